This is an optimization exercise on Yosys and OpenROAD, whose aim is small area and a short achievable clock period, not a production implementation. Where RTL was checked, it was by simulation tests only, not by an equivalence proof against the original. Runs are listed by start time; runs that overlapped did not see each other's results, and the first one shown may already differ from the original design. The series may have gaps, and a smaller design here may also do less where the tests do not look. For run 2, only the layout was checked, not whether the RTL still works. No activity file was given, so power comes from the tool's default toggle rates.

**design/flow/constraint.sdc**
```tcl
create_clock -name core_clock -period 7.0 [get_ports {clk}]
set_input_delay 1.4000 -clock core_clock [delete_from_list [all_inputs] [get_ports {clk}]]
set_output_delay 1.4000 -clock core_clock [all_outputs]
set_load 0.01 [all_outputs]
```
**design/flow/run.sh**
```bash
#!/bin/bash
# synth_recipe.tcl (not shown) runs the flow's synth.tcl, then flattens the netlist and writes it again
# the make line also repeats each setting of config.mk as NAME=value (left out here)
make -C /OpenROAD-flow-scripts/flow DESIGN_CONFIG=/design/flow/config.mk WORK_HOME=/design/flow/orfs CLKGATE_MAP_FILE= SYNTH_SCRIPT=/design/flow/synth_recipe.tcl finish
```
**design/flow/config.mk**
```make
export PLATFORM = sky130hd
export DESIGN_NAME = data_memory_ctrl
export DESIGN_NICKNAME = data_memory_ctrl
export VERILOG_FILES = /design/flow/design.v
export SDC_FILE = /design/flow/constraint.sdc
export NUM_CORES = 4
export LEC_CHECK = 0
export CAP_MARGIN = 20
export CORE_MARGIN = 2
export CORE_UTILIZATION = 40
export SLEW_MARGIN = 20
```
**design/flow/design.v**
```verilog
module data_memory_ctrl #(
  parameter  int DATA_W = 16,
  parameter  int ADDR_W = 8,
  localparam int BE_W   = DATA_W / 8
) (
  input  logic              clk,
  input  logic              rst,
  input  logic              req_valid,
  output logic              req_ready,
  input  logic              req_write,
  input  logic [ADDR_W-1:0] req_addr,
  input  logic [DATA_W-1:0] req_wdata,
  input  logic [BE_W-1:0]   req_be,
  output logic              rsp_valid,
  output logic [DATA_W-1:0] rsp_rdata,
  output logic              init_done
);
  localparam int DEPTH = 2 ** ADDR_W;
  localparam logic [ADDR_W:0] CLR_LAST = (ADDR_W + 1)'(DEPTH - 1);
  typedef enum logic {
    ST_CLEAR,
    ST_RUN
  } state_e;
  state_e            state_q, state_d;
  logic [ADDR_W:0]   clr_cnt_q, clr_cnt_d;
  logic              clr_we;
  logic              accept, wr_en, rd_en;
  logic              rsp_valid_q;
  logic [DATA_W-1:0] rsp_rdata_q;
  logic [DATA_W-1:0] mem [DEPTH];
  always_ff @(posedge clk) begin
    if (rst) begin
      state_q   <= ST_CLEAR;
      clr_cnt_q <= '0;
    end else begin
      state_q   <= state_d;
      clr_cnt_q <= clr_cnt_d;
    end
  end
  always_comb begin
    state_d   = state_q;
    clr_cnt_d = clr_cnt_q;
    clr_we    = 1'b0;
    unique case (state_q)
      ST_CLEAR: begin
        clr_we    = 1'b1;
        clr_cnt_d = clr_cnt_q + (ADDR_W + 1)'(1);
        if (clr_cnt_q == CLR_LAST) state_d = ST_RUN;
      end
      ST_RUN: state_d = ST_RUN;
      default: state_d = ST_CLEAR;
    endcase
  end
  assign req_ready = (state_q == ST_RUN);
  assign init_done = (state_q == ST_RUN);
  assign accept    = req_valid && req_ready;
  assign wr_en     = accept && req_write;
  assign rd_en     = accept && !req_write;
  always_ff @(posedge clk) begin
    if (!rst) begin
      if (clr_we) begin
        mem[clr_cnt_q[ADDR_W-1:0]] <= '0;
      end else if (wr_en) begin
        for (int i = 0; i < BE_W; i++) begin
          if (req_be[i]) mem[req_addr][8*i +: 8] <= req_wdata[8*i +: 8];
        end
      end
    end
  end
  always_ff @(posedge clk) begin
    if (rst) begin
      rsp_valid_q <= 1'b0;
      rsp_rdata_q <= '0;
    end else begin
      rsp_valid_q <= rd_en;
      if (rd_en) rsp_rdata_q <= mem[req_addr];
    end
  end
  assign rsp_valid = rsp_valid_q;
  assign rsp_rdata = rsp_rdata_q;
endmodule
```
==> results_dict.tcl, run 1 <==
set metrics [dict create \
    tritoncts "built" \
    grt_pass1_wl_um 599000 \
    root_buffer "clkbuf_16" \
    whs_endpoint "clr_cnt_q[8]" \
    wirelength_um 421000 \
    post_drt_wl_per_cell_um 30.9 \
    die_y_um 635 \
    hold_class "flip-flop to flip-flop" \
    syn_area_mm2 0.159 \
    vias_per_cell 5.86 \
    drc 0 \
    final-seq-area_mm2 0.124 \
    final_cell_mix "4096 x edfxtp_1, 767 x mux4_2, 649 x nor2_1" \
    r2r_start "state_q" \
    postCtsHoldBufs 0 \
    clkLatencyLatePin_ns 0.98 \
    synth_area_leaders "edfxtp_1 77%, mux4_2 11%, mux2i_1 3.4%, nor2_1 1.5%, a22oi_1 1.1%" \
    finalInstanceArea_mm2 0.180 \
    synth_comb_area_leader "multiplexers" \
    final.setup_skew_ns 0.0565 \
    htree_levels 5 \
    num_rows 231 \
    yosys.area.top_type "edfxtp_1" \
    place_area_mm2 0.166 \
    finalNetCount 8036 \
    hp-start "clr_cnt_q[8]" \
    r2r_setup_slack_ns 1.96 \
    fmax_mhz 187 \
    ant_nets 0 \
    clk_pin_slew_ns 0.06 \
    cts_sinks 4123 \
    dp_hpwl_um 255000 \
    whs_ns 0.503 \
    rr_worst_depth 9 \
    fp.dieW_um 635 \
    cts_setup_buffers 0 \
    synthArstFlopShare_pct 0 \
    p_leak_nw 58.9 \
    cp-start-kind "input pin" \
    firstDrtPassIters 6 \
    antenna_found_initial 8 \
    synth_compound_area_share_pct 3.68 \
    io_buffers 48 \
    status "finished clean" \
    grt_start_max_net_pins 142 \
    final_common_cell "edfxtp_1" \
    post-route-period-util_pct 76.5 \
    crit_type "input pin to flip-flop" \
    globalplace.congestion 0.858 \
    multi_input_area_mm2 0.0335 \
    ir_worst_vdd_v 0.000219 \
    finalMaxSlewViolations 0 \
    rsz0062_at_grt "no" \
    critical_path.endpoint_type "flip-flop" \
    cts_buffer_depth 4 \
    muxShareOfSynthArea_pct 14.3 \
    fin_crit_ns 5.35 \
    layout-drive-gt1-share_pct 19.8 \
    worst_slew_pin_slew_ns 1.18 \
    crit_required_ns 7.57 \
    yosysTopAreaCellShare_pct 77.1 \
    synthXorXnorAreaFrac_pct 0.0385 \
    ys.flop_type "edfxtp_1" \
    initial_core_util_pct 40.2 \
    fillers 32578 \
    grt_overflow 0 \
    yosys_warnings 1 \
    via_count 79590 \
    synth_nets 7845 \
    synthDistinctLibCells 58 \
    r2r-end "mem[203][15]" \
    cp_max_fo 23 \
    critPathArrivalTime_ns 5.92 \
    grt_pass1_vias 79918 \
    setup_viol 0 \
    synth-edff-count 4096 \
    yosys.area_share.adder_pct 0.0157 \
    hold_path_depth 2 \
    die-area_mm2 0.404 \
    relSlewSlack_pct 21.0 \
    ios 49 \
    area_growth_syn_to_layout_pct 12.6 \
    cap_violations 0 \
    ys_seq_area_share_pct 77.5 \
    cts_buffers 396 \
    powerDensity_mw_per_mm2 278 \
    avgSynthCellArea_um2 20.4 \
    coreArea_mm2 0.396 \
    post_cts_resized 0 \
    syn_inst 7813 \
    setup_tns_ns 0 \
    synth_simple_gate_area_share_pct 2.83 \
    hold_viol_final 0 \
    dr.first_iter.drc_count 9860 \
    grtUsageTotal_pct 20.4 \
    ys_ff_latch 4123 \
]
## flip-flops by register name (all words and copies together), names as in the netlist
register and cells:
clr_cnt_q 9, rsp_rdata_q 16, mem 4096, state_q 1, rsp_valid_q 1
## power breakdown
| group | total (mW) | switching (mW) | internal [mW] |
|---|---|---|---|
| Clock | 21.4 | 9.27 | 12.1 |
| Combinational | 1.79 | 1.10 | 0.694 |
| Sequential | 26.7 | 0.00719 | 26.7 |
## area by class of cell
class                   count  area share (%)
repair buffers            269            1.65
flip-flops and latches   4123            68.8
inverters                   3         0.00627
clock buffers             477            5.76
clock inverters           256            1.45
well taps                5242            3.65
diodes                     10          0.0139
multi-input cells        3211            18.7
## worst max path at each step
stage,cells past startpoint,to,slack (ns),from
floorplan,6,mem[0][10],0.54,req_valid
global placement,9,mem[102][5],0.76,req_write
detailed placement,9,mem[174][13],0.53,req_valid
CTS,8,mem[226][5],1.51,req_valid
global route,9,mem[203][12],1.50,req_write
finish,9,mem[203][15],1.65,req_write
## worst max-delay path, cell delays in order
cell	delay, ns
clkdlybuf4s50_1	0.61
o21ai_1	0.16
nor3_4	0.66
buf_4	0.40
nand3_1	0.11
o21ai_1	0.60
nand3_2	0.76
buf_4	0.50
nor2_1	0.66
## routing by layer
metal / up-vias / wire, um / track usage, %
met1: 42296 / 167000 / 27.7
met5: - / 0 / 0
li1: 32859 / - / -
met4: 0 / 18000 / 7.84
met3: 655 / 34400 / 3.61
met2: 3780 / 201000 / 32.9
## Yosys cell counts (3+ instances only)
library cell  count
nand3b_1         10
a221oi_1         16
nand2b_1          9
a32oi_1          15
buf_4            53
a211oi_1         63
edfxtp_1       4096
xnor2_1           3
a22oi_1         242
nand4_1          32
nand3_1          93
o221ai_1         97
buf_1            42
mux2i_1         545
and3_1           18
buf_2           111
o31ai_1          49
nor3_1           23
o22ai_1         144
mux4_2          767
nand2_1         179
buf_6            70
o21ai_1          12
o21ai_0          33
a2111oi_0        15
a21oi_1          84
xor2_1            4
dfxtp_1          27
a22o_1           16
nor2_1          650
and2_1           18
nor4_1           17
a31oi_1          15
clkbuf_1        197
nor2_2            3
o22a_1           15
## cells by family (layout without fill, tap and decap cells)
| group | after synthesis | after routing |
|---|---|---|
| adders and majority gates | 2 | 2 |
| and+or+nand+nor | 1069 | 1069 |
| muxes | 1312 | 1312 |
| DFF | 4123 | 4123 |
| buffers and inverters | 479 | 1005 |
| other | 0 | 10 |
| xor gates and xnor gates | 7 | 7 |
| AOI/OAI and AO/OA | 821 | 821 |
## metrics by stage
step           total power [mW]  std cells  worst slack [ns]  util, %
3_3_place_gp               29.0      12842             0.759     42.0
6_report                   49.9      13591              1.65     45.3
3_5_place_dp               29.1      12844             0.534     42.0
4_1_cts                    50.2      13577              1.51     45.3
2_1_floorplan              28.5       7813             0.544        -
5_1_grt                    51.2      13583              1.50     45.3
==> inputs of run 2 (changes only) <==
==> design/flow/design.v (replaced) <==
module data_memory_ctrl #(
  parameter  int DATA_W = 16,
  parameter  int ADDR_W = 8,
  localparam int BE_W   = DATA_W / 8
) (
  input  logic              clk,
  input  logic              rst,
  input  logic              req_valid,
  output logic              req_ready,
  input  logic              req_write,
  input  logic [ADDR_W-1:0] req_addr,
  input  logic [DATA_W-1:0] req_wdata,
  input  logic [BE_W-1:0]   req_be,
  output logic              rsp_valid,
  output logic [DATA_W-1:0] rsp_rdata,
  output logic              init_done
);
  localparam int DEPTH = 2 ** ADDR_W;
  localparam int LO_W  = ADDR_W / 2;
  localparam int HI_W  = ADDR_W - LO_W;
  localparam int NLO   = 2 ** LO_W;
  localparam int NHI   = 2 ** HI_W;
  logic              ready_q;
  logic [ADDR_W-1:0] clr_cnt_q;
  logic              rsp_valid_q;
  logic [DATA_W-1:0] rsp_rdata_q, rsp_rdata_d;
  logic [2*NHI*DATA_W-1:0] half_all;  
  logic [NHI*DATA_W-1:0]   grp_n;     
  logic [4*DATA_W-1:0]     quad;      
  logic [2*DATA_W-1:0]     pair_nq;   
  always_ff @(posedge clk) begin
    if (rst) begin
      ready_q   <= 1'b0;
      clr_cnt_q <= '0;
    end else begin
      if (clr_cnt_q == ADDR_W'(DEPTH - 1)) ready_q <= 1'b1;
      clr_cnt_q <= clr_cnt_q + ADDR_W'(1);
    end
  end
  assign req_ready = ready_q;
  assign init_done = ready_q;
  logic [NLO-1:0]      rd_lo;    
  logic [NHI-1:0]      rd_hi;    
  logic [NLO-1:0]      clr_lo;   
  logic [NHI-1:0]      clr_hi;   
  logic [NHI*BE_W-1:0] wr_hi;    
  logic [BE_W-1:0]     wr_lane;
  logic [DATA_W-1:0]   wdata;
  assign wdata = ready_q ? req_wdata : '0;
  genvar h, l, i;
  generate
    for (i = 0; i < BE_W; i++) begin : g_lane
      assign wr_lane[i] = ready_q && req_valid && req_write && req_be[i];
    end
    for (l = 0; l < NLO; l++) begin : g_lo
      assign rd_lo[l]  = (req_addr[LO_W-1:0] == LO_W'(l));
      assign clr_lo[l] = (clr_cnt_q[LO_W-1:0] == LO_W'(l));
    end
    for (h = 0; h < NHI; h++) begin : g_hi
      assign rd_hi[h]  = (req_addr[ADDR_W-1:LO_W] == HI_W'(h));
      assign clr_hi[h] = !ready_q && (clr_cnt_q[ADDR_W-1:LO_W] == HI_W'(h));
      for (i = 0; i < BE_W; i++) begin : g_lane
        assign wr_hi[h*BE_W+i] = wr_lane[i] && rd_hi[h];
      end
    end
    for (h = 0; h < NHI; h++) begin : g_grp
      logic [NLO*DATA_W-1:0] mem_q;
      for (l = 0; l < NLO; l++) begin : g_word
        for (i = 0; i < BE_W; i++) begin : g_byte
          always_ff @(posedge clk) begin
            if ((wr_hi[h*BE_W+i] && rd_lo[l]) || (clr_hi[h] && clr_lo[l]))
              mem_q[l*DATA_W + 8*i +: 8] <= wdata[8*i +: 8];
          end
        end
      end
      for (l = 0; l < 2; l++) begin : g_half
        for (genvar b = 0; b < DATA_W; b++) begin : u_sel
          logic [7:0] d8;
          for (genvar k = 0; k < 8; k++) begin : g_k
            assign d8[k] = mem_q[(8*l+k)*DATA_W + b];
          end
          dmem_sel8 u_g (
            .s (rd_lo[8*l +: 8]),
            .d (d8),
            .o (half_all[(2*h+l)*DATA_W + b])
          );
        end
      end
      for (genvar b = 0; b < DATA_W; b++) begin : u_grp
        dmem_oai21 u_g (
          .a (half_all[(2*h)*DATA_W + b]),
          .b (half_all[(2*h+1)*DATA_W + b]),
          .s (rd_hi[h]),
          .o (grp_n[h*DATA_W + b])
        );
      end
    end
  endgenerate
  always_ff @(posedge clk) begin
    if (rst) rsp_valid_q <= 1'b0;
    else     rsp_valid_q <= req_valid && ready_q && !req_write;
  end
  generate
    for (h = 0; h < 4; h++) begin : g_quad
      for (genvar b = 0; b < DATA_W; b++) begin : u_nand
        dmem_nand4 u_g (
          .a (grp_n[(4*h+0)*DATA_W + b]),
          .b (grp_n[(4*h+1)*DATA_W + b]),
          .c (grp_n[(4*h+2)*DATA_W + b]),
          .d (grp_n[(4*h+3)*DATA_W + b]),
          .o (quad[h*DATA_W + b])
        );
      end
    end
    for (h = 0; h < 2; h++) begin : g_nor
      for (genvar b = 0; b < DATA_W; b++) begin : u_nor
        dmem_nor2 u_g (
          .a (quad[(2*h)*DATA_W + b]),
          .b (quad[(2*h+1)*DATA_W + b]),
          .o (pair_nq[h*DATA_W + b])
        );
      end
    end
  endgenerate
  for (genvar b = 0; b < DATA_W; b++) begin : u_rd_out
    dmem_nand2 u_g (
      .a (pair_nq[b]),
      .b (pair_nq[DATA_W + b]),
      .o (rsp_rdata_d[b])
    );
  end
  always_ff @(posedge clk) rsp_rdata_q <= rsp_rdata_d;
  assign rsp_rdata = rsp_rdata_q;
  assign rsp_valid = rsp_valid_q;
endmodule
module dmem_aoi22 (
  input  logic s0, a, s1, b,
  output logic o
);
  assign o = ~((a & s0) | (b & s1));
endmodule
module dmem_sel8 (
  input  logic [7:0] s, d,
  output logic       o
);
  assign o = |(s & d);
endmodule
module dmem_oai21 (
  input  logic a, b, s,
  output logic o
);
  assign o = ~((a | b) & s);
endmodule
module dmem_nand4 (
  input  logic a, b, c, d,
  output logic o
);
  assign o = ~(a & b & c & d);
endmodule
module dmem_nor2 (
  input  logic a, b,
  output logic o
);
  assign o = ~(a | b);
endmodule
module dmem_nand2 (
  input  logic a, b,
  output logic o
);
  assign o = ~(a & b);
endmodule
--- a/design/flow/config.mk
+++ b/design/flow/config.mk
@@ -10,2 +10,7 @@
 export CORE_UTILIZATION = 40
+export CTS_BUF_LIST = sky130_fd_sc_hd__clkbuf_8 sky130_fd_sc_hd__clkbuf_16
+export CTS_CLUSTER_DIAMETER = 80
+export CTS_CLUSTER_SIZE = 30
+export SETUP_SLACK_MARGIN = 4.0
 export SLEW_MARGIN = 20
+export SYNTH_HIERARCHICAL = 1
==> run 2 against run 1 <==
Effect of this change:
- sequential power about the same
- core utilization increased by 1.8 points
- die area decreased by 6.3%
- register-to-register slack improved by 2.0 ns
- clock power decreased by 43%
- flip-flop and latch count decreased by 1
- global-route usage increased by 5.5 points
- maximum frequency increased by 57%
- cell count about the same
- worst setup slack improved by 1.9 ns
- power decreased by 18%
- critical path type unchanged
- critical endpoint is now rsp_rdata_q[4]
==> results_dict.tcl, run 2 <==
set metrics [dict create \
    coreArea_mm2 0.372 \
    dr.max_layer_used "met5" \
    hold_class "flip-flop to flip-flop" \
    grt_pass1_vias 85818 \
    status "finished clean" \
    cts_buffers 172 \
    largest_reg_flops 4096 \
    crit_type "input pin to flip-flop" \
    grt_overflow 0 \
    die-area_mm2 0.378 \
    final_common_cell "edfxtp_1" \
    p_comb_share_pct 4.4 \
    ys.flop_type "edfxtp_1" \
    final.setup_skew_ns 0.0622 \
    final_cell_mix "4096 x edfxtp_1, 1916 x a22oi_1, 580 x nand4_1" \
    firstDrtPassIters 6 \
    cts_buffer_depth 4 \
    yosys_warnings 7 \
    setup_viol 0 \
    ir_worst_vdd_v 0.000198 \
    io_buffers 48 \
    post-route-period-util_pct 48.6 \
    root_buffer "clkbuf_16" \
    top_regs "g_grp.mem_q (4096), rsp_rdata_q (16), clr_cnt_q (8)" \
    powerDensity_mw_per_mm2 234 \
    post_drt_wl_per_cell_um 38.0 \
    ant_nets 0 \
    initial_core_util_pct 40.1 \
    ios 49 \
    synth_common_cells "4096 x edfxtp_1, 2048 x a22oi_1, 580 x nand4_1" \
    fin_crit_ns 3.41 \
    tritoncts "built" \
    p_clk_share_pct 30.1 \
    finalNetCount 8568 \
    clk_pin_slew_ns 0.11 \
    dr.first_iter.drc_count 15765 \
    met1_length_um 187000 \
    wl_met3_um 64500 \
    antenna_found_initial 36 \
    ys_ff_latch 4122 \
    post-place-ws_ns 1.35 \
    avgSynthCellArea_um2 18.8 \
    finalMaxSlewViolations 0 \
    synthDistinctLibCells 41 \
    critical_path.endpoint_type "flip-flop" \
    die_y_um 615 \
    switchingPower_mw 8.74 \
    wirelength_um 517000 \
    power.total_mw 40.9 \
    synthArstFlopShare_pct 0 \
    finalWorstSetupSlack_ns 3.59 \
    synth-edff-count 4096 \
    postCtsHoldBufs 0 \
    cap_violations 0 \
    vias_per_cell 6.73 \
    num_rows 224 \
    synth_area_leaders "edfxtp_1 82%, a22oi_1 10%, nand4_1 2.4%, o22ai_1 2.0%, o21ai_1 0.86%" \
    finish.utilization_pct 47.1 \
    relSlewSlack_pct 15.8 \
    p_leak_nw 48.2 \
    clkLatencyLatePin_ns 0.92 \
    p_seq_share_pct 65.5 \
    syn_area_mm2 0.149 \
    fmax_mhz 294 \
    netSwitchingFraction_pct 21.4 \
    crit_required_ns 7.81 \
    area_growth_syn_to_layout_pct 17.3 \
    dr_wl_met2_um 235000 \
    cp_max_fo 88 \
    grtUsageTotal_pct 25.9 \
    fp.dieW_um 615 \
    drc 0 \
    rsz0062_at_grt "yes" \
    ys_seq_area_share_pct 82.7 \
    critPathArrivalTime_ns 4.22 \
    htree_levels 4 \
    synth_nets 7972 \
    dp_hpwl_um 270000 \
    layout-drive-gt1-share_pct 19.1 \
    synth_most_common_cell "edfxtp_1" \
    cp-start-kind "input pin" \
    internal_power_mw 32.2 \
    via_count 91531 \
    grt_pass1_wl_um 692000 \
    yosysTopAreaCellShare_pct 82.4 \
    cts_sinks 4122 \
    grt_start_max_net_pins 211 \
    top_register "g_grp.mem_q" \
    yosys.area.top_type "edfxtp_1" \
    globalplace.congestion 0.876 \
    syn_inst 7938 \
    worst_slew_pin_slew_ns 1.26 \
    hold_viol_final 0 \
]
==> run 2: cell types whose count changed in the layout (fill, tap and decap cells not counted), moves of 118 or more <==
cell,delta
mux4_2,-767
nor2_1,-623
o22ai_4,+304
clkbuf_16,-209
buf_4,+118
nand2_1,-119
a22oi_2,+132
a22oi_1,+1674
o21ai_1,+140
nand4_1,+548
o22ai_2,+164
mux2i_1,-545
==> run 2: power by group through the flow <==
stage / Combinational [mW] / Clock [mW] / Sequential, mW
after floorplan: 0.723 / 0 / 27.3
after global placement: 1.35 / 0 / 27.3
after detailed placement: 1.35 / 0 / 27.3
after CTS: 1.66 / 12.3 / 26.8
after global routing: 1.80 / 13.1 / 26.8
final: 1.78 / 12.3 / 26.8
==> run 2: logic make-up (layout without fill, tap and decap cells) <==
family / count (synthesis) / count (layout) / share of synthesized area [%]
AO/OA/AOI/OAI: 2823 / 2823 / 13.4
flip-flops: 4122 / 4122 / 82.7
AND/OR/NAND/NOR: 774 / 780 / 3.17
other: 0 / 23 / 0
adder cells (fa/ha/maj): 4 / 4 / 0.0335
buffers and inverters: 212 / 877 / 0.627
XOR/XNOR: 3 / 3 / 0.0176
==> run 2: routing by layer <==
metal	track usage [%]	up-vias
met3	5.58	1163
met1	35.1	47646
li1	-	36002
met4	12.6	12
met2	39.8	6708
met5	0	-
==> run 2: cell type report <==
type,instances,area (um2)
Tap cell,4972,6220
Sequential cell,4122,124000
Multi-Input combinational cell,3610,31500
Clock buffer,176,4370
Fill cell,30515,197000
Antenna cell,23,57.6
Clock inverter,73,647
Timing Repair Buffer,609,8530
Inverter,19,124
==> run 2: per-module statistics from Yosys (local to each module, per instance) <==
module            flip-flops and latches  cell area, um2  times used
dmem_nand2                             0            3.75          16
data_memory_ctrl                    4122          129000           1
dmem_nor2                              0            3.75          32
dmem_nand4                             0            6.26          64
dmem_sel8                              0            36.3         512
dmem_oai21                             0            5.00         256
==> run 2: worst paths after layout <==
check	from	to	slack, ns	depth (start not counted)
min	clr_cnt_q[0]	clr_cnt_q[0]	0.52	1
max reg2reg	clr_cnt_q[1]	g_grp[14].mem_q[158]	3.91	5
min reg2reg	clr_cnt_q[0]	clr_cnt_q[0]	0.52	1
max	req_addr[0]	rsp_rdata_q[4]	3.59	11
==> run 2: what timing repair did <==
item	CTS	global route
gates cloned	57	19
pin swaps	174	164
endpoints found under the setup margin	4214	1293
setup buffers	167	80
gates resized for setup	1232	218
==> run 2: stage by stage <==
step           std cells  hold WS [ns]  cell area [um2]  TNS (ns)
5_1_grt            13593         0.561           175000         0
3_5_place_dp       13007         0.495           158000         0
3_3_place_gp       13006         0.475           158000         0
6_report           13604         0.519           175000         0
4_1_cts            13480         0.519           173000         0
2_1_floorplan       7938         0.456           149000  -3543.52
==> run 2: critical path, stage by stage <==
cell,delay [ns]
buf_16,0.13
nor4b_4,0.14
buf_12,0.15
buf_16,0.18
buf_12,0.19
a22oi_2,0.37
nand4_1,0.25
o21ai_2,0.25
nand4_1,0.49
nor2_2,0.25
nand2_1,0.11
==> inputs of run 3 (changes only) <==
--- a/design/flow/design.v
+++ b/design/flow/design.v
@@ -23,5 +23,5 @@
   logic              ready_q;
+  logic              ready_o_q, init_o_q;  
   logic [ADDR_W-1:0] clr_cnt_q;
   logic              rsp_valid_q;
-  logic [DATA_W-1:0] rsp_rdata_q, rsp_rdata_d;
   logic [2*NHI*DATA_W-1:0] half_all;  
@@ -29,3 +29,6 @@
   logic [4*DATA_W-1:0]     quad;      
+  logic [4*DATA_W-1:0]     quad_q;
   logic [2*DATA_W-1:0]     pair_nq;   
+  logic clr_last;
+  assign clr_last = (clr_cnt_q == ADDR_W'(DEPTH - 1));
   always_ff @(posedge clk) begin
@@ -33,5 +36,9 @@
       ready_q   <= 1'b0;
+      ready_o_q <= 1'b0;
+      init_o_q  <= 1'b0;
       clr_cnt_q <= '0;
     end else begin
-      if (clr_cnt_q == ADDR_W'(DEPTH - 1)) ready_q <= 1'b1;
+      if (clr_last) ready_q <= 1'b1;
+      ready_o_q <= ready_q || clr_last;
+      init_o_q  <= ready_o_q || clr_last;
       clr_cnt_q <= clr_cnt_q + ADDR_W'(1);
@@ -39,4 +46,4 @@
   end
-  assign req_ready = ready_q;
-  assign init_done = ready_q;
+  assign req_ready = ready_o_q;
+  assign init_done = init_o_q;
   logic [NLO-1:0]      rd_lo;    
@@ -48,2 +55,9 @@
   logic [DATA_W-1:0]   wdata;
+  logic [NLO-1:0]      rd_lo_n, clr_lo_n;      
+  logic [NHI-1:0]      clr_hi_n;               
+  logic [NHI*BE_W-1:0] wr_hi_n;
+  assign rd_lo_n  = ~rd_lo;
+  assign clr_lo_n = ~clr_lo;
+  assign clr_hi_n = ~clr_hi;
+  assign wr_hi_n  = ~wr_hi;
   assign wdata = ready_q ? req_wdata : '0;
@@ -69,5 +83,12 @@
         for (i = 0; i < BE_W; i++) begin : g_byte
+          logic we;
+          dmem_oai22 u_we (
+            .a (wr_hi_n[h*BE_W+i]),
+            .b (rd_lo_n[l]),
+            .c (clr_hi_n[h]),
+            .d (clr_lo_n[l]),
+            .o (we)
+          );
           always_ff @(posedge clk) begin
-            if ((wr_hi[h*BE_W+i] && rd_lo[l]) || (clr_hi[h] && clr_lo[l]))
-              mem_q[l*DATA_W + 8*i +: 8] <= wdata[8*i +: 8];
+            if (we) mem_q[l*DATA_W + 8*i +: 8] <= wdata[8*i +: 8];
           end
@@ -75,14 +96,25 @@
       end
-      for (l = 0; l < 2; l++) begin : g_half
-        for (genvar b = 0; b < DATA_W; b++) begin : u_sel
-          logic [7:0] d8;
-          for (genvar k = 0; k < 8; k++) begin : g_k
-            assign d8[k] = mem_q[(8*l+k)*DATA_W + b];
-          end
-          dmem_sel8 u_g (
-            .s (rd_lo[8*l +: 8]),
-            .d (d8),
-            .o (half_all[(2*h+l)*DATA_W + b])
+      for (genvar b = 0; b < DATA_W; b++) begin : u_sel
+        logic [5:0] t_n;
+        for (genvar k = 0; k < 5; k++) begin : g_k
+          dmem_aoi222 u_g (
+            .s0 (rd_lo[3*k]),   .a (mem_q[(3*k)*DATA_W + b]),
+            .s1 (rd_lo[3*k+1]), .b (mem_q[(3*k+1)*DATA_W + b]),
+            .s2 (rd_lo[3*k+2]), .c (mem_q[(3*k+2)*DATA_W + b]),
+            .o  (t_n[k])
           );
         end
+        dmem_nand2 u_last (
+          .a (rd_lo[15]),
+          .b (mem_q[15*DATA_W + b]),
+          .o (t_n[5])
+        );
+        dmem_nand3 u_h0 (
+          .a (t_n[0]), .b (t_n[1]), .c (t_n[2]),
+          .o (half_all[(2*h)*DATA_W + b])
+        );
+        dmem_nand3 u_h1 (
+          .a (t_n[3]), .b (t_n[4]), .c (t_n[5]),
+          .o (half_all[(2*h+1)*DATA_W + b])
+        );
       end
@@ -114,2 +146,5 @@
     end
+  endgenerate
+  always_ff @(posedge clk) quad_q <= quad;
+  generate
     for (h = 0; h < 2; h++) begin : g_nor
@@ -117,4 +152,4 @@
         dmem_nor2 u_g (
-          .a (quad[(2*h)*DATA_W + b]),
-          .b (quad[(2*h+1)*DATA_W + b]),
+          .a (quad_q[(2*h)*DATA_W + b]),
+          .b (quad_q[(2*h+1)*DATA_W + b]),
           .o (pair_nq[h*DATA_W + b])
@@ -128,7 +163,5 @@
       .b (pair_nq[DATA_W + b]),
-      .o (rsp_rdata_d[b])
+      .o (rsp_rdata[b])
     );
   end
-  always_ff @(posedge clk) rsp_rdata_q <= rsp_rdata_d;
-  assign rsp_rdata = rsp_rdata_q;
   assign rsp_valid = rsp_valid_q;
@@ -141,7 +174,19 @@
 endmodule
-module dmem_sel8 (
-  input  logic [7:0] s, d,
-  output logic       o
-);
-  assign o = |(s & d);
+module dmem_aoi222 (
+  input  logic s0, a, s1, b, s2, c,
+  output logic o
+);
+  assign o = ~((a & s0) | (b & s1) | (c & s2));
+endmodule
+module dmem_nand3 (
+  input  logic a, b, c,
+  output logic o
+);
+  assign o = ~(a & b & c);
+endmodule
+module dmem_oai22 (
+  input  logic a, b, c, d,
+  output logic o
+);
+  assign o = ~((a | b) & (c | d));
 endmodule
--- a/design/flow/config.mk
+++ b/design/flow/config.mk
@@ -11,4 +11,4 @@
 export CTS_BUF_LIST = sky130_fd_sc_hd__clkbuf_8 sky130_fd_sc_hd__clkbuf_16
-export CTS_CLUSTER_DIAMETER = 80
-export CTS_CLUSTER_SIZE = 30
+export CTS_CLUSTER_DIAMETER = 70
+export CTS_CLUSTER_SIZE = 24
 export SETUP_SLACK_MARGIN = 4.0
@@ -16 +16,2 @@
 export SYNTH_HIERARCHICAL = 1
+export TNS_END_PERCENT = 10
==> run 3 against run 2 <==
Effect of this change:
- register-to-register slack got worse by 0.25 ns
- synthesized area decreased by 1.5%
- sequential share of layout area increased by 2.6 points
- via count decreased by 5.9%
- power increased by 2.1%
- still clean on timing, DRC and antenna
- die area decreased by 1.5%
- combinational power decreased by 11%
==> results_dict.tcl, run 3 <==
set metrics [dict create \
    hold_viol_final 0 \
    ys.flop_type "edfxtp_1" \
    top_regs "g_grp.mem_q (4096), quad_q (64), clr_cnt_q (8)" \
    globalplace.congestion 0.866 \
    dp_hpwl_um 255000 \
    critPathArrivalTime_ns 4.18 \
    avgSynthCellArea_um2 20.1 \
    top_register "g_grp.mem_q" \
    critical_path.endpoint_type "flip-flop" \
    finalMaxSlewViolations 0 \
    area_growth_syn_to_layout_pct 15.9 \
    fmax_mhz 293 \
    synth-edff-count 4096 \
    setup_tns_ns 0 \
    cts_buffer_depth 4 \
    relSlewSlack_pct 4.78 \
    drc 0 \
    grtUsageTotal_pct 23.7 \
    grt_pass1_vias 82053 \
    p_leak_nw 48.6 \
    clkLatencyLatePin_ns 0.97 \
    whs_ns 0.521 \
    powerDensity_mw_per_mm2 245 \
    initial_core_util_pct 40.2 \
    fin_crit_ns 3.41 \
    status "finished clean" \
    setup_viol 0 \
    synth_most_common_cell "edfxtp_1" \
    ys_seq_area_share_pct 84.7 \
    num_rows 222 \
    cp_max_fo 148 \
    rsz0062_at_grt "yes" \
    syn_inst 7308 \
    coreArea_mm2 0.366 \
    vias_per_cell 6.70 \
    layout-drive-gt1-share_pct 16.3 \
    via_count 86165 \
    grt_start_max_net_pins 193 \
    die_y_um 610 \
    htree_levels 4 \
    worst_slew_pin_slew_ns 1.43 \
    wirelength_um 456000 \
    yosys.area.top_type "edfxtp_1" \
    ys_ff_latch 4172 \
    clk_pin_slew_ns 0.10 \
    final_cell_mix "4096 x edfxtp_1, 1280 x a222oi_1, 520 x nand3_1" \
    ios 49 \
    grt_overflow 0 \
    post-route-period-util_pct 48.7 \
    fp.dieW_um 610 \
    final_common_cell "edfxtp_1" \
    cp-start-kind "input pin" \
    final-seq-area_mm2 0.125 \
    ant_nets 0 \
    synthArstFlopShare_pct 0 \
    synthDistinctLibCells 34 \
    tritoncts "built" \
    grt_pass1_wl_um 631000 \
    multi_input_area_mm2 0.0289 \
    synth_common_cells "4096 x edfxtp_1, 1280 x a222oi_1, 529 x nand3_1" \
    synth_nets 7343 \
    firstDrtPassIters 13 \
    die-area_mm2 0.372 \
    finalNetCount 7923 \
    post_drt_wl_per_cell_um 35.5 \
    cap_violations 0 \
    crit_type "input pin to flip-flop" \
    antenna_found_initial 17 \
    finish.utilization_pct 46.6 \
    power.total_mw 41.7 \
    cts_sinks 4172 \
    ir_worst_vdd_v 0.000181 \
    io_buffers 48 \
    hold_class "flip-flop to flip-flop" \
    largest_reg_flops 4096 \
    dr.first_iter.drc_count 17027 \
    final.setup_skew_ns 0.0660 \
    synth_area_leaders "edfxtp_1 84%, a222oi_1 8.7%, o22ai_1 2.2%, nand3_1 1.8%, dfxtp_1 1.0%" \
    yosys_warnings 7 \
    yosysTopAreaCellShare_pct 83.7 \
    root_buffer "clkbuf_16" \
    crit_required_ns 7.77 \
    cts_buffers 204 \
    fillers 29783 \
    syn_area_mm2 0.147 \
]
run 3: cell types whose count changed in the layout (fill, tap and decap cells not counted), moves of 40 or more:
| cell | previous run | this run |
|---|---|---|
| o21ai_2 | 95 | 16 |
| nand2_1 | 43 | 270 |
| buf_16 | 64 | 9 |
| a222oi_1 | 0 | 1280 |
| inv_1 | 36 | 100 |
| nand4_1 | 580 | 65 |
| nand3_1 | 2 | 520 |
| o21ai_1 | 151 | 238 |
| a22oi_2 | 132 | 0 |
| a22oi_1 | 1916 | 0 |
| dfxtp_1 | 9 | 49 |
| buf_4 | 274 | 190 |
run 3: cell families (layout without fill, tap and decap cells):
group,after synthesis,in the layout,share of synthesized area (%)
flops,4172,4172,84.7
buf+inv,34,738,0.106
simple gates,1038,1039,3.31
xor+xnor,3,3,0.0179
compound gates,2055,2055,11.8
fa+ha+maj,5,5,0.0426
other cells,0,23,0
mux,1,1,0.00766
run 3: worst paths after layout:
check / start / end / slack [ns] / cells past startpoint
setup / recovery: req_addr[2] / quad_q[45] / 3.59 / 9
hold / removal: ready_o_q / init_o_q / 0.52 / 2
setup reg to reg: clr_cnt_q[1] / g_grp[14].mem_q[39] / 3.66 / 4
hold reg to reg: ready_o_q / init_o_q / 0.52 / 2
run 3: repair_timing:
action / in CTS / in global routing
endpoints found under the setup margin: 4179 / 4022
resized for setup: 1128 / 58
hold buffers: 0 / 0
setup buffers: 115 / 10
gates cloned: 9 / 1
pin swaps: 114 / 14
run 3: where the power goes:
group	switching, mW	internal, mW
clock	7.53	5.58
combinational	1.11	0.468
sequential	0.0511	27.0
run 3: cell type report:
type / instances / share of cell area, %
repair inverters: 2 / 0.00735
repair buffers: 384 / 2.75
clock buffers: 215 / 3.12
diodes: 23 / 0.0338
inverters: 21 / 0.0815
well taps: 4816 / 3.54
multi-input cells: 3103 / 17.0
clock inverters: 116 / 0.332
flip-flops and latches: 4172 / 73.2
run 3: Yosys stat by module (local to each module, per instance):
| module | cells | flops+latches |
|---|---|---|
| dmem_oai21 | 1 | 0 |
| dmem_aoi222 | 1 | 0 |
| dmem_nand4 | 1 | 0 |
| dmem_oai22 | 1 | 0 |
| dmem_nor2 | 1 | 0 |
| dmem_nand3 | 1 | 0 |
| dmem_nand2 | 1 | 0 |
| data_memory_ctrl | 4380 | 4172 |
run 3: through the flow:
step,instances,worst slack [ns],instance area (um2)
after floorplan,7308,1.54,147000
after global placement,12357,1.23,156000
after detailed placement,12361,1.26,156000
after CTS,12816,3.74,170000
after global routing,12849,3.63,170000
final,12852,3.59,170000
run 3: per-layer routing:
layer | up-vias | share of wire (%) | global-route usage [%]
met1 | 44806 | 36 | 31.3
met2 | 5772 | 48 | 37.9
met5 | - | 0.0029 | 0
met3 | 856 | 12 | 4.60
li1 | 34729 | - | -
met4 | 2 | 4.8 | 11.1
run 3: critical path: stages:
cell	delay, ns
buf_4	0.18
nor2b_4	0.21
nand2_8	0.09
clkinvlp_4	0.13
buf_12	0.23
a222oi_1	0.66
nand3_1	0.20
o21ai_1	0.42
nand4_1	0.14
==> inputs of run 4 (changes only) <==
--- a/design/flow/design.v
+++ b/design/flow/design.v
@@ -25,2 +25,3 @@
   logic [ADDR_W-1:0] clr_cnt_q;
+  logic              clr_all_q;   
   logic              rsp_valid_q;
@@ -29,4 +30,4 @@
   logic [4*DATA_W-1:0]     quad;      
-  logic [4*DATA_W-1:0]     quad_q;
-  logic [2*DATA_W-1:0]     pair_nq;   
+  logic [2*DATA_W-1:0]     pair_n;    
+  logic [2*DATA_W-1:0]     pair_nq;
   logic clr_last;
@@ -36,2 +37,3 @@
       ready_q   <= 1'b0;
+      clr_all_q <= 1'b1;
       ready_o_q <= 1'b0;
@@ -41,2 +43,3 @@
       if (clr_last) ready_q <= 1'b1;
+      clr_all_q <= 1'b0;
       ready_o_q <= ready_q || clr_last;
@@ -50,4 +53,2 @@
   logic [NHI-1:0]      rd_hi;    
-  logic [NLO-1:0]      clr_lo;   
-  logic [NHI-1:0]      clr_hi;   
   logic [NHI*BE_W-1:0] wr_hi;    
@@ -55,10 +56,9 @@
   logic [DATA_W-1:0]   wdata;
-  logic [NLO-1:0]      rd_lo_n, clr_lo_n;      
-  logic [NHI-1:0]      clr_hi_n;               
+  logic [NLO-1:0]      rd_lo_n;      
+  logic                clr_all_n;    
   logic [NHI*BE_W-1:0] wr_hi_n;
   assign rd_lo_n  = ~rd_lo;
-  assign clr_lo_n = ~clr_lo;
-  assign clr_hi_n = ~clr_hi;
+  assign clr_all_n = ~clr_all_q;
   assign wr_hi_n  = ~wr_hi;
-  assign wdata = ready_q ? req_wdata : '0;
+  assign wdata = clr_all_q ? '0 : req_wdata;
   genvar h, l, i;
@@ -70,3 +70,2 @@
       assign rd_lo[l]  = (req_addr[LO_W-1:0] == LO_W'(l));
-      assign clr_lo[l] = (clr_cnt_q[LO_W-1:0] == LO_W'(l));
     end
@@ -74,3 +73,2 @@
       assign rd_hi[h]  = (req_addr[ADDR_W-1:LO_W] == HI_W'(h));
-      assign clr_hi[h] = !ready_q && (clr_cnt_q[ADDR_W-1:LO_W] == HI_W'(h));
       for (i = 0; i < BE_W; i++) begin : g_lane
@@ -84,7 +82,6 @@
           logic we;
-          dmem_oai22 u_we (
+          dmem_oai21 u_we (
             .a (wr_hi_n[h*BE_W+i]),
             .b (rd_lo_n[l]),
-            .c (clr_hi_n[h]),
-            .d (clr_lo_n[l]),
+            .s (clr_all_n),
             .o (we)
@@ -147,3 +144,2 @@
   endgenerate
-  always_ff @(posedge clk) quad_q <= quad;
   generate
@@ -152,5 +148,5 @@
         dmem_nor2 u_g (
-          .a (quad_q[(2*h)*DATA_W + b]),
-          .b (quad_q[(2*h+1)*DATA_W + b]),
-          .o (pair_nq[h*DATA_W + b])
+          .a (quad[(2*h)*DATA_W + b]),
+          .b (quad[(2*h+1)*DATA_W + b]),
+          .o (pair_n[h*DATA_W + b])
         );
@@ -159,2 +155,3 @@
   endgenerate
+  always_ff @(posedge clk) pair_nq <= pair_n;
   for (genvar b = 0; b < DATA_W; b++) begin : u_rd_out
@@ -186,8 +183,2 @@
 endmodule
-module dmem_oai22 (
-  input  logic a, b, c, d,
-  output logic o
-);
-  assign o = ~((a | b) & (c | d));
-endmodule
 module dmem_oai21 (
--- a/design/flow/config.mk
+++ b/design/flow/config.mk
@@ -13,5 +13,4 @@
 export CTS_CLUSTER_SIZE = 24
-export SETUP_SLACK_MARGIN = 4.0
+export SETUP_SLACK_MARGIN = 3.9
 export SLEW_MARGIN = 20
 export SYNTH_HIERARCHICAL = 1
-export TNS_END_PERCENT = 10
==> run 4 against run 3 <==
Effect of this change:
- synthesized cell count is 1.2% lower
- critical endpoint is now pair_nq[12]
- power is 8.0% higher
- flip-flop and latch count is 31 lower
- largest cell class unchanged
- critical path type unchanged
- via count is 1.7% lower
- worst setup slack better by 0.052 ns
- cell count hardly changed
- clock skew is 0.0087 ns higher
==> results_dict.tcl, run 4 <==
set metrics [dict create \
    status "finished clean" \
    post-place-ws_ns 0.814 \
    postCtsHoldBufs 0 \
    grt_pass1_vias 79112 \
    crit_required_ns 7.85 \
    dp_hpwl_um 236000 \
    synthArstFlopShare_pct 0 \
    post_drt_wl_per_cell_um 35.1 \
    finalNetCount 7981 \
    fin_crit_ns 3.36 \
    tritoncts "built" \
    ys.flop_type "edfxtp_1" \
    avgSynthCellArea_um2 20.1 \
    grtUsageTotal_pct 22.2 \
    yosysTopAreaCellShare_pct 84.6 \
    area_growth_syn_to_layout_pct 16.2 \
    ios 49 \
    clk_pin_slew_ns 0.10 \
    post-route-period-util_pct 47.9 \
    final_common_cell "edfxtp_1" \
    switchingPower_mw 10.0 \
    critical_path.endpoint_type "flip-flop" \
    grt_overflow 0 \
    cap_violations 0 \
    synth_area_leaders "edfxtp_1 85%, a222oi_1 8.8%, o21ai_1 2.6%, nand3_1 1.8%, nand2_1 0.82%" \
    ant_nets 0 \
    setup_tns_ns 0 \
    crit_type "input pin to flip-flop" \
    vias_per_cell 6.59 \
    cp_max_fo 8 \
    finalNonFillerCells 12853 \
    io_buffers 48 \
    cp-start-kind "input pin" \
    coreArea_mm2 0.362 \
    relSlewSlack_pct 21.0 \
    hold_class "flip-flop to flip-flop" \
    setup_viol 0 \
    die-area_mm2 0.368 \
    syn_area_mm2 0.145 \
    dp_cells 12270 \
    whs_ns 0.451 \
    critPathArrivalTime_ns 4.20 \
    fp.dieW_um 607 \
    p_seq_share_pct 64.8 \
    synth_nets 7250 \
    grt_start_max_net_pins 211 \
    wirelength_um 451000 \
    ir_worst_vdd_v 0.000210 \
    globalplace.congestion 0.854 \
    synth_common_cells "4096 x edfxtp_1, 1280 x a222oi_1, 768 x o21ai_1" \
    antenna_found_initial 13 \
    top_register "g_grp.mem_q" \
    critPathSlowestCell "a222oi_1" \
    firstDrtPassIters 15 \
    p_leak_nw 56.7 \
    die_y_um 607 \
    yosys_warnings 7 \
    synthDistinctLibCells 23 \
    final.setup_skew_ns 0.0747 \
    ys_ff_latch 4141 \
    path_cells "buf_16 -> nor2b_4 -> nand3_4 -> clkinvlp_4 -> buf_16 -> buf_16 -> a222oi_1 -> nand3_1 -> o21ai_2 -> nand4_1 -> nor2_1" \
    max_stage_delay_ns 0.56 \
    initial_core_util_pct 40.2 \
    finalMaxSlewViolations 0 \
    netSwitchingFraction_pct 22.3 \
    final_cell_mix "4096 x edfxtp_1, 1280 x a222oi_1, 506 x nand3_1" \
    ys_seq_area_share_pct 85.2 \
    crit_top_cell "buf_16" \
    via_count 84701 \
    worst_slew_pin_slew_ns 1.19 \
    synth-edff-count 4096 \
    p_comb_share_pct 6.0 \
    cts_buffer_depth 4 \
    hold_viol_final 0 \
    largest_reg_flops 4096 \
    finish.utilization_pct 46.7 \
    internal_power_mw 35.0 \
    cts_buffers 202 \
    p_clk_share_pct 29.2 \
    rsz0062_at_grt "yes" \
    num_rows 221 \
    layout-drive-gt1-share_pct 17.8 \
    fmax_mhz 298 \
    syn_inst 7219 \
    htree_levels 4 \
    drc 0 \
    dr.first_iter.drc_count 18244 \
    clkLatencyLatePin_ns 0.97 \
    top_regs "g_grp.mem_q (4096), pair_nq (32), clr_cnt_q (8)" \
    cts_sinks 4141 \
    synth_most_common_cell "edfxtp_1" \
    yosys.area.top_type "edfxtp_1" \
    grt_pass1_wl_um 592000 \
    powerDensity_mw_per_mm2 267 \
    finalWorstSetupSlack_ns 3.64 \
    root_buffer "clkbuf_16" \
]
-- run 4: critical path: cells and delay by family --
| kind | cells | cell delay (ns) |
|---|---|---|
| compound gates | 2 | 0.80 |
| buf+inv | 4 | 0.66 |
| simple gates | 5 | 1.27 |
-- run 4: power groups by stage --
stage	Sequential (mW)	Combinational, mW	Clock, mW
CTS	29.2	2.46	13.3
finish	29.2	2.71	13.2
floorplan	29.7	1.15	0
global route	29.3	2.81	14.1
detailed placement	29.8	2.28	0
global placement	29.7	2.23	0
-- run 4: kinds of logic after synthesis --
kind of cell	count (synthesis)	share of synthesized area (%)
adders and majority gates	1	0.00861
xor gates and xnor gates	3	0.0181
AOI/OAI and AO/OA	2057	11.5
and+or+nand+nor	991	3.19
buffers and inverters	26	0.0688
DFF	4141	85.2
-- run 4: through the flow --
stage	cell area [um2]	power, mW
floorplan	146000	30.8
global placement	155000	31.9
detailed placement	155000	32.0
CTS	165000	45.0
global route	169000	46.2
finish	169000	45.1
-- run 4: worst paths after layout --
| path | start | end | slack, ns | cells after the start |
|---|---|---|---|---|
| max | req_addr[3] | pair_nq[12] | 3.64 | 11 |
| min | clr_cnt_q[0] | clr_cnt_q[0] | 0.45 | 1 |
| max reg2reg | clr_all_q | g_grp[5].mem_q[47] | 3.96 | 6 |
| min reg2reg | clr_cnt_q[0] | clr_cnt_q[0] | 0.45 | 1 |
-- run 4: layout make-up --
type	instances	area, um2
sequential	4141	124000
timing repair inverter	6	45.0
timing repair buffer	527	7440
multi-input combinational	3052	25400
fill	29440	193000
clock buffer	208	5190
inverter	20	139
tap	4794	6000
antenna	3	7.51
clock inverter	102	709
-- run 4: what timing repair did --
| item | in CTS | in global routing |
|---|---|---|
| setup endpoints to repair | 4147 | 1180 |
| gates cloned | 18 | 58 |
| setup buffers | 95 | 95 |
| resized for setup | 835 | 288 |
| pin swaps | 51 | 248 |
-- run 4: layer usage --
layer	track usage [%]	wire length (um)	vias up
met3	4.24	56700	609
met4	6.25	14700	2
li1	-	-	34214
met2	35.1	213000	5727
met1	31.2	166000	44149
met5	0	13	-
-- run 4: modules after synthesis (local to each module, per instance), excerpt --
| module | times used | cell area [um2] |
|---|---|---|
| dmem_nand4 | 64 | 6.26 |
| dmem_oai21 | 768 | 5.00 |
| dmem_nor2 | 32 | 3.75 |
| dmem_aoi222 | 1280 | 10.0 |
| data_memory_ctrl | 1 | 125000 |
| dmem_nand3 | 512 | 5.00 |
==> inputs of run 5 (changes only) <==
--- a/design/flow/design.v
+++ b/design/flow/design.v
@@ -51,3 +51,2 @@
   assign init_done = init_o_q;
-  logic [NLO-1:0]      rd_lo;    
   logic [NHI-1:0]      rd_hi;    
@@ -55,10 +54,4 @@
   logic [BE_W-1:0]     wr_lane;
-  logic [DATA_W-1:0]   wdata;
-  logic [NLO-1:0]      rd_lo_n;      
-  logic                clr_all_n;    
   logic [NHI*BE_W-1:0] wr_hi_n;
-  assign rd_lo_n  = ~rd_lo;
-  assign clr_all_n = ~clr_all_q;
   assign wr_hi_n  = ~wr_hi;
-  assign wdata = clr_all_q ? '0 : req_wdata;
   genvar h, l, i;
@@ -68,5 +61,2 @@
     end
-    for (l = 0; l < NLO; l++) begin : g_lo
-      assign rd_lo[l]  = (req_addr[LO_W-1:0] == LO_W'(l));
-    end
     for (h = 0; h < NHI; h++) begin : g_hi
@@ -77,4 +67,33 @@
     end
+    for (h = 0; h < 4; h++) begin : g_qtr
+      logic [NLO-1:0]    rd_lo;     
+      logic [NLO-1:0]    rd_lo_n;   
+      logic [DATA_W-1:0] wdata;     
+      logic [1:0]        clr_n;     
+      dmem_dec4 u_dec (
+        .a   (req_addr[LO_W-1:0]),
+        .y   (rd_lo),
+        .y_n (rd_lo_n)
+      );
+      dmem_wgate #(.W(DATA_W)) u_wgate (
+        .d   (req_wdata),
+        .clr (clr_all_q),
+        .y   (wdata)
+      );
+      for (genvar k = 0; k < 2; k++) begin : g_clr
+        dmem_inv u_inv (
+          .a (clr_all_q),
+          .y (clr_n[k])
+        );
+      end
+    end
     for (h = 0; h < NHI; h++) begin : g_grp
       logic [NLO*DATA_W-1:0] mem_q;
+      logic [NLO-1:0]        rd_lo, rd_lo_n;
+      logic [DATA_W-1:0]     wdata;
+      logic                  clr_all_n;
+      assign rd_lo     = g_qtr[h/4].rd_lo;
+      assign rd_lo_n   = g_qtr[h/4].rd_lo_n;
+      assign wdata     = g_qtr[h/4].wdata;
+      assign clr_all_n = g_qtr[h/4].clr_n[(h/2)%2];
       for (l = 0; l < NLO; l++) begin : g_word
@@ -171,2 +190,25 @@
 endmodule
+module dmem_dec4 (
+  input  logic [3:0]  a,
+  output logic [15:0] y,
+  output logic [15:0] y_n
+);
+  for (genvar k = 0; k < 16; k++) begin : g_k
+    assign y[k]   = (a == 4'(k));
+    assign y_n[k] = (a != 4'(k));
+  end
+endmodule
+module dmem_wgate #(parameter int W = 16) (
+  input  logic [W-1:0] d,
+  input  logic         clr,
+  output logic [W-1:0] y
+);
+  assign y = clr ? '0 : d;
+endmodule
+module dmem_inv (
+  input  logic a,
+  output logic y
+);
+  assign y = ~a;
+endmodule
 module dmem_aoi222 (
==> run 5 against run 4 <==
Effect of this change:
- still clean on timing, DRC and antenna
- die area increased by 1.4%
- maximum frequency is 2.0% higher
- core utilization down 0.35 points
- non-clock buffer count is 55 higher
- wire length is 5.0% lower
- sequential share of layout area is 0.28 points lower
- cell count up 2.0%
- hold slack improved by 0.0078 ns
- first-iteration DRC count shrank 3.1%
- flip-flop and latch count stayed put
- power about the same
- count of clock-buffer cells in the layout grew 5
==> results_dict.tcl, run 5 <==
set metrics [dict create \
    synth_most_common_cell "edfxtp_1" \
    synthXorXnorAreaFrac_pct 0.0178 \
    ir_worst_vdd_v 0.000236 \
    via_count 85299 \
    final_cell_mix "4096 x edfxtp_1, 1280 x a222oi_1, 517 x nand3_1" \
    drc 0 \
    yosys.area.top_type "edfxtp_1" \
    fp.dieW_um 611 \
    ios 49 \
    area_growth_syn_to_layout_pct 15.0 \
    final_common_cell "edfxtp_1" \
    cap_violations 0 \
    met1_length_um 160000 \
    finish.utilization_pct 46.3 \
    p_leak_nw 57.2 \
    grt_overflow 0 \
    synth-edff-count 4096 \
    fmax_mhz 304 \
    multi_input_area_mm2 0.0275 \
    post_drt_wl_per_cell_um 32.7 \
    initial_core_util_pct 40.3 \
    final.setup_skew_ns 0.0556 \
    synth_compound_area_share_pct 11.3 \
    critical_path.endpoint_type "flip-flop" \
    largest_reg_flops 4096 \
    yosys.area_share.adder_pct 0.00849 \
    ys_seq_area_share_pct 84.1 \
    postCtsHoldBufs 0 \
    io_buffers 48 \
    finalNetCount 8208 \
    synth_area_leaders "edfxtp_1 83%, a222oi_1 8.7%, o21ai_1 2.6%, nand3_1 1.8%, nand2_1 0.78%" \
    synthDistinctLibCells 37 \
    synth_nets 7447 \
    ys.flop_type "edfxtp_1" \
    synth_simple_gate_area_share_pct 4.30 \
    coreArea_mm2 0.366 \
    wl_met3_um 50100 \
    top_register "g_grp.mem_q" \
    syn_inst 7416 \
    antenna_found_initial 14 \
    rsz0062_at_grt "yes" \
    cp-start-kind "input pin" \
    layout-drive-gt1-share_pct 18.6 \
    crit_required_ns 7.85 \
    fillers 30212 \
    dr.max_layer_used "met4" \
    hold_viol_final 0 \
    tritoncts "built" \
    globalplace.congestion 0.903 \
    root_buffer "clkbuf_16" \
    grt_start_max_net_pins 65 \
    yosysTopAreaCellShare_pct 83.5 \
    setup_viol 0 \
    post-place-ws_ns 1.63 \
    num_rows 222 \
    htree_levels 4 \
    post-route-period-util_pct 47.0 \
    vias_per_cell 6.51 \
    powerDensity_mw_per_mm2 266 \
    yosys_warnings 7 \
    cp_max_fo 32 \
    power.total_mw 45.1 \
    setup_tns_ns 0 \
    relSlewSlack_pct 19.8 \
    critPathArrivalTime_ns 4.14 \
    synth_common_cells "4096 x edfxtp_1, 1280 x a222oi_1, 768 x o21ai_1" \
    synth_comb_area_leader "compound AO/OA/AOI/OAI gates" \
    grtUsageTotal_pct 21.6 \
    die_y_um 611 \
    ys_ff_latch 4141 \
    fin_crit_ns 3.29 \
    syn_area_mm2 0.147 \
    cts_buffers 206 \
    muxShareOfSynthArea_pct 0.0153 \
    hold_class "flip-flop to flip-flop" \
    final-seq-area_mm2 0.124 \
    finalMaxSlewViolations 0 \
    cts_sinks 4141 \
    worst_slew_pin_slew_ns 1.20 \
    avgSynthCellArea_um2 19.9 \
    dr.first_iter.drc_count 17672 \
    ant_nets 0 \
    synthArstFlopShare_pct 0 \
    firstDrtPassIters 15 \
    dr_wl_met2_um 200000 \
    die-area_mm2 0.373 \
    top_regs "g_grp.mem_q (4096), pair_nq (32), clr_cnt_q (8)" \
    cts_buffer_depth 4 \
    clk_pin_slew_ns 0.09 \
    clkLatencyLatePin_ns 0.95 \
    dp_hpwl_um 235000 \
    grt_pass1_wl_um 588000 \
    grt_pass1_vias 81106 \
    finalWorstSetupSlack_ns 3.71 \
    crit_type "input pin to flip-flop" \
    wirelength_um 428000 \
    status "finished clean" \
]
-- run 5: kinds of logic after synthesis --
kind of cell	count (synthesis)
DFF	4141
buffers and inverters	67
xor gates and xnor gates	3
muxes	2
AOI/OAI and AO/OA	2053
and+or+nand+nor	1149
adders and majority gates	1
-- run 5: layout make-up --
type | count | area share (%)
Sequential cell | 4141 | 73.1
Multi-Input combinational cell | 3236 | 16.2
Timing Repair Buffer | 582 | 3.62
Tap cell | 4816 | 3.55
Clock buffer | 213 | 3.13
Clock inverter | 99 | 0.339
Inverter | 10 | 0.0332
Antenna cell | 7 | 0.0103
-- run 5: final timing paths --
kind              slack (ns)         from  cells past startpoint                   to
hold reg to reg         0.46    ready_o_q                      2             init_o_q
hold / removal          0.46    ready_o_q                      2             init_o_q
setup reg to reg        4.08    clr_all_q                      4  g_grp[4].mem_q[163]
setup / recovery        3.71  req_addr[1]                      9          pair_nq[11]
-- run 5: metal layers --
layer	global-route usage (%)	up-vias
li1	-	35103
met1	29.6	43813
met2	34.0	5699
met3	4.20	684
met4	8.30	0
met5	0	-
-- run 5: metrics by stage --
stage	instance area (um2)	hold slack (ns)	cells
after global routing	170000	0.514	13098
after floorplan	148000	0.432	7416
after global placement	156000	0.450	12414
after CTS	168000	0.465	12997
after detailed placement	156000	0.454	12417
final	170000	0.459	13104
-- run 5: modules after synthesis (local to each module, per instance), a selection --
module            copies in the design  cells inside  cell area, um2  flops+latches
data_memory_ctrl                     1          4236          124000           4141
dmem_aoi222                       1280             1            10.0              0
dmem_dec4                            4            44             414              0
dmem_inv                             8             1            3.75              0
dmem_nand2                         272             1            3.75              0
dmem_nand3                         512             1            5.00              0
dmem_nand4                          64             1            6.26              0
dmem_nor2                           32             1            3.75              0
dmem_oai21                         768             1            5.00              0
-- run 5: what timing repair did --
item                                    CTS  global route
endpoints found under the hold margin     0             0
pin swaps                               193           153
gates resized for setup                 792           160
gates cloned                             38            30
setup endpoints to repair              4147          1929
setup buffers                           230            60
-- run 5: power by group --
part	internal, mW	leakage (nW)	total [mW]	switching, mW
Combinational	0.698	11.5	2.81	2.11
Sequential	28.8	42.6	29.2	0.424
Clock	5.62	3.11	13.1	7.44
Total	35.1	57.2	45.1	9.98
-- run 5: critical path, cell delays in order --
cell	delay, ns
buf_16	0.15
buf_4	0.17
and4bb_4	0.25
buf_12	0.16
a222oi_1	0.47
nand3_1	0.29
o21ai_2	0.28
nand4_1	0.60
nor2_1	0.27
==> inputs of run 6 (changes only) <==
--- a/design/flow/config.mk
+++ b/design/flow/config.mk
@@ -13,3 +13,3 @@
 export CTS_CLUSTER_SIZE = 24
-export SETUP_SLACK_MARGIN = 3.9
+export SETUP_SLACK_MARGIN = 4.1
 export SLEW_MARGIN = 20
==> run 6 against run 5 <==
Effect of this change:
- cell count rose by 1.1%
- critical path depth fell by 1
- flip-flop and latch count did not move
- wire length rose by 0.56%
- power barely moved
- largest power group unchanged
- highest routed layer is now met5
==> results_dict.tcl, run 6 <==
set metrics [dict create \
    hp-start "ready_q" \
    dr.first_iter.drc_count 18259 \
    syn_area_mm2 0.147 \
    hold_class "flip-flop to flip-flop" \
    root_buffer "clkbuf_16" \
    tritoncts "built" \
    ys_seq_area_share_pct 84.1 \
    cts_sinks 4141 \
    setup_tns_ns 0 \
    synth_most_common_cell "edfxtp_1" \
    grt_pass1_wl_um 593000 \
    final_common_cell "edfxtp_1" \
    crit_required_ns 7.80 \
    synth-edff-count 4096 \
    final-seq-area_mm2 0.124 \
    drc 0 \
    hold_viol_final 0 \
    grtUsageTotal_pct 21.7 \
    post-route-period-util_pct 44.5 \
    avgSynthCellArea_um2 19.9 \
    finalNonFillerCells 13245 \
    finalMaxSlewViolations 0 \
    wirelength_um 431000 \
    dp_hpwl_um 235000 \
    whs_endpoint "rsp_valid_q" \
    fin_crit_ns 3.12 \
    r2r_start "clr_all_q" \
    final_cell_mix "4096 x edfxtp_1, 1280 x a222oi_1, 543 x buf_4" \
    hold_path_depth 2 \
    yosys.area.top_type "edfxtp_1" \
    fp.dieW_um 611 \
    ys_ff_latch 4141 \
    r2r-end "g_grp[7].mem_q[191]" \
    grt_overflow 0 \
    crit_type "input pin to flip-flop" \
    num_rows 222 \
    rr_worst_depth 3 \
    grt_start_max_net_pins 65 \
    synth_area_leaders "edfxtp_1 83%, a222oi_1 8.7%, o21ai_1 2.6%, nand3_1 1.8%, nand2_1 0.78%" \
    ios 49 \
    power.total_mw 45.1 \
    top_register "g_grp.mem_q" \
    top_regs "g_grp.mem_q (4096), pair_nq (32), clr_cnt_q (8)" \
    final.setup_skew_ns 0.0516 \
    critical_path.endpoint_type "flip-flop" \
    clk_pin_slew_ns 0.09 \
    ys.flop_type "edfxtp_1" \
    cap_violations 0 \
    synth_common_cells "4096 x edfxtp_1, 1280 x a222oi_1, 768 x o21ai_1" \
    initial_core_util_pct 40.3 \
    cp_max_fo 64 \
    cts_buffer_depth 4 \
    die_y_um 611 \
    io_buffers 48 \
    synthArstFlopShare_pct 0 \
    vias_per_cell 6.53 \
    die-area_mm2 0.373 \
    synth_nets 7447 \
    firstDrtPassIters 15 \
    ant_nets 0 \
    post_drt_wl_per_cell_um 32.5 \
    p_leak_nw 58.3 \
    clkLatencyLatePin_ns 0.93 \
    worst_slew_pin_slew_ns 1.27 \
    powerDensity_mw_per_mm2 263 \
    yosysTopAreaCellShare_pct 83.5 \
    rsz0062_at_grt "yes" \
    dp_cells 12387 \
    cp-start-kind "input pin" \
    globalplace.congestion 0.903 \
    r2r_setup_slack_ns 4.21 \
    multi_input_area_mm2 0.0280 \
    layout-drive-gt1-share_pct 20.8 \
    htree_levels 4 \
    largest_reg_flops 4096 \
    via_count 86540 \
    yosys_warnings 7 \
    critPathArrivalTime_ns 3.92 \
    grt_pass1_vias 81848 \
    area_growth_syn_to_layout_pct 16.5 \
    coreArea_mm2 0.366 \
    finalNetCount 8372 \
    synthDistinctLibCells 37 \
    setup_viol 0 \
    antenna_found_initial 25 \
    fmax_mhz 321 \
    status "finished clean" \
    syn_inst 7416 \
    cts_buffers 205 \
    ir_worst_vdd_v 0.000204 \
    relSlewSlack_pct 15.4 \
    fillers 29815 \
]
[run 6: cell count changes in the layout (fill, tap and decap cells not counted), moves of 8 or more]
cell,delta
buf_12,+8
buf_2,-15
buf_4,+157
bufbuf_16,+12
inv_1,-18
nand2_2,-8
nand3_1,-32
nand3_2,+32
o21ai_1,-8
o21ai_2,-30
o21ai_4,+38
[run 6: where the power goes]
group | total (mW) | switching [mW] | internal [mW] | leakage [nW]
sequential | 29.2 | 0.456 | 28.8 | 42.6
clock | 12.9 | 7.43 | 5.44 | 2.94
combinational | 2.96 | 2.14 | 0.821 | 12.8
[run 6: how the worst max path moves through the flow]
stage                            from              endpoint  slack [ns]  cells past startpoint
after CTS                  pair_nq[3]          rsp_rdata[3]        3.89                      2
final                     req_addr[1]           pair_nq[20]        3.88                      8
after detailed placement  req_addr[7]  g_grp[15].mem_q[198]        1.36                      5
after floorplan           req_addr[2]           pair_nq[10]        3.00                      7
after global routing       pair_nq[3]          rsp_rdata[3]        3.94                      2
after global placement    req_addr[6]  g_grp[15].mem_q[168]        1.41                      5
[run 6: final cells by class]
| type | count | area share, % |
|---|---|---|
| Antenna cell | 11 | 0.0160 |
| Clock buffer | 209 | 3.03 |
| Timing Repair Buffer | 754 | 4.66 |
| Multi-Input combinational cell | 3229 | 16.3 |
| Tap cell | 4816 | 3.51 |
| Sequential cell | 4141 | 72.2 |
| Clock inverter | 75 | 0.269 |
| Inverter | 10 | 0.0291 |
[run 6: metal layers]
layer	track usage, %	wire [um]	up-vias
met5	0	34	-
met4	8.51	18700	6
met3	3.94	51300	736
met2	34.2	201000	6064
met1	29.9	160000	44347
li1	-	-	35387
[run 6: repair_timing]
item / 4_1_cts / 5_1_grt
pin swaps: 331 / 140
resized for setup: 929 / 201
setup buffers: 410 / 72
hold buffers: 0 / 0
setup endpoints to repair: 4240 / 1128
gates cloned: 37 / 37
[run 6: Yosys stat by module, one instance, submodules excluded, a selection]
module / cell area (um2) / copies in the design / cells inside / flip-flops and latches
dmem_nand4: 6.26 / 64 / 1 / 0
dmem_nor2: 3.75 / 32 / 1 / 0
data_memory_ctrl: 124000 / 1 / 4236 / 4141
dmem_oai21: 5.00 / 768 / 1 / 0
dmem_inv: 3.75 / 8 / 1 / 0
dmem_aoi222: 10.0 / 1280 / 1 / 0
dmem_nand2: 3.75 / 272 / 1 / 0
dmem_nand3: 5.00 / 512 / 1 / 0
dmem_dec4: 414 / 4 / 44 / 0
[run 6: cells by family after synthesis]
kind of cell / after synthesis / synth area share (%)
DFF: 4141 / 84.1
adders and majority gates: 1 / 0.00849
xor gates and xnor gates: 3 / 0.0178
and+or+nand+nor: 1149 / 4.30
muxes: 2 / 0.0153
AOI/OAI and AO/OA: 2053 / 11.3
buffers and inverters: 67 / 0.276
[run 6: stage by stage]
step | worst slack, ns | hold WS [ns] | utilization (%) | area, um2
2_1_floorplan | 3.00 | 0.432 | - | 148000
3_3_place_gp | 1.41 | 0.439 | 42.5 | 156000
3_5_place_dp | 1.36 | 0.454 | 42.6 | 156000
4_1_cts | 3.89 | 0.478 | 46.2 | 169000
5_1_grt | 3.94 | 0.512 | 46.9 | 172000
6_report | 3.88 | 0.477 | 46.9 | 172000
[run 6: critical path, cell delays in order]
cell and delay [ns]:
bufbuf_16 0.35, and4bb_2 0.27, buf_6 0.24, a222oi_1 0.69, nand3_1 0.13, o21ai_1 0.16
nand4_1 0.36, nor2_1 0.27
==> inputs of run 7 (changes only) <==
--- a/design/flow/config.mk
+++ b/design/flow/config.mk
@@ -9,3 +9,3 @@
 export CORE_MARGIN = 2
-export CORE_UTILIZATION = 40
+export CORE_UTILIZATION = 50
 export CTS_BUF_LIST = sky130_fd_sc_hd__clkbuf_8 sky130_fd_sc_hd__clkbuf_16
@@ -13,3 +13,4 @@
 export CTS_CLUSTER_SIZE = 24
-export SETUP_SLACK_MARGIN = 4.1
+export PLACE_DENSITY = 0.65
+export SETUP_SLACK_MARGIN = 3.9
 export SLEW_MARGIN = 20
==> run 7 against run 6 <==
Effect of this change:
- worst setup slack worse by 0.18 ns
- wire length is 5.5% lower
- critical endpoint is now pair_nq[8]
- maximum frequency is 5.5% lower
- synthesized cell count stayed put
- synthesized area stayed put
==> results_dict.tcl, run 7 <==
set metrics [dict create \
    status "finished clean" \
    clk_pin_slew_ns 0.09 \
    top_register "g_grp.mem_q" \
    dp_hpwl_um 229000 \
    yosys.area.top_type "edfxtp_1" \
    fin_crit_ns 3.30 \
    power.total_mw 44.8 \
    drc 0 \
    cts_buffers 203 \
    ant_nets 0 \
    yosysTopAreaCellShare_pct 83.5 \
    fp.dieW_um 547 \
    grt_pass1_wl_um 569000 \
    timing.critical_path.buf_inv 4 \
    wirelength_um 407000 \
    syn_inst 7416 \
    root_buffer "clkbuf_16" \
    crit_type "input pin to flip-flop" \
    worst_slew_pin_slew_ns 1.20 \
    ys.flop_type "edfxtp_1" \
    postCtsHoldBufs 0 \
    num_rows 199 \
    critPathTopFamily "simple AND/OR/NAND/NOR gates" \
    syn_area_mm2 0.147 \
    top_regs "g_grp.mem_q (4096), pair_nq (32), clr_cnt_q (8)" \
    tritoncts "built" \
    powerDensity_mw_per_mm2 269 \
    final.setup_skew_ns 0.0536 \
    io_buffers 48 \
    synth-edff-count 4096 \
    fmax_mhz 303 \
    synth_nets 7447 \
    p_leak_nw 56.3 \
    grtUsageTotal_pct 25.9 \
    finalMaxSlewViolations 0 \
    clkLatencyLatePin_ns 0.95 \
    synth_common_cells "4096 x edfxtp_1, 1280 x a222oi_1, 768 x o21ai_1" \
    place_area_mm2 0.155 \
    synth_most_common_cell "edfxtp_1" \
    avgSynthCellArea_um2 19.9 \
    critical_path.endpoint_type "flip-flop" \
    setup_tns_ns 0 \
    relSlewSlack_pct 19.8 \
    via_count 84380 \
    synth_area_leaders "edfxtp_1 83%, a222oi_1 8.7%, o21ai_1 2.6%, nand3_1 1.8%, nand2_1 0.78%" \
    hold_class "flip-flop to flip-flop" \
    ir_worst_vdd_v 0.000202 \
    initial_core_util_pct 50.2 \
    synthArstFlopShare_pct 0 \
    area_growth_syn_to_layout_pct 13.1 \
    cp_max_fo 13 \
    ios 49 \
    globalplace.congestion 0.891 \
    finalNetCount 8019 \
    post-route-period-util_pct 47.1 \
    finalInstanceArea_mm2 0.167 \
    final_common_cell "edfxtp_1" \
    cts_buffer_depth 4 \
    vias_per_cell 7.01 \
    cts_sinks 4141 \
    setup_viol 0 \
    rsz0062_at_grt "yes" \
    whs_ns 0.464 \
    die_y_um 547 \
    critPathArrivalTime_ns 4.15 \
    grt_overflow 0 \
    crit_required_ns 7.85 \
    path_cells "buf_16 -> clkbuf_16 -> nor4b_4 -> clkbuf_16 -> buf_12 -> a222oi_1 -> nand3_1 -> o21ai_2 -> nand4_1 -> nor2_1" \
    coreArea_mm2 0.294 \
    firstDrtPassIters 15 \
    ys_seq_area_share_pct 84.1 \
    fillers 21381 \
    crit_top_cell "clkbuf_16" \
    yosys_warnings 7 \
    final_cell_mix "4096 x edfxtp_1, 1280 x a222oi_1, 512 x nand3_1" \
    layout-drive-gt1-share_pct 17.2 \
    antenna_found_initial 13 \
    grt_start_max_net_pins 65 \
    dr.first_iter.drc_count 17941 \
    max_stage_delay_ns 0.48 \
    cp-start-kind "input pin" \
    htree_levels 4 \
    synthDistinctLibCells 37 \
    critPathSlowestCell "a222oi_1" \
    die-area_mm2 0.299 \
    post_drt_wl_per_cell_um 33.8 \
    ys_ff_latch 4141 \
    largest_reg_flops 4096 \
    hold_viol_final 0 \
    cap_violations 0 \
    grt_pass1_vias 79156 \
]
run 7: metrics by stage:
stage | util (%) | setup WS, ns | cells
after floorplan | - | 3.00 | 7416
after global routing | 56.8 | 3.80 | 12026
after global placement | 52.7 | 1.20 | 11499
after CTS | 56.3 | 3.82 | 11959
after detailed placement | 52.7 | 1.43 | 11499
final | 56.8 | 3.70 | 12032
run 7: report_power, final:
part           switching, mW  internal [mW]  total [mW]
clock network           7.30           5.55        12.9
registers              0.440           28.8        29.2
logic                   2.06          0.633        2.69
run 7: final cells by class:
cell class	count	area (um2)	area share, %
Tap cell	3919	4900	2.94
Multi-Input combinational cell	3220	27500	16.5
Sequential cell	4141	124000	74.4
Inverter	10	37.5	0.0225
Timing Repair Buffer	412	4450	2.67
Clock buffer	213	5260	3.16
Antenna cell	9	22.5	0.0135
Clock inverter	108	551	0.330
run 7: path summary, 6_finish.rpt:
path,from,endpoint,slack [ns],cells past startpoint
min reg2reg,ready_o_q,init_o_q,0.46,2
min,ready_o_q,init_o_q,0.46,2
max reg2reg,clr_all_q,g_grp[9].mem_q[114],4.06,4
max,req_addr[1],pair_nq[8],3.70,10
run 7: worst min-delay path, stage by stage, from the launching register on:
cell and delay, ns:
dfxtp_1 0.32, inv_1 0.05, a21oi_1 0.05
run 7: repair_timing:
action | 4_1_cts | 5_1_grt
setup buffers | 122 | 39
gates resized for setup | 859 | 117
pin swaps | 93 | 91
setup endpoints to repair | 4115 | 1049
cloned | 17 | 19
run 7: cells by family after synthesis:
| kind of cell | Yosys count | share of synthesized area [%] |
|---|---|---|
| compound gates | 2053 | 11.3 |
| buf+inv | 67 | 0.276 |
| xor+xnor | 3 | 0.0178 |
| flops | 4141 | 84.1 |
| mux | 2 | 0.0153 |
| simple gates | 1149 | 4.30 |
| fa+ha+maj | 1 | 0.00849 |
run 7: modules after synthesis, one instance, submodules excluded, excerpt:
module,flip-flops and latches,copies in the design,cells
dmem_aoi222,0,1280,1
dmem_nand3,0,512,1
dmem_nor2,0,32,1
dmem_dec4,0,4,44
dmem_inv,0,8,1
dmem_oai21,0,768,1
dmem_nand4,0,64,1
data_memory_ctrl,4141,1,4236
dmem_nand2,0,272,1
run 7: metal layers:
| layer | up-vias | share of wire [%] | global-route usage (%) |
|---|---|---|---|
| met5 | - | 0.0081 | 0 |
| met1 | 42989 | 37 | 37.8 |
| met3 | 628 | 13 | 4.81 |
| met4 | 4 | 3.6 | 8.25 |
| li1 | 34687 | - | - |
| met2 | 6072 | 46 | 39.7 |

port drivers added, routing unchanged:
In the flow no input, the clock included, has a driving cell. The finished layouts below were timed again as built, in two steps. Step 1 sets driving cells, clkbuf_16 on the clock port and buf_2 on the other inputs (assumed; they add their load-dependent delay and slew). Step 2 adds t to the input delays and takes it off the output delays; t is the mean of the earliest and latest rising clock arrival at the registers after step 1. Input paths then give back, and output paths get back, about the clock's delay inside the block. Three values: ideal ports, drivers, drivers and shift; two values: the first two.
run | t, ns | setup slack, ns | latest minus earliest clock arrival (ns)
run 1 | 1.067 | 1.645 / 1.724 / 0.657 | 0.077 / 0.077
run 2 | 1.019 | 3.595 / 3.514 / 2.495 | 0.085 / 0.086
run 3 | 1.022 | 3.592 / 3.576 / 2.591 | 0.081 / 0.080
run 4 | 1.030 | 3.644 / 3.638 / 2.608 | 0.090 / 0.090
run 5 | 1.026 | 3.710 / 3.334 / 2.308 | 0.058 / 0.058
run 6 | 1.004 | 3.882 / 3.517 / 2.513 | 0.054 / 0.054
run 7 | 1.005 | 3.702 / 3.367 / 2.362 | 0.061 / 0.062
After both steps every run listed still meets setup and hold. The setup slack of run 5, which loses most, moves by -0.376 ns with the drivers and by -1.402 ns with both steps.
